This is an optimization exercise on Yosys and OpenROAD, whose aim is small area and a short achievable clock period, not a production implementation. At most, simulation tests tie the RTL to the original design; equivalence was not proved. Runs are listed by start time; runs that overlapped did not see each other's results, and the first one shown may already differ from the original design. Some runs may be left out. An edit can pass the tests and still lose a function that they never use. Function not checked in runs 2 and 3: the RTL went through the layout flow alone. Power and IR drop assume default switching activity.

<file path="design.v">
module esm_instr_window #(
    parameter int bs = 16,
    parameter int IW = 32
) (
    input  logic                   clk,
    input  logic                   rst,
    input  logic                   in_valid,
    output logic                   in_ready,
    input  logic [IW-1:0]          in_instr,
    input  logic                   issue_req,
    input  logic [$clog2(bs)-1:0]  issue_index,
    output logic [0:bs-1]          independent_instr,
    output logic                   out_valid,
    output logic [IW-1:0]          out_instr,
    output logic [$clog2(bs)-1:0]  out_index,
    output logic                   issue_err,
    output logic [$clog2(bs):0]    occupancy
);
    localparam int          IDXW = $clog2(bs);
    localparam int          OCW  = IDXW + 1;
    localparam int unsigned BSU  = bs;
    logic [bs-1:0]   valid;
    logic [IW-1:0]   instr [bs];
    logic [bs-1:0]   blk   [bs];
    logic [0:bs-1]   ind;
    logic [bs-1:0]   conf;
    logic [bs-1:0]   iss;
    logic [bs-1:0]   first_free;
    logic            do_ins;
    logic            accept;
    function automatic logic hazard(
        input logic [4:0] rd_o, input logic [4:0] rs1_o, input logic [4:0] rs2_o,
        input logic [4:0] rd_y, input logic [4:0] rs1_y, input logic [4:0] rs2_y
    );
        logic raw, waw, war;
        raw = (rd_o != 5'd0) && ((rd_o == rs1_y) || (rd_o == rs2_y));
        waw = (rd_y != 5'd0) && (rd_y == rd_o);
        war = (rd_y != 5'd0) && ((rd_y == rs1_o) || (rd_y == rs2_o));
        hazard = raw | waw | war;
    endfunction
    always_comb begin
        for (int unsigned j = 0; j < BSU; j++)
            conf[j] = valid[j] &
                      hazard(instr[j][11:7], instr[j][19:15], instr[j][24:20],
                             in_instr[11:7], in_instr[19:15], in_instr[24:20]);
    end
    always_comb begin
        for (int unsigned i = 0; i < BSU; i++) begin
            ind[i] = valid[i];
            for (int unsigned j = 0; j < BSU; j++)
                if (i != j && blk[i][j]) ind[i] = 1'b0;
        end
    end
    always_comb begin
        logic seen;
        seen = 1'b0;
        for (int unsigned k = 0; k < BSU; k++) begin
            first_free[k] = !valid[k] && !seen;
            if (!valid[k]) seen = 1'b1;
        end
    end
    assign in_ready = ~rst & ~occupancy[OCW-1];
    assign do_ins   = in_valid & in_ready;
    assign accept   = issue_req & ind[issue_index];
    always_comb begin
        for (int unsigned j = 0; j < BSU; j++)
            iss[j] = accept && (issue_index == IDXW'(j));
    end
    always_ff @(posedge clk) begin
        for (int unsigned i = 0; i < BSU; i++) begin
            if (!valid[i]) instr[i] <= in_instr;
            for (int unsigned j = 0; j < BSU; j++)
                if (i != j)
                    blk[i][j] <= (valid[i] ? blk[i][j] : conf[j]) & ~iss[j];
        end
        if (rst) begin
            valid             <= '0;
            independent_instr <= '0;
            out_valid         <= 1'b0;
            out_instr         <= '0;
            out_index         <= '0;
            issue_err         <= 1'b0;
            occupancy         <= '0;
        end else begin
            independent_instr <= ind;
            out_valid         <= accept;
            issue_err         <= issue_req & ~accept;
            valid             <= (valid & ~iss) | (do_ins ? first_free : '0);
            if (accept) begin
                out_instr <= instr[issue_index];
                out_index <= issue_index;
            end
            case ({do_ins, accept})
                2'b10:   occupancy <= occupancy + OCW'(1);
                2'b01:   occupancy <= occupancy - OCW'(1);
                default: ;
            endcase
        end
    end
endmodule
</file>
<file path="run.sh">
#!/bin/bash
# synth_recipe.tcl (not shown) runs the flow's synth.tcl, then flattens the netlist and writes it again
# the make line also repeats each setting of config.mk as NAME=value (left out here)
make -C /OpenROAD-flow-scripts/flow DESIGN_CONFIG=/design/flow/config.mk WORK_HOME=/design/flow/orfs CLKGATE_MAP_FILE= SYNTH_SCRIPT=/design/flow/synth_recipe.tcl finish
</file>
<file path="constraint.sdc">
create_clock -name core_clock -period 7.5 [get_ports {clk}]
set_input_delay 1.5000 -clock core_clock [delete_from_list [all_inputs] [get_ports {clk}]]
set_output_delay 1.5000 -clock core_clock [all_outputs]
set_load 0.01 [all_outputs]
</file>
<file path="config.mk">
export PLATFORM = sky130hd
export DESIGN_NAME = esm_instr_window
export DESIGN_NICKNAME = esm_instr_window
export VERILOG_FILES = /design/flow/design.v
export SDC_FILE = /design/flow/constraint.sdc
export NUM_CORES = 4
export LEC_CHECK = 0
export CAP_MARGIN = 20
export CORE_MARGIN = 2
export CORE_UTILIZATION = 30
export PLACE_DENSITY = 0.5
export SLEW_MARGIN = 20
</file>
==> reports/qor.csv, run 1 <==
metric,value,unit
switching pwr,2.65,mW
metal3 WL,10.5,mm
max_slew headroom,0.243,
CP top delay family,simple AND/OR/NAND/NOR gates,
top layer reached by signal wires,met5,
largest net degree at the start of global routing,77,
TNS Setup,0,ns
register bit count reported by yosys,827,
Power Dens Cells,247,nW/um^2
vias,27322,
startpoint class of the critical path,primary input,
Core Footprint,121000,sq um
Worst-Skew Late Latency,0.68,ns
hold_buf cts,0,
nets@finish,3179,
Final Util,0.347,
Worst Tran Pin Value,1.12,ns
# setup viols final,0,
critical path class,primary input to flip-flop,
Die Y,353,microns
Mapped Cells,3143,
Comb pwr share,0.086,
post-route minimum period,5.51,ns
"slowest stage delay, CP",0.89,ns
wire length per cell,28.6,microns
cts repair resizes,0,
# DRC,0,
max-cap viol count,0,
share of cells above drive strength 1,0.0976,
WP data required,8.03,ns
routed wire length,138,mm
vias per std cell,5.65,
grt ovf,0,
post-synthesis async set-or-reset flop share,0,
Post-synth EDFFs,512,
Initial DRT Pass Iterations,5,
Root Buffer,clkbuf_16,
Chip Width,353,microns
die footprint,125000,sq um
Peak supply drop,198,uV
HP Class,flip-flop to flip-flop,
Syn Area/Cell,11.7,sq um
gr usage total,0.215,
Sw Ratio,0.255,
unrepaired setup endpoints after global routing,false,
CTS sink cnt,827,
Int Power,7.76,mW
initial antenna violation count,1,
Fmax,0.181,GHz
sequential share of power,0.495,
first-pass GRT wire length,198,mm
clock-pin slew on the worst setup and hold paths,0.06,ns
Clk pwr share,0.419,
starting density of the core,0.302,
crit end category,flip-flop,
Syn. warnings,3,
synth top area cells,"edfxtp_1 (42%), dfxtp_1 (17%), a22oi_1 (7.3%), xor2_1 (5.8%), o211ai_1 (4.9%)",
Synth area leader,edfxtp_1,
met2 WL post-DR,64.9,mm
DRT iter0 DRCs,2721,
Synth top area share,0.420,
worst path bufs/invs,3,
DRT met1 WL,58.5,mm
max-slew violations,0,
post-synthesis instance area,36600,sq um
clock buffer depth,3,
DPL Wire Length,77.4,mm
CP Data Arrival Time,6.04,ns
CP max FO,30,
crit share post-route,0.735,
Yosys cell types,52,
vias in the first global route,26600,
# rows,128,
depth of the CTS H-tree,3,
slowest cell on the critical path,clkdlybuf4s50_1,
Synth Flop Type,edfxtp_1,
Post-CTS Setup Inserts,0,
syn_nets,3188,
Port Buffers,99,
area delta synth->final,15.1,%
I/O Pins,100,
status,timing/DRC/antenna clean,
Final Hold Fails,0,
GPL Wtd Cong,0.833,
sequential fraction of the synthesis area,0.592,
Worst Hold Slack,0.459,ns
worst path cell trace,clkdlybuf4s50_1 > and4bb_4 > a22o_1 > or3_1 > or4_2 > inv_6 > ha_1 > inv_1 > fa_1 > nor2b_1 > o21ai_0 > and3_1 > nor3_1 > xnor2_1 > nor2_1,
Routed Antenna Nets,0,
Worst Skew,0.0251,ns
cts bufs inserted,85,
P_leak,15.0,nW
CTS tree,built,
-- logic make-up (layout without fill, tap and decap cells) --
kind of cell    count (synthesis)  after routing  synth area share
flops                         827            827             0.592
mux                            36             36           0.00984
compound gates                839            839             0.168
simple gates                  705            705            0.0944
buf+inv                       328            391            0.0379
xor+xnor                      403            403            0.0964
other cells                     0              1                 0
fa+ha+maj                       5              5           0.00191
-- layout by cell type, fill, tap and decap left out, drive strengths merged, types with 6 or more instances in the layout --
cell type      count
a211oi             7
a21oi            106
a221oi            36
a22o              34
a22oi            357
a31oi             17
buf              125
bufinv             6
clkbuf           113
clkdlybuf4s50     83
clkinv            31
dfxtp            315
edfxtp           512
inv               28
mux2i             36
nand2            288
nand3            114
nand4             46
nor2              50
nor3              89
nor4              51
nor4b             21
o211ai           239
o221ai            32
or4               18
xnor2            161
xor2             242
-- worst register-to-register path, stage by stage, from the launching register on --
cell	delay (ns)
dfxtp_1	0.31
buf_4	0.41
nor4b_1	0.55
nand4_1	0.40
a22o_1	0.35
or3_1	0.32
or4_2	0.70
inv_6	0.27
ha_1	0.34
inv_1	0.10
fa_1	0.39
nor2b_1	0.15
o21ai_0	0.11
and3_1	0.19
nor3_1	0.17
xnor2_1	0.14
nor2_1	0.05
-- cell usage after synthesis (2+ instances only) --
| cell | count |
|---|---|
| o21ai_0 | 4 |
| nand2_1 | 288 |
| edfxtp_1 | 512 |
| nand2b_1 | 2 |
| buf_6 | 11 |
| nor2_1 | 50 |
| nand3_1 | 114 |
| buf_1 | 41 |
| a221oi_1 | 36 |
| nor2b_1 | 5 |
| and4_1 | 3 |
| inv_1 | 13 |
| a31oi_1 | 17 |
| and3_1 | 3 |
| o221ai_1 | 32 |
| mux2i_1 | 36 |
| xor2_1 | 242 |
| nor4b_1 | 18 |
| xnor2_1 | 161 |
| dfxtp_1 | 315 |
| a211oi_1 | 7 |
| a22oi_1 | 357 |
| nand4_1 | 46 |
| and4bb_2 | 2 |
| and4b_1 | 3 |
| clkinv_1 | 10 |
| o211ai_1 | 239 |
| buf_4 | 9 |
| a21oi_1 | 106 |
| and2_1 | 3 |
| nor4bb_1 | 4 |
| a22o_1 | 34 |
| nor4b_2 | 3 |
| or4_1 | 18 |
| ha_1 | 4 |
| buf_2 | 19 |
| nor3_1 | 89 |
| nor4_1 | 51 |
| clkbuf_1 | 223 |
-- registers in the layout, indices dropped and copies added (netlist names) --
name and cells:
independent_instr 16, out_valid 1, out_index 4, blk 240, out_instr 32, issue_err 1
valid 16, occupancy 5, instr 512
-- power groups by stage --
stage | Sequential, mW | Clock (mW) | Combinational, mW
floorplan | 5.21 | 0 | 0.519
global placement | 5.25 | 0 | 0.883
detailed placement | 5.25 | 0 | 0.884
CTS | 5.15 | 4.42 | 0.887
global route | 5.17 | 4.58 | 0.945
finish | 5.15 | 4.36 | 0.894
-- final cells by class --
cell class	instances	area, sq um
diodes	1	2.50
well taps	1625	2030
clock buffers	113	2350
inverters	24	96.3
multi-input cells	1988	13800
flip-flops and latches	827	21700
fillers	12167	79200
repair buffers	208	1750
clock inverters	46	462
-- path summary, 6_finish.rpt --
kind                  startpoint  cells after the start           end  slack [ns]
setup reg to reg        valid[3]                     16  occupancy[4]        2.41
setup / recovery  issue_index[1]                     15  occupancy[4]        1.99
hold reg to reg        blk[7][0]                      2     blk[7][0]        0.46
hold / removal         blk[7][0]                      2     blk[7][0]        0.46
-- layer usage --
metal	global-route usage	up-vias
met2	0.352	1220
met4	0.0702	2
li1	-	11957
met3	0.0340	218
met5	0	-
met1	0.289	13925
-- stage by stage --
| stage | power [mW] | instances | instance area [sq um] | setup WS, ns |
|---|---|---|---|---|
| 6_report | 10.4 | 4832 | 42100 | 1.99 |
| 4_1_cts | 10.5 | 4831 | 42100 | 2.06 |
| 3_3_place_gp | 6.13 | 4671 | 39300 | 1.37 |
| 5_1_grt | 10.7 | 4831 | 42100 | 1.76 |
| 2_1_floorplan | 5.73 | 3143 | 36600 | 2.55 |
| 3_5_place_dp | 6.13 | 4672 | 39300 | 1.36 |
==> run 2: changes to the inputs <==
--- a/design.v
+++ b/design.v
@@ -28,6 +28,8 @@
     logic [bs-1:0]   first_free;
     logic            do_ins;
     logic            accept;
+    logic [OCW-1:0]  occ_inc;
+    logic [OCW-1:0]  occ_dec;
     function automatic logic hazard(
         input logic [4:0] rd_o, input logic [4:0] rs1_o, input logic [4:0] rs2_o,
         input logic [4:0] rd_y, input logic [4:0] rs1_y, input logic [4:0] rs2_y
@@ -61,11 +63,13 @@
     end
     assign in_ready = ~rst & ~occupancy[OCW-1];
     assign do_ins   = in_valid & in_ready;
-    assign accept   = issue_req & ind[issue_index];
     always_comb begin
         for (int unsigned j = 0; j < BSU; j++)
-            iss[j] = accept && (issue_index == IDXW'(j));
+            iss[j] = issue_req && ind[j] && (issue_index == IDXW'(j));
     end
+    assign accept   = |iss;
+    assign occ_inc  = occupancy + OCW'(1);
+    assign occ_dec  = occupancy - OCW'(1);
     always_ff @(posedge clk) begin
         for (int unsigned i = 0; i < BSU; i++) begin
             if (!valid[i]) instr[i] <= in_instr;
@@ -90,11 +94,10 @@
                 out_instr <= instr[issue_index];
                 out_index <= issue_index;
             end
-            case ({do_ins, accept})
-                2'b10:   occupancy <= occupancy + OCW'(1);
-                2'b01:   occupancy <= occupancy - OCW'(1);
-                default: ;
-            endcase
+            if (accept)
+                occupancy <= do_ins ? occupancy : occ_dec;
+            else
+                occupancy <= do_ins ? occ_inc : occupancy;
         end
     end
 endmodule
==> reports/qor.csv, run 2 <==
metric,value,unit,change
Worst-Skew Late Latency,0.68,ns,about the same
Syn. warnings,3,,unchanged
unrepaired setup endpoints after global routing,false,,
Worst Tran Pin Value,1.22,ns,+0.0925 ns
largest net degree at the start of global routing,54,,-30%
I/O Pins,100,,unchanged
post-synthesis instance area,34600,sq um,-5.6%
worst path cell trace,clkdlybuf4s50_1 > and4b_2 > nand2_1 > nor2_1 > buf_4 > nor4_1 > nand3_2 > ha_1 > nor2b_1 > o21ai_0 > nand2b_1 > or4_1 > a31oi_1,,
slowest cell on the critical path,clkdlybuf4s50_1,,
post-synthesis async set-or-reset flop share,0,,unchanged
Port Buffers,99,,unchanged
Largest Register,instr,,
total chip power,10.2,mW,-2.2%
WHS Path Cells,2,,unchanged
Core Footprint,114000,sq um,-5.8%
hold_sp,out_instr[31],,
Yosys cell types,51,,-1.9%
Chip Width,344,microns,-2.8%
"count leader, synth",edfxtp_1,,
"commonest cells after routing, fill and taps aside","edfxtp_1 (512), dfxtp_1 (315), nand2_1 (296)",,
Synth Flop Type,edfxtp_1,,
clock-pin slew on the worst setup and hold paths,0.06,ns,about the same
max-cap viol count,0,,unchanged
Initial DRT Pass Iterations,8,,+3
CP Data Arrival Time,5.73,ns,-0.31 ns
post-synthesis mux area share,0,,-0.00984
post-route minimum period,5.14,ns,-0.372 ns
register bit count reported by yosys,827,,unchanged
Peak supply drop,239,uV,+21%
CTS tree,built,,
Mapped Cells,2937,,-6.6%
startpoint class of the critical path,primary input,,
DPL Wire Length,70.5,mm,-8.9%
WP data required,8.09,ns,+0.06 ns
met3 usage,0.0327,,-0.00129
max_slew headroom,0.188,,-0.0556
DRT iter0 DRCs,2522,,-7.3%
depth of the CTS H-tree,3,,unchanged
Final Util,0.350,,+0.00239
"worst slack, placed",1.78,ns,+0.420 ns
HP Class,flip-flop to flip-flop,,
number of cells on the worst reg-to-reg path,13,,-3
clock buffer depth,3,,unchanged
Worst Hold Slack,0.451,ns,-0.00826 ns
Power Dens Cells,255,nW/um^2,+3.1%
Hold Crit Endpoint,out_instr[31],,
nets@finish,2959,,-6.9%
synth top area cells,"edfxtp_1 (44%), dfxtp_1 (18%), xor2_1 (5.7%), xnor2_1 (4.5%), o22ai_1 (4.3%)",,
die footprint,118000,sq um,-5.5%
first-pass GRT wire length,176,mm,-11%
Post-CTS Setup Inserts,0,,unchanged
critical path class,primary input to flip-flop,,
post-synthesis xor/xnor area fraction,0.102,,+0.00608
cts bufs inserted,90,,+5.9%
Routed Antenna Nets,0,,unchanged
Synth top area share,0.445,,+0.0247
grt ovf,0,,unchanged
status,timing/DRC/antenna clean,,
Compound-Gate Fraction of Synth Area,0.129,,-0.0383
simple-gate share of the synthesized area,0.102,,+0.00799
GRT busiest layer,met2,,
vias in the first global route,23526,,-12%
cts repair resizes,0,,unchanged
routed wire length,124,mm,-9.9%
CTS sink cnt,827,,unchanged
# setup viols final,0,,unchanged
Post-synth EDFFs,512,,unchanged
syn_nets,2981,,-6.5%
P_leak,13.6,nW,-9.2%
"slowest stage delay, CP",0.84,ns,-0.05 ns
Root Buffer,clkbuf_16,,
vias,24566,,-10%
Worst Skew,0.0499,ns,+0.0248 ns
worst reg2reg setup slack,3.36,ns,+0.95 ns
Largest register FFs,512,,unchanged
GPL Wtd Cong,0.837,,+0.48%
hold_buf cts,0,,unchanged
initial antenna violation count,7,,+6
share of cells above drive strength 1,0.100,,+0.00240
met1 Resource Use GR,0.286,,-0.00291
Synth top cells by count,"edfxtp_1 (512), dfxtp_1 (315), nand2_1 (296)",,
wire length per cell,27.6,microns,-3.3%
GRT met2 Usage,0.321,,-0.0303
max-slew violations,0,,unchanged
Worst R2R End,occupancy[4],,
CP max FO,18,,-40%
starting density of the core,0.302,,+0.000780
# DRC,0,,unchanged
Final Hold Fails,0,,unchanged
crit end category,flip-flop,,
gr usage total,0.206,,-0.00876
top flop regs,"instr x512, blk x240, out_instr x32",,
vias per std cell,5.46,,-3.5%
main combinational cell family by area after synthesis,compound AO/OA/AOI/OAI gates,,
Syn Area/Cell,11.8,sq um,+1.1%
Synth area leader,edfxtp_1,,
TNS Setup,0,ns,unchanged
# rows,124,,-3.1%
Die Y,344,microns,-2.8%
sequential fraction of the synthesis area,0.627,,+0.0349
crit share post-route,0.685,,-0.0496
R2R Path Start,valid[8],,
area delta synth->final,15.6,%,
Fmax,0.195,GHz,+7.2%
adder-cell area share of the yosys netlist,0.00166,,-0.000249
"commonest non-fill, non-tap cell in the layout",edfxtp_1,,
setup ws final,2.36,ns,+0.372 ns
[run 2: cell count changes after synthesis, moves of 17 or more]
cell      before  now
o22ai_1        1  240
buf_2         19   40
a31oi_1       17   38
a22oi_1      357  160
xnor2_1      161  178
o211ai_1     239    0
xor2_1       242  224
mux2i_1       36    0
buf_1         41   58
nor3_1        89  109
clkbuf_1     223  206
[run 2: report_power, final]
part	total, mW	internal [mW]	switching, mW
registers	5.12	5.00	0.120
logic	0.607	0.219	0.388
clock network	4.44	2.52	1.92
total	10.2	7.75	2.43
[run 2: kinds of logic (layout without fill, tap and decap cells)]
group | Yosys count | in the layout
adders and majority gates | 4 | 4
buffers and inverters | 327 | 379
xor gates and xnor gates | 403 | 403
other | 0 | 1
AOI/OAI and AO/OA | 656 | 656
and+or+nand+nor | 720 | 720
DFF | 827 | 827
[run 2: critical path: cells and delay by family]
kind	cells	cell delay, ns
compound gates	2	0.30
fa+ha+maj	1	0.50
buf+inv	2	1.07
simple gates	8	2.33
[run 2: layout make-up]
cell class	instances	area [sq um]
fillers	11213	74400
flip-flops and latches	827	21700
multi-input cells	1783	11700
clock buffers	127	2540
well taps	1512	1890
clock inverters	39	382
inverters	19	73.8
repair buffers	194	1650
diodes	1	2.50
[run 2: metrics by stage]
step / instances / instance area, sq um
finish: 4502 / 40000
global route: 4501 / 40000
CTS: 4500 / 39900
detailed placement: 4334 / 37000
global placement: 4333 / 37000
floorplan: 2937 / 34600
[run 2: worst max path at each step]
stage                   startpoint  slack [ns]      endpoint
floorplan           issue_index[3]        3.21  occupancy[4]
global placement    issue_index[1]        1.80  occupancy[4]
detailed placement  issue_index[1]        1.78  occupancy[4]
CTS                 issue_index[1]        2.47  occupancy[4]
global route        issue_index[1]        2.23  occupancy[4]
finish              issue_index[1]        2.36  occupancy[4]
[run 2: metal layers]
metal,part of all wire,wire (microns)
met1,0.44,54500
met2,0.45,56200
met3,0.069,8620
met4,0.040,4950
met5,0.00023,29
==> run 3: changes to the inputs <==
--- a/config.mk
+++ b/config.mk
@@ -9,4 +9,5 @@
 export CORE_MARGIN = 2
 export CORE_UTILIZATION = 30
 export PLACE_DENSITY = 0.5
+export SETUP_SLACK_MARGIN = 3.0
 export SLEW_MARGIN = 20
==> reports/qor.csv, run 3 <==
metric,value,unit,change
DPL Wire Length,70.5,mm,unchanged
sequential fraction of the synthesis area,0.627,,unchanged
"count leader, synth",edfxtp_1,,
Largest Register,instr,,
CTS sink cnt,827,,unchanged
vias per std cell,5.45,,-0.18%
Synth area leader,edfxtp_1,,
WP data required,8.09,ns,about the same
CP max FO,18,,unchanged
total chip power,10.2,mW,about the same
post-route minimum period,4.31,ns,-0.827 ns
P_leak,13.6,nW,+0.32%
Sw Ratio,0.238,,-0.000510
wire length per cell,27.6,microns,about the same
Syn Area/Cell,11.8,sq um,unchanged
Die Y,344,microns,unchanged
Clk pwr share,0.436,,about the same
sequential share of power,0.504,,about the same
Mapped Cells,2937,,unchanged
initial antenna violation count,7,,unchanged
dpl cells,4334,,unchanged
post-synthesis instance area,34600,sq um,unchanged
syn_nets,2981,,unchanged
crit end category,flip-flop,,
R2R Path Start,blk[10][11],,
crit share post-route,0.575,,-0.110
Int Power,7.75,mW,about the same
number of cells on the worst reg-to-reg path,12,,-1
Core Footprint,114000,sq um,unchanged
Final Util,0.350,,+0.000547
Synth top area share,0.445,,unchanged
Worst-Skew Late Latency,0.68,ns,about the same
I/O Pins,100,,unchanged
Initial DRT Pass Iterations,7,,-1
cts bufs inserted,90,,unchanged
synth top area cells,"edfxtp_1 (44%), dfxtp_1 (18%), xor2_1 (5.7%), xnor2_1 (4.5%), o22ai_1 (4.3%)",,
nets@finish,2962,,+0.10%
CP Data Arrival Time,4.90,ns,-0.83 ns
Worst Tran Pin Value,1.18,ns,-0.0381 ns
CTS tree,built,,
Power Dens Cells,254,nW/um^2,-0.23%
vias,24538,,-0.11%
clock-pin slew on the worst setup and hold paths,0.06,ns,about the same
Synth top cells by count,"edfxtp_1 (512), dfxtp_1 (315), nand2_1 (296)",,
register bit count reported by yosys,827,,unchanged
Worst Hold Slack,0.452,ns,+0.000994 ns
Chip Width,344,microns,unchanged
# rows,124,,unchanged
share of cells above drive strength 1,0.101,,+0.00124
HP Class,flip-flop to flip-flop,,
Peak supply drop,239,uV,+0.20%
Worst R2R End,occupancy[4],,
clock buffer depth,3,,unchanged
Routed Antenna Nets,0,,unchanged
Port Buffers,99,,unchanged
"commonest cells after routing, fill and taps aside","edfxtp_1 (512), dfxtp_1 (315), nand2_1 (296)",,
switching pwr,2.42,mW,-0.28%
max-slew violations,0,,unchanged
grt ovf,0,,unchanged
# DRC,0,,unchanged
Post-synth EDFFs,512,,unchanged
gr usage total,0.206,,about the same
depth of the CTS H-tree,3,,unchanged
starting density of the core,0.302,,unchanged
critical path class,primary input to flip-flop,,
Synth Flop Type,edfxtp_1,,
largest net degree at the start of global routing,54,,unchanged
max-cap viol count,0,,unchanged
Largest register FFs,512,,unchanged
vias in the first global route,23600,,+0.31%
Yosys cell types,51,,unchanged
top flop regs,"instr x512, blk x240, out_instr x32",,
worst setup path end,occupancy[4],,
routed wire length,124,mm,about the same
area delta synth->final,15.8,%,
startpoint class of the critical path,primary input,,
Fmax,0.232,GHz,+19%
"commonest non-fill, non-tap cell in the layout",edfxtp_1,,
unrepaired setup endpoints after global routing,false,,
worst reg2reg setup slack,3.78,ns,+0.42 ns
Root Buffer,clkbuf_16,,
Final Non-Filler Cells,4505,,+0.067%
Final Hold Fails,0,,unchanged
crit path launch,issue_index[1],,
# setup viols final,0,,unchanged
die footprint,118000,sq um,unchanged
max_slew headroom,0.214,,+0.0263
first-pass GRT wire length,176,mm,about the same
GPL Wtd Cong,0.837,,unchanged
post-synthesis async set-or-reset flop share,0,,unchanged
Syn. warnings,3,,unchanged
Worst Skew,0.0498,ns,-0.0000956 ns
Comb pwr share,0.060,,about the same
status,timing/DRC/antenna clean,,
DRT iter0 DRCs,2484,,-1.5%
TNS Setup,0,ns,unchanged
[run 3: cell counts after synthesis]
Identical to the previous run, type by type.
[run 3: cell type report]
| cell class | count | area [sq um] |
|---|---|---|
| Antenna cell | 1 | 2.50 |
| Tap cell | 1512 | 1890 |
| Timing Repair Buffer | 197 | 1680 |
| Clock buffer | 127 | 2540 |
| Clock inverter | 39 | 382 |
| Multi-Input combinational cell | 1783 | 11800 |
| Sequential cell | 827 | 21700 |
| Inverter | 19 | 73.8 |
| Fill cell | 11212 | 74300 |
[run 3: timing repair]
action | in CTS | in global routing
endpoints found under the setup margin | 42 | 1
hold buffers | 0 | 0
setup buffers | 2 | 0
pin swaps | 1 | 1
gates resized for setup | 5 | 1
[run 3: layer usage]
layer  GRT usage  part of all wire
met3      0.0325             0.071
met4      0.0807             0.042
met5           0           0.00023
met1       0.286              0.44
met2       0.322              0.45
[run 3: worst min-delay path by stage]
stage / slack, ns / from / to / cells past startpoint
floorplan: 0.45 / blk[0][1] / blk[0][1] / 2
global placement: 0.44 / out_instr[31] / out_instr[31] / 2
detailed placement: 0.45 / out_instr[31] / out_instr[31] / 2
CTS: 0.46 / out_instr[31] / out_instr[31] / 2
global route: 0.48 / out_instr[2] / out_instr[2] / 2
finish: 0.45 / out_instr[31] / out_instr[31] / 2
[run 3: logic make-up after synthesis]
logic type               Yosys count  share of synthesized area
AND/OR/NAND/NOR                  720                      0.102
adder cells (fa/ha/maj)            4                    0.00166
AO/OA/AOI/OAI                    656                      0.129
flip-flops                       827                      0.627
buffers and inverters            327                     0.0374
XOR/XNOR                         403                      0.102
[run 3: through the flow]
step	area [sq um]	worst slack, ns
after detailed placement	37000	1.78
after global routing	40000	3.08
after global placement	37000	1.80
after CTS	40000	3.15
after floorplan	34600	3.21
final	40000	3.19
[run 3: critical path, stage by stage]
cell	delay [ns]
dlygate4sd2_1	0.59
buf_4	0.33
nor4bb_4	0.07
nand2_1	0.11
nor2_1	0.06
buf_4	0.24
nor4_4	0.46
nand3_4	0.15
ha_1	0.35
nor2b_1	0.14
o21ai_0	0.18
nand2b_1	0.11
or4_1	0.41
a31oi_1	0.17
[run 3: power groups by stage]
stage / sequential, mW / clock (mW) / combinational (mW)
after floorplan: 5.15 / 0 / 0.409
after global placement: 5.22 / 0 / 0.600
after detailed placement: 5.22 / 0 / 0.603
after CTS: 5.12 / 4.51 / 0.605
after global routing: 5.14 / 4.68 / 0.650
final: 5.12 / 4.44 / 0.607
==> run 4: changes to the inputs <==
--- a/design.v
+++ b/design.v
@@ -94,10 +94,9 @@
                 out_instr <= instr[issue_index];
                 out_index <= issue_index;
             end
-            if (accept)
-                occupancy <= do_ins ? occupancy : occ_dec;
-            else
-                occupancy <= do_ins ? occ_inc : occupancy;
+            occupancy <= ({OCW{do_ins & ~accept}} & occ_inc) |
+                         ({OCW{accept & ~do_ins}} & occ_dec) |
+                         ({OCW{do_ins ~^ accept}} & occupancy);
         end
     end
 endmodule
--- a/config.mk
+++ b/config.mk
@@ -9,5 +9,5 @@
 export CORE_MARGIN = 2
 export CORE_UTILIZATION = 30
 export PLACE_DENSITY = 0.5
-export SETUP_SLACK_MARGIN = 3.0
+export SETUP_SLACK_MARGIN = 4.0
 export SLEW_MARGIN = 20
==> reports/qor.csv, run 4 <==
metric,value,unit,change
total chip power,10.6,mW,+4.4%
post-synthesis xor/xnor area fraction,0.0958,,-0.00667
HP Class,flip-flop to flip-flop,,
Final Non-Filler Cells,4856,,+7.8%
DPL Wire Length,90.5,mm,+28%
post-synthesis mux area share,0.0327,,+0.0327
slowest cell on the critical path,a21oi_1,,
Syn. warnings,3,,unchanged
critical path class,primary input to flip-flop,,
DRT iter0 DRCs,3183,,+28%
WP data required,8.09,ns,about the same
"commonest cells after routing, fill and taps aside","edfxtp_1 (512), dfxtp_1 (315), nand2_1 (312)",,
initial antenna violation count,3,,-4
Post-synth EDFFs,512,,unchanged
fillcell total,12014,,+7.2%
starting density of the core,0.302,,-0.000463
"count leader, synth",edfxtp_1,,
Core Footprint,122000,sq um,+6.4%
adder-cell area share of the yosys netlist,0.00136,,-0.000303
Peak supply drop,177,uV,-26%
Root Buffer,clkbuf_16,,
simple-gate share of the synthesized area,0.110,,+0.00729
CP top delay family,compound AO/OA/AOI/OAI gates,,
Power Dens Cells,247,nW/um^2,-2.7%
share of cells above drive strength 1,0.140,,+0.0383
Final Hold Fails,0,,unchanged
area delta synth->final,16.8,%,
worst path bufs/invs,3,,unchanged
max-slew violations,0,,unchanged
"commonest non-fill, non-tap cell in the layout",edfxtp_1,,
main combinational cell family by area after synthesis,compound AO/OA/AOI/OAI gates,,
# DRC,0,,unchanged
top flop regs,"instr x512, blk x240, out_instr x32",,
post-synthesis instance area,36800,sq um,+6.3%
unrepaired setup endpoints after global routing,true,,
vias,27071,,+10%
# setup viols final,0,,unchanged
# rows,128,,+3.2%
Synth top cells by count,"edfxtp_1 (512), dfxtp_1 (315), nand2_1 (312)",,
Yosys cell types,86,,+69%
grt ovf,0,,unchanged
max-cap viol count,0,,unchanged
largest net degree at the start of global routing,43,,-20%
I/O Pins,100,,unchanged
Mapped Cells,3094,,+5.3%
Chip Width,354,microns,+3.1%
max_slew headroom,0.243,,+0.0291
design area,42900,sq um,+7.3%
crit end category,flip-flop,,
TNS Setup,0,ns,unchanged
post-synthesis async set-or-reset flop share,0,,unchanged
Worst Tran Pin Value,1.13,ns,-0.0487 ns
startpoint class of the critical path,primary input,,
post-place instance area,39000,sq um,+5.3%
Synth area leader,edfxtp_1,,
dpl cells,4655,,+7.4%
P_leak,14.8,nW,+8.7%
register bit count reported by yosys,827,,unchanged
Routed Antenna Nets,0,,unchanged
clock-pin slew on the worst setup and hold paths,0.06,ns,about the same
nets@finish,3201,,+8.1%
CTS sink cnt,827,,unchanged
post-route minimum period,3.57,ns,-0.740 ns
Worst Skew,0.0323,ns,-0.0175 ns
sequential fraction of the synthesis area,0.590,,-0.0371
Synth Flop Type,edfxtp_1,,
Syn Area/Cell,11.9,sq um,+0.89%
Worst-Skew Late Latency,0.69,ns,about the same
clock buffer depth,3,,unchanged
vias in the first global route,25557,,+8.3%
Die Y,354,microns,+3.1%
CP max FO,41,,+23
depth of the CTS H-tree,3,,unchanged
synth top area cells,"edfxtp_1 (42%), dfxtp_1 (17%), xor2_1 (7.2%), o22ai_1 (4.3%), nand2_1 (3.2%)",,
CP Data Arrival Time,4.17,ns,-0.73 ns
CTS tree,built,,
Compound-Gate Fraction of Synth Area,0.131,,+0.00145
Initial DRT Pass Iterations,8,,+1
first-pass GRT wire length,202,mm,+15%
crit share post-route,0.476,,-0.0987
"slowest stage delay, CP",0.55,ns,-0.04 ns
Fmax,0.280,GHz,+21%
die footprint,125000,sq um,+6.2%
worst path cell trace,clkbuf_8 > buf_8 > xor2_1 > nor3_1 > a22oi_1 > a21oi_1 > o221ai_4 > buf_12 > o22ai_1,,
Synth top area share,0.418,,-0.0263
Worst Hold Slack,0.467,ns,+0.0150 ns
status,timing/DRC/antenna clean,,
Port Buffers,99,,unchanged
GPL Wtd Cong,0.926,,+11%
hold_buf cts,0,,unchanged
routed wire length,144,mm,+16%
Largest Register,instr,,
wire length per cell,29.7,microns,+7.7%
syn_nets,3138,,+5.3%
diode count,0,,-1
gr usage total,0.224,,+0.0177
cts bufs inserted,92,,+2.2%
vias per std cell,5.57,,+2.3%
Largest register FFs,512,,unchanged
-- run 4: worst min-delay path: cells and delay by family, from the launching register on --
kind | cells | cell delay, ns
and+or+nand+nor | 1 | 0.06
muxes | 1 | 0.05
DFF | 1 | 0.31
-- run 4: timing repair --
item,in CTS,in global routing
gates resized for setup,90,32
cloned,2,1
pin swaps,14,7
setup buffers,19,11
setup endpoints to repair,284,186
-- run 4: final cells by class --
class                           instances  area (sq um)  area share
Sequential cell                       827         21700       0.505
Multi-Input combinational cell       1994         13900       0.325
Clock buffer                          130          2570      0.0600
Timing Repair Buffer                  214          2150      0.0501
Tap cell                             1625          2030      0.0473
Clock inverter                         38           462      0.0108
Inverter                               28           109     0.00253
-- run 4: kinds of logic (layout without fill, tap and decap cells) --
group,after synthesis,after routing
xor gates and xnor gates,402,402
DFF,827,827
adders and majority gates,4,4
AOI/OAI and AO/OA,658,658
muxes,107,107
and+or+nand+nor,822,823
buffers and inverters,274,410
-- run 4: metal layers --
| metal | GRT usage | share of wire |
|---|---|---|
| met2 | 0.345 | 0.45 |
| met4 | 0.0948 | 0.045 |
| met3 | 0.0353 | 0.073 |
| met5 | 0 | 0.00021 |
| met1 | 0.311 | 0.43 |
-- run 4: path summary, 6_finish.rpt --
path | cells after the start | from | slack (ns) | end
worst max-delay path | 9 | in_instr[10] | 3.93 | blk[5][4]
worst min-delay path | 2 | out_instr[4] | 0.47 | out_instr[4]
worst max register to register | 11 | blk[2][11] | 4.05 | occupancy[4]
worst min register to register | 2 | out_instr[4] | 0.47 | out_instr[4]
-- run 4: power by group --
group / switching, mW / internal (mW)
sequential: 0.129 / 5.00
combinational: 0.574 / 0.297
clock: 1.93 / 2.68
total: 2.64 / 7.98
-- run 4: stage by stage --
stage | utilization | setup WS, ns
2_1_floorplan | - | 4.13
3_3_place_gp | 0.320 | 2.23
3_5_place_dp | 0.320 | 2.22
4_1_cts | 0.351 | 3.95
5_1_grt | 0.353 | 3.97
6_report | 0.353 | 3.93
==> run 5: changes to the inputs <==
--- a/config.mk
+++ b/config.mk
@@ -7,7 +7,9 @@
 export LEC_CHECK = 0
 export CAP_MARGIN = 20
 export CORE_MARGIN = 2
-export CORE_UTILIZATION = 30
-export PLACE_DENSITY = 0.5
+export CORE_UTILIZATION = 45
+export CTS_BUF_LIST = sky130_fd_sc_hd__clkbuf_8
+export CTS_CLUSTER_SIZE = 30
+export PLACE_DENSITY = 0.6
 export SETUP_SLACK_MARGIN = 4.0
 export SLEW_MARGIN = 20
==> reports/qor.csv, run 5 <==
metric,value,unit,change
depth of the CTS H-tree,4,,+1
Fmax,0.278,GHz,-0.60%
CP Data Arrival Time,4.31,ns,+0.14 ns
Hold Crit Endpoint,out_instr[30],,
Synth top cells by count,"edfxtp_1 (512), dfxtp_1 (315), nand2_1 (312)",,
die footprint,84000,sq um,-33%
Synth top area share,0.418,,unchanged
HP Class,flip-flop to flip-flop,,
Worst Tran Pin Value,1.22,ns,+0.0871 ns
Initial DRT Pass Iterations,6,,-2
# DRC,0,,unchanged
gr usage total,0.319,,+0.0956
clock-pin slew on the worst setup and hold paths,0.06,ns,about the same
Routed Antenna Nets,0,,unchanged
Post-synth EDFFs,512,,unchanged
sequential fraction of the synthesis area,0.590,,unchanged
Synth area leader,edfxtp_1,,
"commonest cells after routing, fill and taps aside","edfxtp_1 (512), dfxtp_1 (315), nand2_1 (311)",,
Largest register FFs,512,,unchanged
Root Buffer,clkbuf_8,,
number of cells on the worst reg-to-reg path,12,,+1
cts bufs inserted,142,,+54%
post-synthesis async set-or-reset flop share,0,,unchanged
synth top area cells,"edfxtp_1 (42%), dfxtp_1 (17%), xor2_1 (7.2%), o22ai_1 (4.3%), nand2_1 (3.2%)",,
routed wire length,137,mm,-5.0%
post-route minimum period,3.59,ns,+0.0214 ns
Worst-Skew Late Latency,0.81,ns,+0.12 ns
wire length per cell,31.3,microns,+5.4%
Mapped Cells,3094,,unchanged
Largest Register,instr,,
critical path class,primary input to flip-flop,,
CTS sink cnt,827,,unchanged
Die Y,290,microns,-18%
Worst Skew,0.0341,ns,+0.00178 ns
CTS tree,built,,
unrepaired setup endpoints after global routing,true,,
max-slew violations,0,,unchanged
register bit count reported by yosys,827,,unchanged
Power Dens Cells,242,nW/um^2,-1.9%
startpoint class of the critical path,primary input,,
# setup viols final,0,,unchanged
Core Footprint,80700,sq um,-34%
Yosys cell types,86,,unchanged
DRT iter0 DRCs,3752,,+18%
Final Util,0.518,,+0.165
GPL Wtd Cong,0.992,,+7.1%
Syn Area/Cell,11.9,sq um,unchanged
"count leader, synth",edfxtp_1,,
"commonest non-fill, non-tap cell in the layout",edfxtp_1,,
vias in the first global route,26958,,+5.5%
Worst Hold Slack,0.470,ns,+0.00281 ns
syn_nets,3138,,unchanged
WHS Path Cells,2,,unchanged
share of cells above drive strength 1,0.148,,+0.00857
crit share post-route,0.479,,+0.00286
setup ws final,3.91,ns,-0.0214 ns
Chip Width,290,microns,-18%
hold_sp,out_instr[30],,
Synth Flop Type,edfxtp_1,,
clock buffer depth,3,,unchanged
starting density of the core,0.456,,+0.154
P_leak,14.9,nW,+0.26%
nets@finish,3244,,+1.3%
TNS Setup,0,ns,unchanged
WP data required,8.22,ns,+0.13 ns
worst reg2reg setup slack,3.92,ns,-0.13 ns
Final Hold Fails,0,,unchanged
largest net degree at the start of global routing,53,,+23%
fillcell total,7037,,-41%
max_slew headroom,0.185,,-0.0583
Syn. warnings,3,,unchanged
status,timing/DRC/antenna clean,,
Port Buffers,99,,unchanged
CP max FO,19,,-54%
grt ovf,0,,unchanged
Peak supply drop,162,uV,-8.5%
# rows,104,,-19%
I/O Pins,100,,unchanged
first-pass GRT wire length,195,mm,-3.3%
vias per std cell,6.39,,+15%
crit end category,flip-flop,,
R2R Path Start,blk[12][1],,
post-synthesis instance area,36800,sq um,unchanged
area delta synth->final,13.7,%,
initial antenna violation count,6,,+3
Worst R2R End,occupancy[3],,
max-cap viol count,0,,unchanged
top flop regs,"instr x512, blk x240, out_instr x32",,
"worst slack, placed",2.22,ns,-0.000440 ns
DPL Wire Length,86.7,mm,-4.2%
vias,27976,,+3.3%
-- run 5: cell counts after synthesis --
No cell type changed its count.
-- run 5: how the worst max path moves through the flow --
stage	endpoint	startpoint	slack [ns]
5_1_grt	occupancy[3]	issue_index[0]	3.92
3_5_place_dp	out_instr[17]	issue_index[1]	2.22
2_1_floorplan	occupancy[3]	issue_req	4.13
6_report	blk[10][14]	in_instr[17]	3.91
3_3_place_gp	out_instr[31]	issue_index[1]	2.24
4_1_cts	in_ready	rst	4.00
-- run 5: critical path, stage by stage --
cell,delay [ns]
buf_2,0.43
buf_4,0.44
xor2_1,0.13
nor3_1,0.28
nand3_1,0.11
a21oi_1,0.66
o221ai_4,0.44
o22ai_1,0.29
-- run 5: power breakdown --
part / internal, mW / switching [mW] / total [mW]
registers: 5.01 / 0.132 / 5.14
clock network: 2.21 / 1.93 / 4.14
logic: 0.295 / 0.566 / 0.861
-- run 5: layout make-up --
type / count / area [sq um] / area share
flip-flops and latches: 827 / 21700 / 0.519
multi-input cells: 1996 / 13900 / 0.332
clock buffers: 169 / 2330 / 0.0556
repair buffers: 205 / 1910 / 0.0456
well taps: 1060 / 1330 / 0.0317
clock inverters: 89 / 557 / 0.0133
inverters: 28 / 110 / 0.00263
diodes: 1 / 2.50 / 0.0000599
-- run 5: kinds of logic (layout without fill, tap and decap cells) --
family,after synthesis,count (layout),synth area share
adder cells (fa/ha/maj),4,4,0.00136
multiplexers,107,107,0.0327
XOR/XNOR,402,402,0.0958
AND/OR/NAND/NOR,822,825,0.110
buffers and inverters,274,491,0.0399
other,0,1,0
AO/OA/AOI/OAI,658,658,0.131
flip-flops,827,827,0.590
-- run 5: layer usage --
| layer | track usage | vias up | share of wire |
|---|---|---|---|
| met2 | 0.495 | 1837 | 0.45 |
| li1 | - | 11841 | - |
| met4 | 0.147 | 2 | 0.049 |
| met5 | 0 | - | 0.000066 |
| met3 | 0.0682 | 376 | 0.10 |
| met1 | 0.431 | 13920 | 0.40 |
-- run 5: metrics by stage --
stage,power [mW],instance area (sq um),cells
floorplan,5.69,36800,3094
global placement,6.01,38200,4074
global route,10.4,41800,4375
detailed placement,6.03,38200,4076
CTS,10.1,41600,4362
finish,10.1,41800,4375
-- run 5: what timing repair did --
item | in CTS | in global routing
cloned | 4 | 0
pin swaps | 13 | 2
gates resized for setup | 61 | 27
setup buffers | 24 | 11
hold buffers | 0 | 0
endpoints found under the setup margin | 281 | 202
==> run 6: changes to the inputs <==
--- a/config.mk
+++ b/config.mk
@@ -8,8 +8,6 @@
 export CAP_MARGIN = 20
 export CORE_MARGIN = 2
 export CORE_UTILIZATION = 45
-export CTS_BUF_LIST = sky130_fd_sc_hd__clkbuf_8
-export CTS_CLUSTER_SIZE = 30
 export PLACE_DENSITY = 0.6
-export SETUP_SLACK_MARGIN = 4.0
+export SETUP_SLACK_MARGIN = 4.6
 export SLEW_MARGIN = 20
==> reports/qor.csv, run 6 <==
metric,value,unit,change
Fmax,0.289,GHz,+4.0%
R2R Path Start,blk[6][0],,
vias,28877,,+3.2%
"slowest stage delay, CP",0.13,ns,-0.53 ns
"commonest cells after routing, fill and taps aside","edfxtp_1 (512), nand2_1 (310), dfxtp_1 (305)",,
Die Y,290,microns,unchanged
Initial DRT Pass Iterations,8,,+2
sequential fraction of the synthesis area,0.590,,unchanged
max-cap viol count,0,,unchanged
Worst path depth,4,,-4
fillcell total,6611,,-6.1%
Core Footprint,80700,sq um,unchanged
wire length per cell,33.2,microns,+6.1%
Final Hold Fails,0,,unchanged
TNS Setup,0,ns,unchanged
Worst R2R End,occupancy[3],,
design area,44900,sq um,+7.5%
P_leak,16.2,nW,+9.0%
CTS sink cnt,827,,unchanged
HP Class,flip-flop to flip-flop,,
DPL Wire Length,85.3,mm,-1.7%
max_slew headroom,0.224,,+0.0395
gr usage total,0.334,,+0.0152
clock-pin slew on the worst setup and hold paths,0.06,ns,about the same
CTS tree,built,,
syn_nets,3138,,unchanged
Yosys cell types,86,,unchanged
first-pass GRT wire length,203,mm,+4.1%
number of cells on the worst reg-to-reg path,12,,unchanged
critical path class,primary input to output port,,
cts bufs inserted,89,,-37%
Routed Antenna Nets,0,,unchanged
share of cells above drive strength 1,0.205,,+0.0570
worst path cell trace,buf_16 > buf_12 > nor2_4 > buf_6,,
synth top area cells,"edfxtp_1 (42%), dfxtp_1 (17%), xor2_1 (7.2%), o22ai_1 (4.3%), nand2_1 (3.2%)",,
unrepaired setup endpoints after global routing,true,,
worst path bufs/invs,3,,+1
Synth Flop Type,edfxtp_1,,
post-synthesis async set-or-reset flop share,0,,unchanged
clock buffer depth,3,,unchanged
WP data required,6.00,ns,-2.22 ns
startpoint class of the critical path,primary input,,
Synth top area share,0.418,,unchanged
DRT iter0 DRCs,4097,,+9.2%
# setup viols final,0,,unchanged
# rows,104,,unchanged
Hold Crit Endpoint,out_instr[26],,
slowest cell on the critical path,buf_12,,
I/O Pins,100,,unchanged
crit end category,output port,,
top flop regs,"instr x512, blk x240, out_instr x32",,
die footprint,84000,sq um,unchanged
depth of the CTS H-tree,3,,-1
starting density of the core,0.456,,unchanged
Synth top cells by count,"edfxtp_1 (512), dfxtp_1 (315), nand2_1 (312)",,
Mapped Cells,3094,,unchanged
max-slew violations,0,,unchanged
status,timing/DRC/antenna clean,,
nets@finish,3314,,+2.2%
register bit count reported by yosys,827,,unchanged
# DRC,0,,unchanged
worst reg2reg setup slack,4.61,ns,+0.69 ns
initial antenna violation count,2,,-4
CP max FO,2,,-17
WHS Path Cells,2,,unchanged
post-synthesis instance area,36800,sq um,unchanged
Worst Tran Pin Value,1.16,ns,-0.0539 ns
GPL Wtd Cong,0.956,,-3.7%
crit share post-route,0.461,,-0.0184
Power Dens Cells,238,nW/um^2,-1.9%
Largest Register,instr,,
CP Data Arrival Time,1.96,ns,-2.35 ns
grt ovf,0,,unchanged
post-place instance area,38500,sq um,+0.85%
CP top delay family,buffers and inverters,,
Port Buffers,99,,unchanged
area delta synth->final,22.2,%,
hold_sp,out_instr[26],,
routed wire length,146,mm,+6.9%
Worst Skew,0.0308,ns,-0.00329 ns
Chip Width,290,microns,unchanged
"commonest non-fill, non-tap cell in the layout",edfxtp_1,,
post-route minimum period,3.46,ns,-0.138 ns
vias in the first global route,27506,,+2.0%
"count leader, synth",edfxtp_1,,
vias per std cell,6.56,,+2.5%
Root Buffer,clkbuf_16,,
Syn. warnings,3,,unchanged
Peak supply drop,291,uV,+79%
Syn Area/Cell,11.9,sq um,unchanged
Worst-Skew Late Latency,0.67,ns,-0.14 ns
Post-synth EDFFs,512,,unchanged
Largest register FFs,512,,unchanged
hold_buf cts,0,,unchanged
Synth area leader,edfxtp_1,,
largest net degree at the start of global routing,49,,-7.5%
[run 6: worst reg2reg max path: cells and delay by family, from the launching register on]
family,cells,cell delay (ns)
compound gates,3,0.35
flops,1,0.32
buf+inv,2,0.18
fa+ha+maj,1,0.24
simple gates,6,1.69
[run 6: worst max path at each step]
stage,startpoint,end,slack [ns]
after floorplan,issue_index[2],occupancy[4],4.28
after global placement,issue_index[2],out_instr[31],2.50
after detailed placement,issue_index[2],out_instr[25],2.50
after CTS,rst,in_ready,4.05
after global routing,rst,in_ready,4.02
final,rst,in_ready,4.04
[run 6: kinds of logic (layout without fill, tap and decap cells)]
family / count (synthesis) / after routing / share of synthesized area
flip-flops: 827 / 827 / 0.590
AND/OR/NAND/NOR: 822 / 825 / 0.110
AO/OA/AOI/OAI: 658 / 658 / 0.131
buffers and inverters: 274 / 521 / 0.0399
multiplexers: 107 / 107 / 0.0327
adder cells (fa/ha/maj): 4 / 4 / 0.00136
XOR/XNOR: 402 / 402 / 0.0958
other: 0 / 1 / 0
[run 6: timing repair]
item	4_1_cts	5_1_grt
cloned	17	7
endpoints found under the setup margin	353	242
setup buffers	94	37
endpoints found under the hold margin	0	0
resized for setup	332	90
pin swaps	49	33
[run 6: power by group]
part | total, mW | switching (mW) | internal, mW
Combinational | 1.03 | 0.639 | 0.390
Clock | 4.52 | 1.92 | 2.60
Sequential | 5.14 | 0.133 | 5.00
Total | 10.7 | 2.69 | 7.99
[run 6: area by class of cell]
type | instances | area [sq um] | share of cell area
clock inverters | 50 | 556 | 0.0124
diodes | 1 | 2.50 | 0.0000557
clock buffers | 115 | 2440 | 0.0543
flip-flops and latches | 827 | 21700 | 0.483
repair buffers | 328 | 3930 | 0.0875
inverters | 28 | 128 | 0.00284
multi-input cells | 1996 | 14900 | 0.331
well taps | 1060 | 1330 | 0.0295
[run 6: through the flow]
step | utilization | setup slack (ns) | cells | hold WS [ns] | power, mW
floorplan | - | 4.28 | 3094 | 0.447 | 5.71
global placement | 0.477 | 2.50 | 4083 | 0.452 | 6.03
detailed placement | 0.477 | 2.50 | 4084 | 0.456 | 6.05
CTS | 0.546 | 4.05 | 4360 | 0.470 | 10.6
global route | 0.557 | 4.02 | 4404 | 0.483 | 10.9
finish | 0.557 | 4.04 | 4405 | 0.465 | 10.7
[run 6: layer usage]
metal | global-route usage | part of all wire
met1 | 0.441 | 0.37
met3 | 0.0731 | 0.12
met4 | 0.190 | 0.069
met5 | 0 | 0.000082
met2 | 0.512 | 0.44
==> run 7: changes to the inputs <==
==> flow/run.sh (new file) <==
#!/bin/bash
# Standard layout, with plain buf_1 cells as the port buffers instead of the
# delay cells buffer_ports picks by default.
set -e
echo 'export BUFFER_PORTS_ARGS = -buffer_cell sky130_fd_sc_hd__buf_1' >> config.mk
bash standard.sh > standard.log 2>&1
==> standard.sh (new file) <==
#!/bin/bash
# synth_recipe.tcl (not shown) runs the flow's synth.tcl, then flattens the netlist and writes it again
# the make line also repeats each setting of config.mk as NAME=value (left out here)
make -C /OpenROAD-flow-scripts/flow DESIGN_CONFIG=/design/flow/config.mk WORK_HOME=/design/flow/orfs CLKGATE_MAP_FILE= SYNTH_SCRIPT=/design/flow/synth_recipe.tcl "${@:-finish}"
--- a/config.mk
+++ b/config.mk
@@ -9,5 +9,6 @@
 export CORE_MARGIN = 2
 export CORE_UTILIZATION = 45
 export PLACE_DENSITY = 0.6
-export SETUP_SLACK_MARGIN = 4.6
+export SETUP_SLACK_MARGIN = 4.0
 export SLEW_MARGIN = 20
+export BUFFER_PORTS_ARGS = -buffer_cell sky130_fd_sc_hd__buf_1
removed: run.sh
==> reports/qor.csv, run 7 <==
metric,value,unit,change
Synth top area share,0.418,,unchanged
Initial DRT Pass Iterations,6,,-2
unrepaired setup endpoints after global routing,true,,
Port Buffers,99,,unchanged
syn_nets,3138,,unchanged
GPL Wtd Cong,0.994,,+4.0%
dpl cells,4083,,-0.024%
vias,27709,,-4.0%
Die Y,290,microns,unchanged
Worst-Skew Late Latency,0.68,ns,about the same
vias in the first global route,26373,,-4.1%
cts bufs inserted,89,,unchanged
max-slew violations,0,,unchanged
number of cells on the worst reg-to-reg path,12,,unchanged
Yosys cell types,86,,unchanged
Final Util,0.521,,-0.0361
nets@finish,3212,,-3.1%
post-synthesis async set-or-reset flop share,0,,unchanged
Final Non-Filler Cells,4305,,-2.3%
Worst Tran Pin Value,1.19,ns,+0.0276 ns
largest net degree at the start of global routing,50,,+2.0%
Syn. warnings,3,,unchanged
gr usage total,0.322,,-0.0121
area delta synth->final,14.3,%,
"commonest cells after routing, fill and taps aside","edfxtp_1 (512), dfxtp_1 (315), nand2_1 (312)",,
Power Dens Cells,257,nW/um^2,+8.0%
initial antenna violation count,6,,+4
Root Buffer,clkbuf_16,,
Core Footprint,80700,sq um,unchanged
DRT iter0 DRCs,3933,,-4.0%
"slowest stage delay, CP",0.54,ns,+0.41 ns
vias per std cell,6.44,,-1.8%
slowest cell on the critical path,buf_4,,
post-synthesis instance area,36800,sq um,unchanged
Hold Crit Endpoint,out_instr[28],,
sequential fraction of the synthesis area,0.590,,unchanged
top flop regs,"instr x512, blk x240, out_instr x32",,
fillcell total,6957,,+5.2%
R2R Path Start,blk[14][7],,
Routed Antenna Nets,0,,unchanged
crit end category,flip-flop,,
share of cells above drive strength 1,0.147,,-0.0578
register bit count reported by yosys,827,,unchanged
Chip Width,290,microns,unchanged
WHS Path Cells,2,,unchanged
startpoint class of the critical path,primary input,,
Worst Skew,0.0455,ns,+0.0147 ns
critical path class,primary input to flip-flop,,
clock buffer depth,3,,unchanged
max-cap viol count,0,,unchanged
# setup viols final,0,,unchanged
I/O Pins,100,,unchanged
worst reg2reg setup slack,3.98,ns,-0.63 ns
HP Class,flip-flop to flip-flop,,
CTS tree,built,,
crit path launch,issue_index[3],,
grt ovf,0,,unchanged
register area,21700,sq um,about the same
P_leak,14.7,nW,-9.0%
"count leader, synth",edfxtp_1,,
# rows,104,,unchanged
CTS sink cnt,827,,unchanged
wire length per cell,32.4,microns,-2.7%
Peak supply drop,223,uV,-23%
post-route minimum period,3.54,ns,+0.0856 ns
# DRC,0,,unchanged
TNS Setup,0,ns,unchanged
first-pass GRT wire length,196,mm,-3.7%
DPL Wire Length,87.7,mm,+2.8%
design area,42000,sq um,-6.5%
depth of the CTS H-tree,3,,unchanged
crit share post-route,0.472,,+0.0114
Fmax,0.282,GHz,-2.4%
CP max FO,40,,+38
starting density of the core,0.456,,unchanged
Synth Flop Type,edfxtp_1,,
Largest register FFs,512,,unchanged
Synth area leader,edfxtp_1,,
WP data required,8.11,ns,+2.11 ns
Post-synth EDFFs,512,,unchanged
Syn Area/Cell,11.9,sq um,unchanged
worst path cell trace,clkbuf_8 > buf_4 > nand2b_1 > nor2_2 > a221oi_1 > a31o_2 > a31oi_1 > mux2_1,,
"commonest non-fill, non-tap cell in the layout",edfxtp_1,,
Largest Register,instr,,
CP Data Arrival Time,4.16,ns,+2.20 ns
synth top area cells,"edfxtp_1 (42%), dfxtp_1 (17%), xor2_1 (7.2%), o22ai_1 (4.3%), nand2_1 (3.2%)",,
post-place instance area,37700,sq um,-2.0%
multi-input logic area,14000,sq um,-5.8%
routed wire length,139,mm,-4.9%
die footprint,84000,sq um,unchanged
Final Hold Fails,0,,unchanged
clock-pin slew on the worst setup and hold paths,0.06,ns,about the same
Synth top cells by count,"edfxtp_1 (512), dfxtp_1 (315), nand2_1 (312)",,
max_slew headroom,0.205,,-0.0196
Mapped Cells,3094,,unchanged
Worst R2R End,occupancy[3],,
hold_sp,out_instr[28],,
status,timing/DRC/antenna clean,,
[run 7: cell types whose count changed in the layout (fill, tap and decap cells not counted), sizes merged]
cell / previous run / this run
dlygate4sd2: 57 / 0
bufinv: 8 / 14
clkdlybuf4s15: 2 / 0
nor2: 152 / 151
clkinvlp: 10 / 8
nor2b: 19 / 20
buf: 234 / 202
bufbuf: 10 / 2
clkdlybuf4s50: 18 / 0
clkbuf: 122 / 135
[run 7: metal layers]
metal  GRT usage  up-vias  part of all wire
li1            -    11762                 -
met1       0.439    13710              0.39
met2       0.489     1877              0.44
met3      0.0679      358              0.11
met4       0.161        2             0.053
met5           0        -          0.000086
[run 7: report_power, final]
part | internal (mW) | switching (mW)
clock network | 2.84 | 1.95
logic | 0.291 | 0.582
registers | 5.00 | 0.130
total | 8.13 | 2.66
[run 7: worst max path at each step]
stage                                to  slack, ns  depth (start not counted)
after floorplan            occupancy[3]       4.13                         12
after global placement    out_instr[31]       2.16                          8
after detailed placement  out_instr[17]       2.12                          8
after CTS                     blk[3][9]       4.00                          8
after global routing       occupancy[2]       3.98                         12
final                     out_instr[25]       3.96                          8
[run 7: layout make-up]
cell class / instances / area share
Antenna cell: 1 / 0.0000596
Clock buffer: 113 / 0.0585
Timing Repair Buffer: 226 / 0.0396
Sequential cell: 827 / 0.516
Clock inverter: 54 / 0.0187
Inverter: 28 / 0.00259
Tap cell: 1060 / 0.0316
Multi-Input combinational cell: 1996 / 0.333
[run 7: timing repair]
action	4_1_cts	5_1_grt
hold buffers	0	0
endpoints found under the setup margin	284	206
pin swaps	11	5
hold endpoints to repair	0	0
resized for setup	87	28
setup buffers	35	12
gates cloned	5	2
[run 7: kinds of logic (layout without fill, tap and decap cells)]
logic type	Yosys count	in the layout	synth area share
DFF	827	827	0.590
and+or+nand+nor	822	825	0.110
AOI/OAI and AO/OA	658	658	0.131
xor gates and xnor gates	402	402	0.0958
buffers and inverters	274	421	0.0399
muxes	107	107	0.0327
adders and majority gates	4	4	0.00136
other	0	1	0
[run 7: worst max-delay path: cells and delay by family]
| family | cells | cell delay [ns] |
|---|---|---|
| and+or+nand+nor | 2 | 0.75 |
| buffers and inverters | 2 | 0.86 |
| AOI/OAI and AO/OA | 3 | 0.78 |
| muxes | 1 | 0.19 |
[run 7: stage by stage]
step	total power, mW	hold WS [ns]	setup WS, ns
after global routing	11.1	0.490	3.98
after detailed placement	6.03	0.460	2.12
after global placement	6.01	0.451	2.16
after floorplan	5.69	0.448	4.13
after CTS	10.8	0.471	4.00
final	10.8	0.469	3.96
==> run 8: changes to the inputs <==
--- a/config.mk
+++ b/config.mk
@@ -8,6 +8,8 @@
 export CAP_MARGIN = 20
 export CORE_MARGIN = 2
 export CORE_UTILIZATION = 45
+export CTS_CLUSTER_DIAMETER = 100
+export CTS_CLUSTER_SIZE = 20
 export PLACE_DENSITY = 0.6
 export SETUP_SLACK_MARGIN = 4.0
 export SLEW_MARGIN = 20
==> reports/qor.csv, run 8 <==
metric,value,unit,change
status,timing/DRC/antenna clean,,
Synth top area share,0.418,,unchanged
Sw Ratio,0.257,,+0.0105
Worst Tran Pin Value,1.19,ns,-0.00565 ns
wire length per cell,32.8,microns,+1.5%
Final Hold Fails,0,,unchanged
Yosys cell types,86,,unchanged
"commonest non-fill, non-tap cell in the layout",edfxtp_1,,
synth top area cells,"edfxtp_1 (42%), dfxtp_1 (17%), xor2_1 (7.2%), o22ai_1 (4.3%), nand2_1 (3.2%)",,
"count leader, synth",edfxtp_1,,
CTS tree,built,,
vias in the first global route,25917,,-1.7%
Worst R2R End,occupancy[3],,
simple-gate share of the synthesized area,0.110,,unchanged
hold_buf cts,0,,unchanged
post-synthesis xor/xnor area fraction,0.0958,,unchanged
total chip power,8.87,mW,-18%
initial antenna violation count,4,,-2
# DRC,0,,unchanged
Root Buffer,clkbuf_16,,
clock-pin slew on the worst setup and hold paths,0.08,ns,+0.02 ns
DPL Wire Length,87.7,mm,unchanged
I/O Pins,100,,unchanged
Die Y,290,microns,unchanged
CP max FO,40,,unchanged
metal3 WL,14.8,mm,-3.3%
top layer reached by signal wires,met5,,
cts bufs inserted,49,,-45%
WHS Path Cells,2,,unchanged
max_slew headroom,0.209,,+0.00377
R2R Path Start,blk[7][8],,
switching pwr,2.28,mW,-14%
first-pass GRT wire length,193,mm,-1.2%
max-cap viol count,0,,unchanged
Synth area leader,edfxtp_1,,
crit end category,flip-flop,,
area delta synth->final,9.71,%,
share of cells above drive strength 1,0.126,,-0.0218
main combinational cell family by area after synthesis,compound AO/OA/AOI/OAI gates,,
largest net degree at the start of global routing,50,,unchanged
max-slew violations,0,,unchanged
Power Dens Cells,220,nW/um^2,-14%
vias,27479,,-0.83%
vias per std cell,6.52,,+1.2%
nets@finish,3170,,-1.3%
clock buffer depth,3,,unchanged
Routed Antenna Nets,0,,unchanged
post-synthesis instance area,36800,sq um,unchanged
DRT iter0 DRCs,3931,,-0.051%
Final Util,0.500,,-0.0210
Peak supply drop,175,uV,-22%
Largest register FFs,512,,unchanged
adder-cell area share of the yosys netlist,0.00136,,unchanged
Comb pwr share,0.099,,+0.018
Port Buffers,99,,unchanged
TNS Setup,0,ns,unchanged
register area,21700,sq um,unchanged
Worst Skew,0.0272,ns,-0.0183 ns
Largest Register,instr,,
CTS sink cnt,827,,unchanged
Fmax,0.279,GHz,-1.0%
Chip Width,290,microns,unchanged
Worst-Skew Late Latency,0.64,ns,-0.04 ns
worst reg2reg setup slack,4.14,ns,+0.16 ns
sequential fraction of the synthesis area,0.590,,unchanged
Synth Flop Type,edfxtp_1,,
P_leak,13.9,nW,-5.7%
post-route minimum period,3.58,ns,+0.0358 ns
multi-input logic area,14100,sq um,+0.41%
top flop regs,"instr x512, blk x240, out_instr x32",,
CP Data Arrival Time,4.15,ns,about the same
post-synthesis mux area share,0.0327,,unchanged
register bit count reported by yosys,827,,unchanged
HP Class,flip-flop to flip-flop,,
Int Power,6.59,mW,-19%
# rows,104,,unchanged
Post-synth EDFFs,512,,unchanged
# setup viols final,0,,unchanged
Compound-Gate Fraction of Synth Area,0.131,,unchanged
DRT met1 WL,54.3,mm,-0.89%
number of cells on the worst reg-to-reg path,12,,unchanged
depth of the CTS H-tree,2,,-1
Mapped Cells,3094,,unchanged
fillcell total,7121,,+2.4%
crit share post-route,0.477,,+0.00477
WP data required,8.08,ns,-0.03 ns
Initial DRT Pass Iterations,6,,unchanged
die footprint,84000,sq um,unchanged
Core Footprint,80700,sq um,unchanged
grt ovf,0,,unchanged
routed wire length,139,mm,-0.54%
gr usage total,0.317,,-0.00493
startpoint class of the critical path,primary input,,
post-synthesis async set-or-reset flop share,0,,unchanged
starting density of the core,0.456,,unchanged
hold_sp,out_instr[28],,
"commonest cells after routing, fill and taps aside","edfxtp_1 (512), dfxtp_1 (315), nand2_1 (312)",,
Hold Crit Endpoint,out_instr[28],,
Syn Area/Cell,11.9,sq um,unchanged
sequential share of power,0.578,,+0.103
GPL Wtd Cong,0.994,,unchanged
syn_nets,3138,,unchanged
met2 WL post-DR,61.0,mm,-1.1%
unrepaired setup endpoints after global routing,true,,
Syn. warnings,3,,unchanged
Clk pwr share,0.323,,-0.121
Synth top cells by count,"edfxtp_1 (512), dfxtp_1 (315), nand2_1 (312)",,
critical path class,primary input to flip-flop,,
## run 8: worst max-delay path, stage by stage
cell and delay, ns:
clkbuf_8 0.35, buf_4 0.55, nand2b_1 0.21, nor2_2 0.52, a221oi_1 0.19, a31o_2 0.24, a31oi_1 0.33, mux2_1 0.19
## run 8: what timing repair did
item | CTS | global route
setup endpoints to repair | 286 | 185
gates cloned | 5 | 2
pin swaps | 13 | 5
setup buffers | 31 | 14
resized for setup | 88 | 39
## run 8: worst max path at each step
stage,slack [ns],depth (start not counted),startpoint,to
final,3.92,8,issue_index[3],out_instr[25]
after global routing,3.99,10,issue_index[3],out_instr[17]
after CTS,4.00,11,issue_req,occupancy[3]
after detailed placement,2.12,8,issue_index[3],out_instr[17]
after global placement,2.16,8,issue_index[3],out_instr[31]
after floorplan,4.13,12,issue_req,occupancy[3]
## run 8: cell type report
cell class	count	area share
inverter	28	0.00270
antenna	2	0.000124
clock inverter	6	0.00226
timing repair buffer	224	0.0416
multi-input combinational	1996	0.348
tap	1060	0.0329
clock buffer	74	0.0343
sequential	827	0.538
## run 8: metrics by stage
| step | instances | hold slack [ns] | worst slack (ns) | instance area [sq um] |
|---|---|---|---|---|
| 2_1_floorplan | 3094 | 0.448 | 4.13 | 36800 |
| 3_3_place_gp | 4082 | 0.451 | 2.16 | 37700 |
| 3_5_place_dp | 4083 | 0.460 | 2.12 | 37700 |
| 4_1_cts | 4199 | 0.474 | 4.00 | 40000 |
| 5_1_grt | 4215 | 0.493 | 3.99 | 40300 |
| 6_report | 4217 | 0.473 | 3.92 | 40300 |
## run 8: kinds of logic (layout without fill, tap and decap cells)
| family | Yosys count | after routing |
|---|---|---|
| adders and majority gates | 4 | 4 |
| buffers and inverters | 274 | 332 |
| and+or+nand+nor | 822 | 825 |
| other | 0 | 2 |
| AOI/OAI and AO/OA | 658 | 658 |
| muxes | 107 | 107 |
| xor gates and xnor gates | 402 | 402 |
| DFF | 827 | 827 |
## run 8: per-layer routing
| layer | track usage | up-vias |
|---|---|---|
| met3 | 0.0597 | 397 |
| met5 | 0 | - |
| li1 | - | 11619 |
| met4 | 0.163 | 4 |
| met1 | 0.436 | 13628 |
| met2 | 0.481 | 1831 |
## run 8: power groups by stage
| stage | Combinational (mW) | Clock [mW] | Sequential [mW] |
|---|---|---|---|
| finish | 0.878 | 2.87 | 5.13 |
| global route | 0.907 | 3.04 | 5.14 |
| CTS | 0.832 | 2.88 | 5.12 |
| detailed placement | 0.799 | 0 | 5.23 |
| global placement | 0.787 | 0 | 5.22 |
| floorplan | 0.512 | 0 | 5.18 |
==> run 9: changes to the inputs <==
--- a/config.mk
+++ b/config.mk
@@ -11,6 +11,6 @@
 export CTS_CLUSTER_DIAMETER = 100
 export CTS_CLUSTER_SIZE = 20
 export PLACE_DENSITY = 0.6
-export SETUP_SLACK_MARGIN = 4.0
+export SETUP_SLACK_MARGIN = 4.3
 export SLEW_MARGIN = 20
 export BUFFER_PORTS_ARGS = -buffer_cell sky130_fd_sc_hd__buf_1
==> reports/qor.csv, run 9 <==
metric,value,unit,change
status,timing/DRC/antenna clean,,
# rows,104,,unchanged
Routed Antenna Nets,0,,unchanged
Root Buffer,clkbuf_16,,
WP data required,6.00,ns,-2.08 ns
crit path launch,rst,,
worst path cell trace,clkbuf_16 > buf_12 > nor2_4 > buf_6,,
area delta synth->final,11.5,%,
critical path class,primary input to output port,,
"commonest non-fill, non-tap cell in the layout",edfxtp_1,,
starting density of the core,0.456,,unchanged
sequential fraction of the synthesis area,0.590,,unchanged
setup ws final,4.02,ns,+0.0980 ns
hold_sp,out_instr[15],,
# DRC,0,,unchanged
Worst Skew,0.0353,ns,+0.00809 ns
design area,41000,sq um,+1.7%
die footprint,84000,sq um,unchanged
largest net degree at the start of global routing,49,,-2.0%
Yosys cell types,86,,unchanged
Synth top area share,0.418,,unchanged
post-synthesis instance area,36800,sq um,unchanged
P_leak,14.2,nW,+1.8%
"count leader, synth",edfxtp_1,,
unrepaired setup endpoints after global routing,true,,
Final Util,0.508,,+0.00839
depth of the CTS H-tree,2,,unchanged
DRT iter0 DRCs,3926,,-0.13%
Worst R2R End,occupancy[4],,
Syn. warnings,3,,unchanged
synth top area cells,"edfxtp_1 (42%), dfxtp_1 (17%), xor2_1 (7.2%), o22ai_1 (4.3%), nand2_1 (3.2%)",,
Post-synth EDFFs,512,,unchanged
crit end category,output port,,
CTS sink cnt,827,,unchanged
slowest cell on the critical path,buf_12,,
cts bufs inserted,48,,-2.0%
share of cells above drive strength 1,0.141,,+0.0155
clock-pin slew on the worst setup and hold paths,0.09,ns,about the same
Port Buffers,99,,unchanged
post-route minimum period,3.48,ns,-0.0980 ns
"worst slack, placed",2.42,ns,+0.299 ns
gr usage total,0.324,,+0.00687
TNS Setup,0,ns,unchanged
max-slew violations,0,,unchanged
first-pass GRT wire length,198,mm,+2.3%
Initial DRT Pass Iterations,6,,unchanged
register bit count reported by yosys,827,,unchanged
vias per std cell,6.52,,about the same
HP Class,flip-flop to flip-flop,,
post-place instance area,37900,sq um,+0.31%
Synth top cells by count,"edfxtp_1 (512), dfxtp_1 (315), nand2_1 (312)",,
max-cap viol count,0,,unchanged
Largest Register,instr,,
grt ovf,0,,unchanged
CP max FO,2,,-95%
Worst-Skew Late Latency,0.64,ns,about the same
crit share post-route,0.464,,-0.0131
nets@finish,3193,,+0.73%
post-synthesis async set-or-reset flop share,0,,unchanged
vias in the first global route,26406,,+1.9%
Power Dens Cells,216,nW/um^2,-1.8%
hold_buf cts,0,,unchanged
initial antenna violation count,1,,-3
CP Data Arrival Time,1.98,ns,-2.17 ns
"commonest cells after routing, fill and taps aside","edfxtp_1 (512), dfxtp_1 (315), nand2_1 (310)",,
Peak supply drop,189,uV,+8.2%
"slowest stage delay, CP",0.14,ns,-0.41 ns
worst setup path end,in_ready,,
Core Footprint,80700,sq um,unchanged
GPL Wtd Cong,0.959,,-3.5%
R2R Path Start,blk[13][0],,
worst reg2reg setup slack,4.33,ns,+0.19 ns
Mapped Cells,3094,,unchanged
Synth area leader,edfxtp_1,,
Die Y,290,microns,unchanged
number of cells on the worst reg-to-reg path,12,,unchanged
Largest register FFs,512,,unchanged
wire length per cell,33.2,microns,+1.1%
CTS tree,built,,
Chip Width,290,microns,unchanged
I/O Pins,100,,unchanged
diode count,0,,-2
Syn Area/Cell,11.9,sq um,unchanged
syn_nets,3138,,unchanged
startpoint class of the critical path,primary input,,
routed wire length,141,mm,+1.6%
clock buffer depth,3,,unchanged
Final Hold Fails,0,,unchanged
top flop regs,"instr x512, blk x240, out_instr x32",,
# setup viols final,0,,unchanged
DPL Wire Length,87.5,mm,-0.19%
max_slew headroom,0.254,,+0.0457
Worst Tran Pin Value,1.12,ns,-0.0669 ns
Synth Flop Type,edfxtp_1,,
vias,27643,,+0.60%
Fmax,0.287,GHz,+2.8%
run 9: cell count changes in the layout (fill, tap and decap cells not counted), sizes merged:
cell	delta
bufinv	+1
clkinvlp	+1
inv	-3
bufbuf	+3
clkbuf	-1
diode	-2
buf	+22
run 9: area by class of cell:
| class | count | area [sq um] |
|---|---|---|
| multi-input combinational | 1996 | 14300 |
| sequential | 827 | 21700 |
| tap | 1060 | 1330 |
| fill | 6994 | 39700 |
| clock inverter | 5 | 73.8 |
| clock buffer | 74 | 1320 |
| inverter | 28 | 114 |
| timing repair buffer | 248 | 2200 |
run 9: worst max-delay path: cells and delay by family:
family	cells	cell delay [ns]
and+or+nand+nor	1	0.10
buffers and inverters	3	0.37
run 9: cells by family after synthesis:
kind of cell             count (synthesis)  share of synthesized area
flip-flops                             827                      0.590
AO/OA/AOI/OAI                          658                      0.131
multiplexers                           107                     0.0327
buffers and inverters                  274                     0.0399
AND/OR/NAND/NOR                        822                      0.110
adder cells (fa/ha/maj)                  4                    0.00136
XOR/XNOR                               402                     0.0958
run 9: metrics by stage:
step                      power [mW]  cells  hold WS (ns)
after CTS                       8.82   4231         0.474
final                           8.86   4238         0.471
after global placement          6.01   4082         0.451
after global routing            9.06   4238         0.487
after detailed placement        6.03   4082         0.459
after floorplan                 5.69   3094         0.448
run 9: where the power goes:
part | switching (mW) | leakage [nW] | internal (mW)
registers | 0.129 | 7.94 | 5.00
logic | 0.602 | 5.55 | 0.316
clock network | 1.56 | 0.674 | 1.25
total | 2.30 | 14.2 | 6.56
run 9: layer usage:
| metal | global-route usage | vias to the layer above | share of wire |
|---|---|---|---|
| met5 | 0 | - | 0.000085 |
| met4 | 0.151 | 2 | 0.056 |
| met1 | 0.436 | 13832 | 0.39 |
| met2 | 0.502 | 1763 | 0.45 |
| met3 | 0.0705 | 377 | 0.11 |
| li1 | - | 11669 | - |
run 9: worst min path at each step:
stage                          to  slack, ns  cells past startpoint
finish              out_instr[15]       0.47                      2
global route        out_instr[28]       0.49                      2
CTS                 out_instr[13]       0.47                      2
detailed placement   out_instr[3]       0.46                      2
global placement     out_index[3]       0.45                      2
floorplan               blk[0][1]       0.45                      2
run 9: what timing repair did:
action / in CTS / in global routing
pin swaps: 28 / 9
endpoints found under the setup margin: 288 / 221
setup buffers: 60 / 5
cloned: 10 / 2
gates resized for setup: 132 / 43

==> re-timing with driven ports <==
No port has a modelled driver above. Below, the same layouts with a new extraction and two added sets of constraints.
Step 1: set_driving_cell puts a clkbuf_16 on clk and a buf_2 on each other input, an assumption about the parent block.
Step 2 moves the port delays by t, midway between the first and last clock arrival at a register: inputs arrive t later, outputs are due t later. That takes back most of the time a late clock gives input paths.
Slacks: no drivers / after step 1 / after step 2; pairs: no drivers / after step 1.
| run | shift t [ns] | setup WS [ns] | clock arrival spread, ns | worst data-port slew with drivers (ns) | pins driven straight from the clock port |
|---|---|---|---|---|---|
| run 1 | 0.732 | 1.988 / 2.021 / 1.289 | 0.029 / 0.028 | 0.07 | 1 |
| run 2 | 0.726 | 2.360 / 2.405 / 1.679 | 0.051 / 0.051 | 0.17 | 1 |
| run 3 | 0.725 | 3.187 / 3.236 / 2.511 | 0.050 / 0.050 | 0.17 | 1 |
| run 4 | 0.746 | 3.927 / 3.939 / 3.223 | 0.034 / 0.034 | 0.12 | 1 |
| run 5 | 0.853 | 3.906 / 3.886 / 3.033 | 0.037 / 0.038 | 0.12 | 1 |
| run 6 | 0.728 | 4.044 / 3.983 / 3.634 | 0.035 / 0.035 | 0.28 | 1 |
| run 7 | 0.726 | 3.958 / 3.787 / 3.185 | 0.047 / 0.047 | 0.29 | 1 |
| run 8 | 0.698 | 3.922 / 3.791 / 3.209 | 0.032 / 0.032 | 0.29 | 1 |
| run 9 | 0.690 | 4.020 / 3.980 / 3.403 | 0.036 / 0.037 | 0.27 | 1 |
After both steps every run listed still meets setup and hold. The setup slack of run 5, which loses most, moves by -0.020 ns with the drivers and by -0.873 ns with both steps.
